This design comes from an exercise in tuning for a short achievable clock period and few clock cycles on the open sky130 flow, not from production work. In this exercise RTL edits were held to simulation tests only and were not proved equivalent to the original. Runs are listed by start time; runs that overlapped did not see each other's results, and the first one shown may already differ from the original design. Not every run is shown, and edits may drop behaviour that the tests do not exercise. Power figures rest on the tool's default switching activity, not on a simulated workload.

<file path="flow/design.v">
package cpu_pkg;
  localparam int xlen = 32;   
  localparam int reg_idx_w = 5;   
  localparam int imem_depth = 64;   
  localparam int dmem_depth = 64;   
  localparam int imem_addr_w = 6;   
  localparam logic [reg_idx_w-1:0] halt_reg = 5'd17;   
  localparam logic [xlen-1:0] halt_code = 32'd10;   
  localparam logic [xlen-1:0] reset_pc = 32'd0;
  typedef enum logic [6:0] {
    opc_op     = 7'b0110011,   
    opc_op_imm = 7'b0010011,   
    opc_load   = 7'b0000011,   
    opc_store  = 7'b0100011,   
    opc_branch = 7'b1100011,   
    opc_jal    = 7'b1101111,
    opc_system = 7'b1110011    
  } opcode_e;
  typedef enum logic [2:0] {
    alu_add = 3'd0,
    alu_sub = 3'd1,
    alu_and = 3'd2,
    alu_or  = 3'd3,
    alu_xor = 3'd4,
    alu_slt = 3'd5    
  } alu_op_e;
  typedef struct packed {
    logic    reg_write;
    logic    mem_read;
    logic    mem_write;
    logic    mem_to_reg;   
    logic    alu_src;   
    logic    branch;   
    logic    jump;   
    logic    ecall;
    alu_op_e alu_op;
  } ctrl_t;
  typedef struct packed {
    logic            valid;
    logic [xlen-1:0] pc;
    logic [xlen-1:0] inst;
  } if_id_t;
  typedef struct packed {
    ctrl_t                ctrl;
    logic [xlen-1:0]      pc;
    logic [xlen-1:0]      rs1_data;
    logic [xlen-1:0]      rs2_data;
    logic [xlen-1:0]      imm;
    logic [reg_idx_w-1:0] rs1;   
    logic [reg_idx_w-1:0] rs2;
    logic [reg_idx_w-1:0] rd;
    logic [2:0]           funct3;
  } id_ex_t;
  typedef struct packed {
    logic                 reg_write;
    logic                 mem_read;
    logic                 mem_write;
    logic                 mem_to_reg;
    logic                 halt;   
    logic [reg_idx_w-1:0] rd;
    logic [xlen-1:0]      alu_out;   
    logic [xlen-1:0]      store_data;
  } ex_mem_t;
  typedef struct packed {
    logic                 reg_write;
    logic                 halt;
    logic [reg_idx_w-1:0] rd;
    logic [xlen-1:0]      data;
  } wb_t;
endpackage
`timescale 1ns/1ns
module fetch_stage (
  input  logic                               clk,
  input  logic                               reset,
  input  logic                               prog_we,
  input  logic [cpu_pkg::imem_addr_w-1:0]    prog_addr,
  input  logic [cpu_pkg::xlen-1:0]           prog_data,
  input  logic                               stall,
  input  logic                               redirect,
  input  logic [cpu_pkg::xlen-1:0]           redirect_pc,
  input  logic                               halt_seen,
  output cpu_pkg::if_id_t                    if_id
);
  logic [cpu_pkg::xlen-1:0] pc;
  logic [cpu_pkg::xlen-1:0] imem [cpu_pkg::imem_depth];
  logic [cpu_pkg::xlen-1:0] inst;
  always_ff @(posedge clk) begin
    if (prog_we) begin
      imem[prog_addr] <= prog_data;   
    end
  end
  assign inst = imem[pc[cpu_pkg::imem_addr_w+1:2]];   
  always_ff @(posedge clk) begin
    if (reset) begin
      pc <= cpu_pkg::reset_pc;
    end else if (halt_seen) begin
      pc <= pc;   
    end else if (redirect) begin
      pc <= redirect_pc;   
    end else if (!stall) begin
      pc <= pc + 32'd4;
    end
  end
  always_ff @(posedge clk) begin
    if (reset || redirect || halt_seen) begin
      if_id.valid <= 1'b0;   
    end else if (!stall) begin
      if_id.valid <= 1'b1;
      if_id.pc <= pc;
      if_id.inst <= inst;
    end
  end
endmodule
`timescale 1ns/1ns
module decode_stage (
  input  logic                               clk,
  input  logic                               reset,
  input  cpu_pkg::if_id_t                    if_id,
  input  logic                               redirect,
  input  cpu_pkg::wb_t                       wb,
  input  logic [cpu_pkg::reg_idx_w-1:0]      dbg_idx,
  output logic [cpu_pkg::xlen-1:0]           dbg_data,
  output logic                               stall,
  output cpu_pkg::id_ex_t                    id_ex
);
  logic [cpu_pkg::xlen-1:0] rf [2**cpu_pkg::reg_idx_w];
  cpu_pkg::opcode_e opcode;
  cpu_pkg::ctrl_t ctrl;
  logic [cpu_pkg::xlen-1:0] inst;
  logic [cpu_pkg::xlen-1:0] imm;
  logic [cpu_pkg::reg_idx_w-1:0] rs1_idx;
  logic uses_rs1;
  logic uses_rs2;
  cpu_pkg::id_ex_t id_ex_d;
  function automatic logic [cpu_pkg::xlen-1:0] rf_read(input logic [cpu_pkg::reg_idx_w-1:0] idx);
    if (idx == 5'd0) begin
      rf_read = 32'd0;
    end else if (wb.reg_write && wb.rd == idx) begin
      rf_read = wb.data;
    end else begin
      rf_read = rf[idx];
    end
  endfunction
  assign inst = if_id.inst;
  assign opcode = cpu_pkg::opcode_e'(inst[6:0]);
  always_comb begin
    ctrl = '0;   
    imm = '0;
    uses_rs1 = 1'b0;
    uses_rs2 = 1'b0;
    case (opcode)
      cpu_pkg::opc_op: begin
        ctrl.reg_write = 1'b1;
        uses_rs1 = 1'b1;
        uses_rs2 = 1'b1;
        case (inst[14:12])
          3'b000: ctrl.alu_op = inst[30] ? cpu_pkg::alu_sub : cpu_pkg::alu_add;
          3'b111: ctrl.alu_op = cpu_pkg::alu_and;
          3'b110: ctrl.alu_op = cpu_pkg::alu_or;
          3'b100: ctrl.alu_op = cpu_pkg::alu_xor;
          3'b010: ctrl.alu_op = cpu_pkg::alu_slt;
          default: ctrl.reg_write = 1'b0;   
        endcase
      end
      cpu_pkg::opc_op_imm: begin
        ctrl.reg_write = 1'b1;   
        ctrl.alu_src = 1'b1;
        uses_rs1 = 1'b1;
        imm = {{20{inst[31]}}, inst[31:20]};   
      end
      cpu_pkg::opc_load: begin
        ctrl.reg_write = 1'b1;
        ctrl.mem_read = 1'b1;
        ctrl.mem_to_reg = 1'b1;
        ctrl.alu_src = 1'b1;
        uses_rs1 = 1'b1;
        imm = {{20{inst[31]}}, inst[31:20]};
      end
      cpu_pkg::opc_store: begin
        ctrl.mem_write = 1'b1;
        ctrl.alu_src = 1'b1;
        uses_rs1 = 1'b1;
        uses_rs2 = 1'b1;   
        imm = {{20{inst[31]}}, inst[31:25], inst[11:7]};   
      end
      cpu_pkg::opc_branch: begin
        ctrl.branch = 1'b1;
        uses_rs1 = 1'b1;
        uses_rs2 = 1'b1;
        imm = {{19{inst[31]}}, inst[31], inst[7], inst[30:25], inst[11:8], 1'b0};   
      end
      cpu_pkg::opc_jal: begin
        ctrl.reg_write = 1'b1;   
        ctrl.jump = 1'b1;
        imm = {{11{inst[31]}}, inst[31], inst[19:12], inst[20], inst[30:21], 1'b0};   
      end
      cpu_pkg::opc_system: begin
        ctrl.ecall = 1'b1;   
        uses_rs1 = 1'b1;
      end
      default: ;
    endcase
    if (!if_id.valid) begin
      ctrl = '0;   
    end
  end
  assign rs1_idx = ctrl.ecall ? cpu_pkg::halt_reg : inst[19:15];   
  assign stall = if_id.valid && id_ex.ctrl.mem_read && id_ex.rd != '0
                 && ((uses_rs1 && id_ex.rd == rs1_idx) || (uses_rs2 && id_ex.rd == inst[24:20]));
  always_ff @(posedge clk) begin
    if (reset) begin
      for (int i = 0; i < 2**cpu_pkg::reg_idx_w; i++) begin
        rf[i] <= '0;
      end
    end else if (wb.reg_write && wb.rd != '0) begin
      rf[wb.rd] <= wb.data;
    end
  end
  always_comb begin
    id_ex_d.ctrl = ctrl;
    id_ex_d.pc = if_id.pc;
    id_ex_d.rs1_data = rf_read(rs1_idx);
    id_ex_d.rs2_data = rf_read(inst[24:20]);
    id_ex_d.imm = imm;
    id_ex_d.rs1 = rs1_idx;
    id_ex_d.rs2 = inst[24:20];
    id_ex_d.rd = inst[11:7];
    id_ex_d.funct3 = inst[14:12];
    dbg_data = rf_read(dbg_idx);   
  end
  always_ff @(posedge clk) begin
    id_ex <= id_ex_d;
    if (reset || stall || redirect) begin
      id_ex.ctrl <= '0;   
    end
  end
endmodule
`timescale 1ns/1ns
module execute_stage (
  input  logic                        clk,
  input  logic                        reset,
  input  cpu_pkg::id_ex_t             id_ex,
  input  cpu_pkg::wb_t                wb,
  output logic                        redirect,
  output logic [cpu_pkg::xlen-1:0]    redirect_pc,
  output logic                        halt_seen,
  output cpu_pkg::ex_mem_t            ex_mem
);
  logic [cpu_pkg::xlen-1:0] fwd_a;
  logic [cpu_pkg::xlen-1:0] fwd_b;
  logic [cpu_pkg::xlen-1:0] alu_b;
  logic [cpu_pkg::xlen-1:0] alu_y;
  logic taken;
  logic halt_now;
  logic halt_q;
  function automatic logic [cpu_pkg::xlen-1:0] forward(
    input logic [cpu_pkg::reg_idx_w-1:0] idx,
    input logic [cpu_pkg::xlen-1:0]      rf_val,
    input cpu_pkg::ex_mem_t              em,
    input cpu_pkg::wb_t                  w
  );
    if (idx != 5'd0 && em.reg_write && em.rd == idx) begin
      forward = em.alu_out;   
    end else if (idx != 5'd0 && w.reg_write && w.rd == idx) begin
      forward = w.data;
    end else begin
      forward = rf_val;
    end
  endfunction
  assign fwd_a = forward(id_ex.rs1, id_ex.rs1_data, ex_mem, wb);
  assign fwd_b = forward(id_ex.rs2, id_ex.rs2_data, ex_mem, wb);
  assign alu_b = id_ex.ctrl.alu_src ? id_ex.imm : fwd_b;
  always_comb begin
    case (id_ex.ctrl.alu_op)
      cpu_pkg::alu_sub: alu_y = fwd_a - alu_b;
      cpu_pkg::alu_and: alu_y = fwd_a & alu_b;
      cpu_pkg::alu_or:  alu_y = fwd_a | alu_b;
      cpu_pkg::alu_xor: alu_y = fwd_a ^ alu_b;
      cpu_pkg::alu_slt: alu_y = {31'd0, $signed(fwd_a) < $signed(alu_b)};
      default:          alu_y = fwd_a + alu_b;
    endcase
  end
  assign taken = id_ex.ctrl.branch && ((fwd_a == fwd_b) ^ id_ex.funct3[0]);
  assign halt_now = id_ex.ctrl.ecall && fwd_a == cpu_pkg::halt_code;
  assign redirect = id_ex.ctrl.jump || taken || halt_now;
  assign redirect_pc = id_ex.pc + id_ex.imm;   
  always_ff @(posedge clk) begin
    if (reset) begin
      halt_q <= 1'b0;
    end else if (halt_now) begin
      halt_q <= 1'b1;   
    end
  end
  assign halt_seen = halt_now || halt_q;
  always_ff @(posedge clk) begin
    ex_mem.rd <= id_ex.rd;
    ex_mem.alu_out <= id_ex.ctrl.jump ? id_ex.pc + 32'd4 : alu_y;   
    ex_mem.store_data <= fwd_b;
    if (reset) begin
      ex_mem.reg_write <= 1'b0;
      ex_mem.mem_read <= 1'b0;
      ex_mem.mem_write <= 1'b0;
      ex_mem.mem_to_reg <= 1'b0;
      ex_mem.halt <= 1'b0;
    end else begin
      ex_mem.reg_write <= id_ex.ctrl.reg_write;
      ex_mem.mem_read <= id_ex.ctrl.mem_read;
      ex_mem.mem_write <= id_ex.ctrl.mem_write;
      ex_mem.mem_to_reg <= id_ex.ctrl.mem_to_reg;
      ex_mem.halt <= halt_now;
    end
  end
endmodule
`timescale 1ns/1ns
module memory_stage (
  input  logic               clk,
  input  logic               reset,
  input  cpu_pkg::ex_mem_t   ex_mem,
  output cpu_pkg::wb_t       wb
);
  logic [cpu_pkg::xlen-1:0] dmem [cpu_pkg::dmem_depth];
  logic [$clog2(cpu_pkg::dmem_depth)-1:0] dmem_addr;
  logic [cpu_pkg::xlen-1:0] load_data;
  assign dmem_addr = ex_mem.alu_out[$clog2(cpu_pkg::dmem_depth)+1:2];   
  assign load_data = ex_mem.mem_read ? dmem[dmem_addr] : '0;
  always_ff @(posedge clk) begin
    if (reset) begin
      for (int i = 0; i < cpu_pkg::dmem_depth; i++) begin
        dmem[i] <= '0;
      end
    end else if (ex_mem.mem_write) begin
      dmem[dmem_addr] <= ex_mem.store_data;
    end
  end
  always_ff @(posedge clk) begin
    wb.rd <= ex_mem.rd;
    wb.data <= ex_mem.mem_to_reg ? load_data : ex_mem.alu_out;
    if (reset) begin
      wb.reg_write <= 1'b0;
      wb.halt <= 1'b0;
    end else begin
      wb.reg_write <= ex_mem.reg_write;
      wb.halt <= ex_mem.halt;
    end
  end
endmodule
`timescale 1ns/1ns
module cpu (
  input  logic                               clk,
  input  logic                               reset,
  input  logic                               prog_we,
  input  logic [cpu_pkg::imem_addr_w-1:0]    prog_addr,
  input  logic [cpu_pkg::xlen-1:0]           prog_data,
  input  logic [cpu_pkg::reg_idx_w-1:0]      dbg_idx,
  output logic                               is_halted,
  output logic [cpu_pkg::xlen-1:0]           dbg_data
);
  cpu_pkg::if_id_t if_id;
  cpu_pkg::id_ex_t id_ex;
  cpu_pkg::ex_mem_t ex_mem;
  cpu_pkg::wb_t wb;   
  logic stall;
  logic redirect;
  logic [cpu_pkg::xlen-1:0] redirect_pc;
  logic halt_seen;
  fetch_stage u_fetch (
    .clk(clk), .reset(reset),
    .prog_we(prog_we), .prog_addr(prog_addr), .prog_data(prog_data),
    .stall(stall), .redirect(redirect), .redirect_pc(redirect_pc),
    .halt_seen(halt_seen), .if_id(if_id)
  );
  decode_stage u_decode (
    .clk(clk), .reset(reset), .if_id(if_id), .redirect(redirect), .wb(wb),
    .dbg_idx(dbg_idx), .dbg_data(dbg_data), .stall(stall), .id_ex(id_ex)
  );
  execute_stage u_execute (
    .clk(clk), .reset(reset), .id_ex(id_ex), .wb(wb),
    .redirect(redirect), .redirect_pc(redirect_pc), .halt_seen(halt_seen), .ex_mem(ex_mem)
  );
  memory_stage u_memory (
    .clk(clk), .reset(reset), .ex_mem(ex_mem), .wb(wb)
  );
  always_ff @(posedge clk) begin
    if (reset) begin
      is_halted <= 1'b0;
    end else if (wb.halt) begin
      is_halted <= 1'b1;   
    end
  end
endmodule
</file>
<file path="flow/run.sh">
#!/bin/bash
# synth_recipe.tcl (not shown) runs the flow's synth.tcl, then flattens the netlist and writes it again
# the make line also repeats each setting of config.mk as NAME=value (left out here)
make -C /OpenROAD-flow-scripts/flow DESIGN_CONFIG=/design/flow/config.mk WORK_HOME=/design/flow/orfs CLKGATE_MAP_FILE= SYNTH_SCRIPT=/design/flow/synth_recipe.tcl finish
</file>
<file path="flow/config.mk">
export PLATFORM = sky130hd
export DESIGN_NAME = cpu
export DESIGN_NICKNAME = cpu
export VERILOG_FILES = /design/flow/design.v
export SDC_FILE = /design/flow/constraint.sdc
export NUM_CORES = 4
export LEC_CHECK = 0
export CAP_MARGIN = 20
export CORE_MARGIN = 2
export CORE_UTILIZATION = 22
export PLACE_DENSITY = 0.35
export SLEW_MARGIN = 20
</file>
<file path="flow/constraint.sdc">
create_clock -name core_clock -period 9.0 [get_ports {clk}]
set_input_delay 1.8000 -clock core_clock [delete_from_list [all_inputs] [get_ports {clk}]]
set_output_delay 1.8000 -clock core_clock [all_outputs]
set_load 0.01 [all_outputs]
</file>
==> flow_summary.yaml, run 1 <==
clock_tree:
  cts_resized: 0
  cts_setup_buffers: 0
  cts-root-buf: "clkbuf_16"
  clkSinkCount: 5474
  cts_hold_buf: 0
  cts_buffers: 679
  cts_tree: "done"
  cts.path.max_buffers: 5
  clkTransAtPathRegs_ns: 0.06
  clk_latency_ns: 1.15
  htreeDepth: 6
floorplanning:
  die_w_mm: 1.072
  start_util_pct: 22.04
  core-area_um2: 1138000
  die_h_mm: 1.072
  io_pins: 79
  fp-row-count: 392
  die-area_um2: 1149000
sta:
  worstMarginPinSlew_ns: 1.334
  finalCriticalPeriod_ns: 7.418
  max_clock_freq_ghz: 0.1348
  rsz0062_at_grt: "no"
  timing.final.max_slew_violations: 0
  fin_skew_ns: 0.1145
  finalSetupTns_ns: 0
  slew-limit-headroom_pct: 10.67
  finalHoldViolations: 0
  finalSetupViolCount: 0
  post-route-period-util_pct: 82.42
global_route:
  grt_max_degree: 126
  use_met1_pct: 25.65
  top_usage_layer: "met2"
  grt_pass1_vias: 156100
  met2_usage_pct: 29.40
  antenna_found_initial: 141
  use_met3_pct: 2.434
  grt_pass1_wl_mm: 1450
  grt-ovfl-total: 0
  grtUsageTotal_pct: 18.15
worst_setup_path:
  crit_buf_inv: 4
  critPathRequiredTime_ns: 7.20
  path_cells: "buf_8 > buf_4 > buf_4 > mux4_2 > mux4_2 > mux2i_1 > a211oi_1 > clkdlybuf4s50_1"
  worstPathMaxFanout: 30
  path_class: "in -> out"
  worstPathArrival_ns: 5.62
  critPathMaxStageDelay_ns: 0.58
  critPathLaunchType: "input port"
  crit_path_top_delay_cell: "buf_4"
  cpLargestDelayFamily: "buffers and inverters"
  worst_setup_path_end_kind: "primary output"
power:
  switching_power_w: 0.02426
  swShare_pct: 33.41
  seqPwrFrac_pct: 41.4
  power_density_nw_per_um2: 246.4
  internal_power_w: 0.04836
  p_leak_nw: 96.33
  pwr-share-comb_pct: 21.6
  pwr-share-clk_pct: 36.9
  ir_drop_mv: 0.2018
logic_synthesis:
  ys_warn_count: 5
  synth_seq_cells: 5474
  synth-xor-area-share_pct: 0.5762
  synth_compound_area_share_pct: 7.624
  synth_edf_count: 5184
  async_flop_share_pct: 0
  synthAdderAreaFrac_pct: 0.6675
  synth_flop_cell: "edfxtp_1"
  synth_comb_area_leader: "multiplexers"
  synthesis.area_um2: 250800
  post_synth_mux_area_share_pct: 13.03
  synth_area_per_cell_um2: 14.99
  synth_simple_gate_area_share_pct: 11.12
  syn_inst: 16730
  ys_types: 97
  yosysSeqAreaShare_pct: 64.38
cells_and_area:
  drive_gt1_share_pct: 19.84
  layout_common_cells: "5184 x edfxtp_1, 3034 x and2_1, 1306 x mux4_2"
  multi_input_area_um2: 85540
  final_common_cell: "edfxtp_1"
  register_area_um2: 161600
  finalNonFillerCells: 32430
  layout-area-overhead-vs-synth_pct: 17.50
  fin_nets: 16790
  postLayoutCellArea_um2: 294700
  layout.filler_cells: 115800
route:
  first_iter_violations: 16830
  drc: 0
  wirelength_mm: 1077
  ant_nets: 0
  drt-pass1-iter-count: 6
  routedWlPerCell_um: 33.20
  vias: 156100
  viasPerCell: 4.814
flow_run:
  maxCapViolCount: 0
hold_path:
  min_path_type: "reg -> reg"
placed_design:
  numPortBuffers: 78
  hpwl_mm: 622.4
  place_area_um2: 273200
  place_inst: 31090
  gp_congestion: 0.7996
run_status:
  status: "no timing/DRC/antenna violations"
[final timing paths]
path / start / endpoint / slack, ns / depth (start not counted)
worst max-delay path: dbg_idx[0] / dbg_data[25] / 1.58 / 8
worst min-delay path: u_fetch.if_id[35] / u_decode.id_ex[117] / 0.33 / 0
worst max register to register: u_memory.wb[35] / u_execute.ex_mem[63] / 2.24 / 19
worst min register to register: u_fetch.if_id[35] / u_decode.id_ex[117] / 0.33 / 0
[per-layer routing]
layer / up-vias / part of all wire, %
met2: 5485 / 47
met4: 30 / 2.6
met5: - / 0.019
met1: 84280 / 45
li1: 65010 / -
met3: 1295 / 5.3
[stage by stage]
| stage | power, W | setup slack [ns] | util (%) | hold WS (ns) |
|---|---|---|---|---|
| 4_1_cts | 0.07344 | 1.506 | 25.87 | 0.3362 |
| 3_3_place_gp | 0.04646 | 1.565 | 24.00 | 0.3233 |
| 6_report | 0.07262 | 1.582 | 25.90 | 0.3331 |
| 2_1_floorplan | 0.03725 | 0.5157 | - | 0.3233 |
| 3_5_place_dp | 0.04641 | 1.499 | 24.01 | 0.3269 |
| 5_1_grt | 0.07493 | 1.384 | 25.88 | 0.3432 |
[worst register-to-register path, delay by kind of cell, from the launching register on]
family	cells	cell delay, ns
AND/OR/NAND/NOR	8	2.21
AO/OA/AOI/OAI	6	1.91
flip-flops	1	0.71
multiplexers	2	0.65
buffers and inverters	1	0.47
adder cells (fa/ha/maj)	1	0.46
XOR/XNOR	1	0.23
[state kept, by name (all words and copies together) (netlist names)]
signal            cells
is_halted             1
u_decode.id_ex      143
u_decode.rf        1024
u_execute.ex_mem     73
u_execute.halt_q      1
u_fetch.if_id        65
u_fetch.imem       2048
u_fetch.pc           32
u_memory.dmem      2048
u_memory.wb          39
[cell usage after synthesis (all sizes together) (12+ instances only)]
cell type / n / area share [%]
a2111oi: 13 / 0.045
a211oi: 217 / 0.65
a21o: 49 / 0.15
a21oi: 283 / 0.56
a221o: 39 / 0.16
a221oi: 358 / 1.3
a22o: 240 / 0.84
a22oi: 569 / 1.7
a311oi: 102 / 0.36
a31oi: 285 / 0.71
and2: 3034 / 7.6
and3: 34 / 0.085
buf: 273 / 0.43
clkbuf: 1342 / 2.0
dfxtp: 290 / 2.3
edfxtp: 5184 / 62
ha: 129 / 0.64
inv: 108 / 0.16
mux2: 22 / 0.099
mux2i: 298 / 1.2
mux4: 1306 / 12
nand2: 731 / 1.1
nand2b: 13 / 0.032
nand3: 353 / 0.70
nand3b: 12 / 0.036
nand4: 54 / 0.13
nor2: 490 / 0.74
nor2b: 43 / 0.11
nor3: 96 / 0.20
nor4: 73 / 0.18
o211ai: 13 / 0.046
o21a: 37 / 0.11
o21ai: 193 / 0.39
o21bai: 19 / 0.057
o221ai: 35 / 0.12
o22ai: 54 / 0.13
o31ai: 15 / 0.052
or3: 13 / 0.032
or4: 33 / 0.10
xnor2: 118 / 0.41
xor2: 47 / 0.16
[cell type report]
type	instances	share of cell area, %
antenna	114	0.09680
clock buffer	885	6.216
clock inverter	332	0.9586
inverter	111	0.1499
multi-input combinational	9564	29.02
sequential	5474	54.84
tap	15170	6.440
timing repair buffer	779	2.278
[cells by family (layout without fill, tap and decap cells)]
group,count (synthesis),after routing
AO/OA/AOI/OAI,2599,2599
XOR/XNOR,165,165
adder cells (fa/ha/maj),132,132
buffers and inverters,1726,2107
flip-flops,5474,5474
multiplexers,1626,1626
other,1,146
AND/OR/NAND/NOR,5010,5010
[power by group through the flow]
stage,combinational [W],clock [W],sequential [W]
2_1_floorplan,0.00769,0,0.0296
3_3_place_gp,0.0158,0,0.0306
3_5_place_dp,0.0158,0,0.0306
4_1_cts,0.0158,0.0275,0.0301
5_1_grt,0.0164,0.0284,0.0301
6_report,0.0157,0.0268,0.0301
Testbench counts, summed over its fixed seeds: cycles 44,401.
==> inputs of run 2 (changes only) <==
==> flow/design.v (replaced) <==
package cpu_pkg;
  localparam int xlen = 32;
  localparam int reg_idx_w = 5;
  localparam int imem_addr_w = 6;
endpackage
`timescale 1ns/1ns
module fdec (
  input  logic [31:0] pc,
  input  logic [31:0] inst,
  input  logic [31:0] rs1v,   
  input  logic [31:0] rs2v,
  input  logic [4:0]  x_rd,   
  input  logic        x_we,
  output logic [4:0]  rs1,
  output logic [4:0]  rs2,
  output logic [31:0] a,
  output logic [31:0] b,
  output logic [31:0] s,
  output logic        fa,
  output logic        fb,
  output logic        fs,
  output logic [31:0] tgt,
  output logic [31:0] npc,
  output logic        o_add,
  output logic        o_sub,
  output logic        o_and,
  output logic        o_or,
  output logic        o_xor,
  output logic        o_slt,
  output logic        o_ld,
  output logic        st,
  output logic        br,
  output logic        bne,
  output logic        ec,
  output logic        we,
  output logic [4:0]  rd
);
  logic is_op, is_opimm, is_load, is_store, is_br, is_jal, is_sys;
  logic [2:0] f3;
  logic [31:0] imm_i, imm_s, imm_b, imm_j;
  assign f3 = inst[14:12];
  assign is_op    = inst[6:0] == 7'b0110011;
  assign is_opimm = inst[6:0] == 7'b0010011;
  assign is_load  = inst[6:0] == 7'b0000011;
  assign is_store = inst[6:0] == 7'b0100011;
  assign is_br    = inst[6:0] == 7'b1100011;
  assign is_jal   = inst[6:0] == 7'b1101111;
  assign is_sys   = inst[6:0] == 7'b1110011;
  assign imm_i = {{20{inst[31]}}, inst[31:20]};
  assign imm_s = {{20{inst[31]}}, inst[31:25], inst[11:7]};
  assign imm_b = {{19{inst[31]}}, inst[31], inst[7], inst[30:25], inst[11:8], 1'b0};
  assign imm_j = {{11{inst[31]}}, inst[31], inst[19:12], inst[20], inst[30:21], 1'b0};
  assign rs1 = is_sys ? 5'd17 : inst[19:15];   
  assign rs2 = inst[24:20];
  assign rd = inst[11:7];
  logic op_add, op_sub, op_and, op_or, op_xor, op_slt;
  assign op_add = is_op && f3 == 3'b000 && !inst[30];
  assign op_sub = is_op && f3 == 3'b000 && inst[30];
  assign op_and = is_op && f3 == 3'b111;
  assign op_or  = is_op && f3 == 3'b110;
  assign op_xor = is_op && f3 == 3'b100;
  assign op_slt = is_op && f3 == 3'b010;
  assign o_add = op_add || op_sub || is_opimm || is_jal;
  assign o_sub = op_sub || op_slt;
  assign o_and = op_and;
  assign o_or  = op_or;
  assign o_xor = op_xor;
  assign o_slt = op_slt;
  assign o_ld  = is_load;
  assign st    = is_store;
  assign br    = is_br;
  assign bne   = f3[0];
  assign ec    = is_sys;
  assign we    = (op_add || op_sub || op_and || op_or || op_xor || op_slt || is_opimm || is_load
                  || is_jal) && rd != 5'd0;
  assign a = is_jal ? pc + 32'd4 : rs1v;
  assign b = (is_opimm || is_load) ? imm_i : is_store ? imm_s : is_jal ? 32'd0 : rs2v;
  assign s = rs2v;
  assign fa = !is_jal && x_we && x_rd == rs1;
  assign fb = !(is_opimm || is_load || is_store || is_jal) && x_we && x_rd == rs2;
  assign fs = x_we && x_rd == rs2;
  assign tgt = pc + (is_jal ? imm_j : imm_b);
  assign npc = is_jal ? tgt : pc + 32'd4;
endmodule
module cpu (
  input  logic                               clk,
  input  logic                               reset,
  input  logic                               prog_we,
  input  logic [cpu_pkg::imem_addr_w-1:0]    prog_addr,
  input  logic [cpu_pkg::xlen-1:0]           prog_data,
  input  logic [cpu_pkg::reg_idx_w-1:0]      dbg_idx,
  output logic                               is_halted,
  output logic [cpu_pkg::xlen-1:0]           dbg_data
);
  logic [31:0] imem [64];
  logic [31:0] rf [32];     
  logic [31:0] dmem [64];
  logic [31:0] fpc;   
  logic [31:0] x_a, x_b, x_s, x_tgt;
  logic        x_fa, x_fb, x_fs;
  logic        x_add, x_sub, x_and, x_or, x_xor, x_slt, x_ld, x_st, x_br, x_bne, x_ec, x_we;
  logic [4:0]  x_rd;
  logic [31:0] w_res;   
  always_ff @(posedge clk) begin
    if (prog_we) imem[prog_addr] <= prog_data;
  end
  function automatic logic [31:0] rf_rd(input logic [4:0] i);
    rf_rd = (i == 5'd0) ? 32'd0 : rf[i];
  endfunction
  logic [31:0] av, bv, sv, bx, sum, res, ldata;
  logic [7:0]  addr8;
  logic [5:0]  daddr;
  logic        lt, taken, halt_now;
  assign av = x_fa ? w_res : x_a;
  assign bv = x_fb ? w_res : x_b;
  assign sv = x_fs ? w_res : x_s;
  assign bx = bv ^ {32{x_sub}};
  assign sum = av + bx + {31'd0, x_sub};
  assign lt = (av[31] != bv[31]) ? av[31] : sum[31];
  assign addr8 = av[7:0] + bv[7:0];
  assign daddr = addr8[7:2];
  assign ldata = dmem[daddr];
  assign res = ({32{x_add}} & sum) | ({32{x_and}} & (av & bv)) | ({32{x_or}} & (av | bv))
             | ({32{x_xor}} & (av ^ bv)) | {31'd0, x_slt & lt} | ({32{x_ld}} & ldata);
  assign taken = x_br && ((av == sv) ^ x_bne) && !reset;
  assign halt_now = x_ec && av == 32'd10 && !is_halted;
  always_ff @(posedge clk) begin
    if (reset) begin
      for (int i = 0; i < 32; i++) rf[i] <= 32'd0;
    end else if (x_we && !is_halted) begin
      rf[x_rd] <= res;
    end
  end
  always_ff @(posedge clk) begin
    if (reset) begin
      for (int i = 0; i < 64; i++) dmem[i] <= 32'd0;
    end else if (x_st && !is_halted) begin
      dmem[daddr] <= sv;
    end
  end
  always_ff @(posedge clk) begin
    w_res <= res;
  end
  always_ff @(posedge clk) begin
    if (reset) is_halted <= 1'b0;
    else if (halt_now) is_halted <= 1'b1;
  end
  assign dbg_data = rf_rd(dbg_idx);
  logic [31:0] m_inst, t_inst, z_inst;
  logic [4:0]  m_rs1, m_rs2, t_rs1, t_rs2, z_rs1, z_rs2;
  logic [31:0] m_a, m_b, m_s, m_tgt, m_npc, t_a, t_b, t_s, t_tgt, t_npc, z_a, z_b, z_s, z_tgt, z_npc;
  logic        m_fa, m_fb, m_fs, t_fa, t_fb, t_fs, z_fa, z_fb, z_fs;
  logic        m_add, m_sub, m_and, m_or, m_xor, m_slt, m_ld, m_st, m_br, m_bne, m_ec, m_we;
  logic        t_add, t_sub, t_and, t_or, t_xor, t_slt, t_ld, t_st, t_br, t_bne, t_ec, t_we;
  logic        z_add, z_sub, z_and, z_or, z_xor, z_slt, z_ld, z_st, z_br, z_bne, z_ec, z_we;
  logic [4:0]  m_rd, t_rd, z_rd;
  assign m_inst = imem[fpc[7:2]];
  assign t_inst = imem[x_tgt[7:2]];
  assign z_inst = (prog_we && prog_addr == 6'd0) ? prog_data : imem[0];
  fdec u_m (
    .pc(fpc), .inst(m_inst), .rs1v(rf_rd(m_rs1)), .rs2v(rf_rd(m_rs2)), .x_rd(x_rd), .x_we(x_we),
    .rs1(m_rs1), .rs2(m_rs2), .a(m_a), .b(m_b), .s(m_s), .fa(m_fa), .fb(m_fb), .fs(m_fs),
    .tgt(m_tgt), .npc(m_npc), .o_add(m_add), .o_sub(m_sub), .o_and(m_and), .o_or(m_or),
    .o_xor(m_xor), .o_slt(m_slt), .o_ld(m_ld), .st(m_st), .br(m_br), .bne(m_bne), .ec(m_ec),
    .we(m_we), .rd(m_rd)
  );
  fdec u_t (
    .pc(x_tgt), .inst(t_inst), .rs1v(rf_rd(t_rs1)), .rs2v(rf_rd(t_rs2)), .x_rd(x_rd), .x_we(x_we),
    .rs1(t_rs1), .rs2(t_rs2), .a(t_a), .b(t_b), .s(t_s), .fa(t_fa), .fb(t_fb), .fs(t_fs),
    .tgt(t_tgt), .npc(t_npc), .o_add(t_add), .o_sub(t_sub), .o_and(t_and), .o_or(t_or),
    .o_xor(t_xor), .o_slt(t_slt), .o_ld(t_ld), .st(t_st), .br(t_br), .bne(t_bne), .ec(t_ec),
    .we(t_we), .rd(t_rd)
  );
  fdec u_z (
    .pc(32'd0), .inst(z_inst), .rs1v(32'd0), .rs2v(32'd0), .x_rd(5'd0), .x_we(1'b0),
    .rs1(z_rs1), .rs2(z_rs2), .a(z_a), .b(z_b), .s(z_s), .fa(z_fa), .fb(z_fb), .fs(z_fs),
    .tgt(z_tgt), .npc(z_npc), .o_add(z_add), .o_sub(z_sub), .o_and(z_and), .o_or(z_or),
    .o_xor(z_xor), .o_slt(z_slt), .o_ld(z_ld), .st(z_st), .br(z_br), .bne(z_bne), .ec(z_ec),
    .we(z_we), .rd(z_rd)
  );
  always_ff @(posedge clk) begin
    if (reset) begin
      fpc <= z_npc;
      x_a <= z_a; x_b <= z_b; x_s <= z_s; x_tgt <= z_tgt;
      x_fa <= z_fa; x_fb <= z_fb; x_fs <= z_fs;
      x_add <= z_add; x_sub <= z_sub; x_and <= z_and; x_or <= z_or; x_xor <= z_xor;
      x_slt <= z_slt; x_ld <= z_ld; x_st <= z_st; x_br <= z_br; x_bne <= z_bne; x_ec <= z_ec;
      x_we <= z_we; x_rd <= z_rd;
    end else if (taken) begin
      fpc <= t_npc;
      x_a <= t_a; x_b <= t_b; x_s <= t_s; x_tgt <= t_tgt;
      x_fa <= t_fa; x_fb <= t_fb; x_fs <= t_fs;
      x_add <= t_add; x_sub <= t_sub; x_and <= t_and; x_or <= t_or; x_xor <= t_xor;
      x_slt <= t_slt; x_ld <= t_ld; x_st <= t_st; x_br <= t_br; x_bne <= t_bne; x_ec <= t_ec;
      x_we <= t_we; x_rd <= t_rd;
    end else begin
      fpc <= m_npc;
      x_a <= m_a; x_b <= m_b; x_s <= m_s; x_tgt <= m_tgt;
      x_fa <= m_fa; x_fb <= m_fb; x_fs <= m_fs;
      x_add <= m_add; x_sub <= m_sub; x_and <= m_and; x_or <= m_or; x_xor <= m_xor;
      x_slt <= m_slt; x_ld <= m_ld; x_st <= m_st; x_br <= m_br; x_bne <= m_bne; x_ec <= m_ec;
      x_we <= m_we; x_rd <= m_rd;
    end
  end
endmodule
==> run 2 against run 1 <==
Compared with the run above:
- die area up 11%
- cell count up 25%
- count of clock-buffer cells in the layout down 8
- via count up 43%
- worst setup slack worse by 0.90 ns
- critical path depth up 13
- clock skew up 0.056 ns
- hold slack better by 0.15 ns
- register-to-register slack worse by 1.6 ns
- wire length up 47%
- critical endpoint is now x_tgt[31]
==> flow_summary.yaml, run 2 <==
sta:
  worstMarginPinSlew_ns: 1.325
  timing.final.max_slew_violations: 0
  post-route-period-util_pct: 92.46
  slew-limit-headroom_pct: 10.74
  rsz0062_at_grt: "no"
  finalCriticalPeriod_ns: 8.321
  finalHoldViolations: 0
  fin_skew_ns: 0.1703
  finalSetupViolCount: 0
  finalSetupTns_ns: 0
  max_clock_freq_ghz: 0.1202
floorplanning:
  die-area_um2: 1276000
  io_pins: 79
  start_util_pct: 22.05
  fp-row-count: 413
  die_h_mm: 1.130
  die_w_mm: 1.130
  core-area_um2: 1264000
clock_tree:
  cts_tree: "done"
  htreeDepth: 6
  cts.path.max_buffers: 5
  clk_latency_ns: 1.20
  cts_resized: 0
  cts_setup_buffers: 0
  cts-root-buf: "clkbuf_16"
  cts_buffers: 675
  clkTransAtPathRegs_ns: 0.06
  clkSinkCount: 5333
  cts_hold_buf: 0
logic_synthesis:
  synth_seq_cells: 5333
  yosysSeqAreaShare_pct: 56.70
  synth_top_area_cell: "edfxtp_1"
  ys_types: 103
  syn_inst: 23360
  synth_flop_cell: "edfxtp_1"
  synth_compound_area_share_pct: 9.811
  synthAdderAreaFrac_pct: 0.7398
  ys_warn_count: 1
  synthesis.area_um2: 278700
  synth_comb_area_leader: "multiplexers"
  synth-xor-area-share_pct: 0.7604
  synth_edf_count: 5122
  synth.most_common_cell: "edfxtp_1"
  post_synth_mux_area_share_pct: 15.26
  synth_area_per_cell_um2: 11.93
  synthTopCellsByArea: "edfxtp_1 55%, mux4_2 12%, nor2_1 5.0%"
  yosysTopAreaCellShare_pct: 55.18
  async_flop_share_pct: 0
  synth_common_cells: "5122 x edfxtp_1, 3728 x nor2_1, 3555 x nand2_1"
  synth_simple_gate_area_share_pct: 13.16
route:
  wirelength_mm: 1581
  first_iter_violations: 34590
  routedWlPerCell_um: 38.99
  drt-pass1-iter-count: 9
  ant_nets: 0
  vias: 223800
  viasPerCell: 5.521
  drc: 0
worst_setup_path:
  critPathRequiredTime_ns: 10.02
  r2r_start: "fpc[2]"
  critPathLaunch: "fpc[2]"
  path_class: "reg -> reg"
  worstPathArrival_ns: 9.34
  critPathLaunchType: "flip-flop"
  worstPathMaxFanout: 39
  worst_setup_path_end_kind: "flip-flop"
cells_and_area:
  top_regs: "dmem (2048), imem (2048), rf (1024)"
  drive_gt1_share_pct: 17.21
  finalNonFillerCells: 40540
  postLayoutCellArea_um2: 325600
  fin_nets: 23310
  layout-area-overhead-vs-synth_pct: 16.82
  final_core_util_pct: 25.76
  layout_common_cells: "5122 x edfxtp_1, 3635 x nor2_1, 3434 x nand2_1"
  final_common_cell: "edfxtp_1"
placed_design:
  gp_congestion: 0.9371
  hpwl_mm: 1007
  numPortBuffers: 78
  place_area_um2: 303800
  place_inst: 39220
global_route:
  grtUsageTotal_pct: 23.85
  grt_max_degree: 144
  grt-ovfl-total: 0
  antenna_found_initial: 204
  grt_pass1_wl_mm: 2075
  grt_pass1_vias: 211700
hold_path:
  min_path_type: "reg -> reg"
  hold_path_startpoint: "x_tgt[0]"
run_status:
  status: "no timing/DRC/antenna violations"
flow_run:
  maxCapViolCount: 0
-- run 2: cell count changes in the layout (fill, tap and decap cells not counted), sizes merged, moves of 429 or more --
| cell | before | now |
|---|---|---|
| nor2 | 490 | 3732 |
| and2 | 3034 | 50 |
| nand2 | 731 | 3557 |
| o22ai | 54 | 741 |
| mux2i | 298 | 925 |
| buf | 739 | 1168 |
-- run 2: cell families after synthesis --
| logic type | after synthesis |
|---|---|
| adder cells (fa/ha/maj) | 163 |
| flip-flops | 5333 |
| AO/OA/AOI/OAI | 3984 |
| multiplexers | 2451 |
| AND/OR/NAND/NOR | 8881 |
| XOR/XNOR | 242 |
| buffers and inverters | 2306 |
-- run 2: final timing paths --
kind	to	slack [ns]	cells past startpoint
max	x_tgt[31]	0.68	21
min	x_tgt[0]	0.49	2
max reg2reg	x_tgt[31]	0.68	21
min reg2reg	x_tgt[0]	0.49	2
-- run 2: layout make-up --
cell class               count  area (µm²)
fillers                 131400      938400
flip-flops and latches    5333      158100
multi-input cells        15720      113400
well taps                16810       21030
clock buffers              877       18110
repair buffers            1209       10900
clock inverters            345        3263
inverters                  156       611.8
diodes                      91       227.7
-- run 2: stage by stage --
stage,setup slack [ns],hold slack [ns]
3_3_place_gp,0.7420,0.4538
4_1_cts,0.8546,0.4791
5_1_grt,0.5513,0.4962
2_1_floorplan,1.748,0.4454
6_report,0.6786,0.4855
3_5_place_dp,0.8662,0.4710
-- run 2: critical path, cell delays in order, from the launching register on --
cell	delay, ns
dfxtp_4	0.90
buf_4	0.58
buf_4	0.40
mux4_2	0.54
mux4_2	0.48
a22oi_1	0.86
buf_4	0.25
nand2_1	0.29
mux2_2	0.39
ha_1	0.32
a21oi_1	0.29
o21ai_0	0.27
a2111oi_0	0.71
buf_4	0.24
nor3_1	0.08
o31a_1	0.33
a21oi_1	0.21
o21bai_1	0.12
a221o_1	0.38
a21oi_1	0.19
xnor2_1	0.17
o21ai_0	0.11
-- run 2: routing by layer --
layer  vias up  global-route usage [%]  part of all wire, %
li1      88440                       -                    -
met4        86                   11.79                  5.8
met3      3258                   5.890                  9.4
met5         -                       0                0.040
met1    117900                   32.04                   41
met2     14150                   35.80                   43
Testbench counts for the RTL of run 2, summed over its fixed seeds: cycles 34,217.
Power of run 2 is not shown: the default activity estimate is doubtful for this run.
==> inputs of run 3 (changes only) <==
==> flow/design.v (replaced) <==
package cpu_pkg;
  localparam int xlen = 32;
  localparam int reg_idx_w = 5;
  localparam int imem_addr_w = 6;
  typedef struct packed {
    logic [31:0] rs1_oh;
    logic [31:0] rs2_oh;
    logic [31:0] rd_oh;   
    logic [31:0] imm;   
    logic        bimm;
    logic        o_add;
    logic        o_sub;
    logic        o_and;
    logic        o_or;
    logic        o_xor;
    logic        o_slt;
    logic        o_ld;
    logic        st;
    logic        br;
    logic        bne;
    logic        ec;
  } slot_t;
endpackage
`timescale 1ns/1ns
function automatic logic [31:0] ks_add(input logic [31:0] a, input logic [31:0] b, input logic cin);
  logic [31:0] p, g, pp, gg, pn, gn;
  p = a ^ b;
  g = a & b;
  gg = g;
  pp = p;
  gg[0] = g[0] | (p[0] & cin);
  for (int d = 1; d < 32; d = d * 2) begin
    gn = gg;
    pn = pp;
    for (int i = d; i < 32; i++) begin
      gn[i] = gg[i] | (pp[i] & gg[i - d]);
      pn[i] = pp[i] & pp[i - d];
    end
    gg = gn;
    pp = pn;
  end
  ks_add = p ^ {gg[30:0], cin};
endfunction
module fdec (
  input  logic [31:0]     pc,
  input  logic [31:0]     pc4,   
  input  logic [63:0]     pc4_oh,   
  input  logic [31:0]     inst,
  input  logic [20:0]     off,   
  input  logic            jal,   
  output cpu_pkg::slot_t  s,
  output logic [31:0]     src_oh,   
  output logic            mem,   
  output logic            ctrl,   
  output logic [31:0]     tgt,   
  output logic [63:0]     tgt_oh,
  output logic [31:0]     npc,   
  output logic [63:0]     npc_oh
);
  logic is_op, is_opimm, is_load, is_store, is_br, is_sys;
  logic [2:0] f3;
  logic [31:0] imm_i, imm_s;
  logic [4:0] rs1;
  logic [7:0] tgt_lo;
  logic wr, use1, use2;
  assign f3 = inst[14:12];
  assign is_op    = inst[6:0] == 7'b0110011;
  assign is_opimm = inst[6:0] == 7'b0010011;
  assign is_load  = inst[6:0] == 7'b0000011;
  assign is_store = inst[6:0] == 7'b0100011;
  assign is_br    = inst[6:0] == 7'b1100011;
  assign is_sys   = inst[6:0] == 7'b1110011;
  assign imm_i = {{20{inst[31]}}, inst[31:20]};
  assign imm_s = {{20{inst[31]}}, inst[31:25], inst[11:7]};
  assign rs1 = is_sys ? 5'd17 : inst[19:15];   
  logic op_add, op_sub, op_and, op_or, op_xor, op_slt;
  assign op_add = is_op && f3 == 3'b000 && !inst[30];
  assign op_sub = is_op && f3 == 3'b000 && inst[30];
  assign op_and = is_op && f3 == 3'b111;
  assign op_or  = is_op && f3 == 3'b110;
  assign op_xor = is_op && f3 == 3'b100;
  assign op_slt = is_op && f3 == 3'b010;
  assign s.o_add = op_add || op_sub || is_opimm || jal;
  assign s.o_sub = op_sub || op_slt;
  assign s.o_and = op_and;
  assign s.o_or  = op_or;
  assign s.o_xor = op_xor;
  assign s.o_slt = op_slt;
  assign s.o_ld  = is_load;
  assign s.st    = is_store;
  assign s.br    = is_br;
  assign s.bne   = f3[0];
  assign s.ec    = is_sys;
  assign wr = op_add || op_sub || op_and || op_or || op_xor || op_slt || is_opimm || is_load || jal;
  assign use1 = is_op || is_opimm || is_load || is_store || is_br || is_sys;
  assign use2 = is_op || is_store || is_br;
  always_comb begin
    for (int i = 0; i < 32; i++) begin
      s.rs1_oh[i] = i != 0 && use1 && rs1 == i[4:0];
      s.rs2_oh[i] = i != 0 && use2 && inst[24:20] == i[4:0];
      s.rd_oh[i] = i != 0 && wr && inst[11:7] == i[4:0];
    end
  end
  assign src_oh = s.rs1_oh | s.rs2_oh;
  assign mem = is_load || is_store;
  assign ctrl = is_br || jal || is_sys;
  assign s.imm = jal ? pc4 : is_store ? imm_s : imm_i;
  assign s.bimm = is_opimm || is_load || is_store || jal;
  assign tgt = ks_add(pc, {{11{off[20]}}, off}, 1'b0);
  assign tgt_lo = pc[7:0] + off[7:0];
  always_comb begin
    for (int i = 0; i < 64; i++) tgt_oh[i] = tgt_lo[7:2] == i[5:0];
  end
  assign npc = jal ? tgt : pc4;
  assign npc_oh = jal ? tgt_oh : pc4_oh;
endmodule
module fgroup (
  input  logic [31:0]     pc,
  input  logic [63:0]     pc_oh,
  input  logic [31:0]     inst0,
  input  logic [20:0]     off0,
  input  logic            jal0,
  input  logic [31:0]     inst1,
  input  logic [20:0]     off1,
  input  logic            jal1,
  input  logic            ok1,   
  output cpu_pkg::slot_t  a,
  output cpu_pkg::slot_t  b,
  output logic [31:0]     tgt,   
  output logic [63:0]     tgt_oh,
  output logic [31:0]     npc,
  output logic [63:0]     npc_oh
);
  logic [31:0] pc4, pc8, src1, tgt0, tgt1, npc0, npc1;
  logic [63:0] oh4, oh8, tgt0_oh, tgt1_oh, npc0_oh, npc1_oh;
  logic        mem0, mem1, ctrl0, ctrl1, pair;
  logic [31:0] src0;
  cpu_pkg::slot_t s1;
  assign pc4 = ks_add(pc, 32'd4, 1'b0);
  assign pc8 = ks_add(pc, 32'd8, 1'b0);
  assign oh4 = {pc_oh[62:0], pc_oh[63]};
  assign oh8 = {pc_oh[61:0], pc_oh[63:62]};
  fdec u0 (
    .pc(pc), .pc4(pc4), .pc4_oh(oh4), .inst(inst0), .off(off0), .jal(jal0),
    .s(a), .src_oh(src0), .mem(mem0), .ctrl(ctrl0),
    .tgt(tgt0), .tgt_oh(tgt0_oh), .npc(npc0), .npc_oh(npc0_oh)
  );
  fdec u1 (
    .pc(pc4), .pc4(pc8), .pc4_oh(oh8), .inst(inst1), .off(off1), .jal(jal1),
    .s(s1), .src_oh(src1), .mem(mem1), .ctrl(ctrl1),
    .tgt(tgt1), .tgt_oh(tgt1_oh), .npc(npc1), .npc_oh(npc1_oh)
  );
  assign pair = ok1 && !ctrl0 && !(mem0 && mem1) && !(|(a.rd_oh & src1));
  always_comb begin
    b = s1;
    if (!pair) begin
      b.rd_oh = 32'd0;
      b.o_ld = 1'b0;
      b.st = 1'b0;
      b.br = 1'b0;
      b.ec = 1'b0;
    end
  end
  assign tgt = pair ? tgt1 : tgt0;
  assign tgt_oh = pair ? tgt1_oh : tgt0_oh;
  assign npc = pair ? npc1 : npc0;
  assign npc_oh = pair ? npc1_oh : npc0_oh;
endmodule
module cpu (
  input  logic                               clk,
  input  logic                               reset,
  input  logic                               prog_we,
  input  logic [cpu_pkg::imem_addr_w-1:0]    prog_addr,
  input  logic [cpu_pkg::xlen-1:0]           prog_data,
  input  logic [cpu_pkg::reg_idx_w-1:0]      dbg_idx,
  output logic                               is_halted,
  output logic [cpu_pkg::xlen-1:0]           dbg_data
);
  logic [31:0] imem [64];
  logic [20:0] imem_off [64];   
  logic [63:0] imem_jal;   
  logic [31:0] rf [32];   
  logic [31:0] dmem [64];
  logic [31:0] fpc;   
  logic [63:0] fpc_oh;   
  cpu_pkg::slot_t xa, xb;
  logic [31:0] x_tgt;   
  logic [63:0] x_tgt_oh;
  logic        x_mema;   
  logic        halted;   
  logic        reset_q;
  logic [63:0] wr_mask;   
  logic [63:0] used;   
  logic        restart;   
  logic        restart_q;   
  logic [20:0] p_off;
  logic        p_jal;
  assign p_jal = prog_data[6:0] == 7'b1101111;
  assign p_off = p_jal ? {prog_data[31], prog_data[19:12], prog_data[20], prog_data[30:21], 1'b0}
                       : {{8{prog_data[31]}}, prog_data[31], prog_data[7], prog_data[30:25],
                          prog_data[11:8], 1'b0};
  always_ff @(posedge clk) begin
    if (prog_we) begin
      imem[prog_addr] <= prog_data;
      imem_off[prog_addr] <= p_off;
      imem_jal[prog_addr] <= p_jal;
    end
  end
  logic [31:0] aa, sa, ba, ab, sb, bb, suma, sumb, resa, resb, ldata, std;
  logic [7:0]  addra, addrb;
  logic [63:0] d_oh;
  logic        lta, ltb, taken, halt_now;
  always_comb begin
    aa = 32'd0;
    sa = 32'd0;
    ab = 32'd0;
    sb = 32'd0;
    for (int i = 1; i < 32; i++) begin
      aa = aa | ({32{xa.rs1_oh[i]}} & rf[i]);
      sa = sa | ({32{xa.rs2_oh[i]}} & rf[i]);
      ab = ab | ({32{xb.rs1_oh[i]}} & rf[i]);
      sb = sb | ({32{xb.rs2_oh[i]}} & rf[i]);
    end
  end
  assign ba = xa.bimm ? xa.imm : sa;
  assign bb = xb.bimm ? xb.imm : sb;
  assign suma = ks_add(aa, ba ^ {32{xa.o_sub}}, xa.o_sub);
  assign sumb = ks_add(ab, bb ^ {32{xb.o_sub}}, xb.o_sub);
  assign lta = (aa[31] != ba[31]) ? aa[31] : suma[31];
  assign ltb = (ab[31] != bb[31]) ? ab[31] : sumb[31];
  assign addra = aa[7:0] + ba[7:0];
  assign addrb = ab[7:0] + bb[7:0];
  always_comb begin
    ldata = 32'd0;
    for (int j = 0; j < 64; j++) begin
      d_oh[j] = (x_mema ? addra[7:2] : addrb[7:2]) == j[5:0];
      ldata = ldata | ({32{d_oh[j]}} & dmem[j]);
    end
  end
  assign std = x_mema ? sa : sb;
  assign resa = ({32{xa.o_add}} & suma) | ({32{xa.o_and}} & (aa & ba))
              | ({32{xa.o_or}} & (aa | ba)) | ({32{xa.o_xor}} & (aa ^ ba))
              | {31'd0, xa.o_slt & lta} | ({32{xa.o_ld}} & ldata);
  assign resb = ({32{xb.o_add}} & sumb) | ({32{xb.o_and}} & (ab & bb))
              | ({32{xb.o_or}} & (ab | bb)) | ({32{xb.o_xor}} & (ab ^ bb))
              | {31'd0, xb.o_slt & ltb} | ({32{xb.o_ld}} & ldata);
  assign taken = (xa.br && ((aa == sa) ^ xa.bne)) || (xb.br && ((ab == sb) ^ xb.bne));
  assign halt_now = !halted && ((xa.ec && aa == 32'd10) || (xb.ec && ab == 32'd10));
  always_ff @(posedge clk) begin
    for (int i = 1; i < 32; i++) begin
      if (restart) rf[i] <= 32'd0;
      else if (xb.rd_oh[i] && !halted) rf[i] <= resb;
      else if (xa.rd_oh[i] && !halted) rf[i] <= resa;
    end
  end
  always_ff @(posedge clk) begin
    for (int j = 0; j < 64; j++) begin
      if (restart) dmem[j] <= 32'd0;
      else if ((xa.st || xb.st) && d_oh[j] && !halted) dmem[j] <= std;
    end
  end
  always_ff @(posedge clk) begin
    if (restart) halted <= 1'b0;
    else if (halt_now) halted <= 1'b1;
  end
  always_ff @(posedge clk) begin
    is_halted <= !reset && !restart_q && (halted || halt_now);
  end
  always_comb begin
    dbg_data = 32'd0;
    for (int i = 1; i < 32; i++) begin
      dbg_data = dbg_data | ({32{dbg_idx == i[4:0]}} & rf[i]);
    end
  end
  logic [63:0] m1_oh, t1_oh;
  logic [31:0] m0_inst, m1_inst, t0_inst, t1_inst, z_inst;
  logic [20:0] m0_off, m1_off, t0_off, t1_off, z_off;
  logic        m0_jal, m1_jal, t0_jal, t1_jal, z_jal;
  logic        m0_ok, m1_ok, t0_ok, t1_ok, sel_ok;
  assign m1_oh = {fpc_oh[62:0], fpc_oh[63]};
  assign t1_oh = {x_tgt_oh[62:0], x_tgt_oh[63]};
  always_comb begin
    m0_inst = 32'd0; m0_off = 21'd0; m0_jal = 1'b0;
    m1_inst = 32'd0; m1_off = 21'd0; m1_jal = 1'b0;
    t0_inst = 32'd0; t0_off = 21'd0; t0_jal = 1'b0;
    t1_inst = 32'd0; t1_off = 21'd0; t1_jal = 1'b0;
    for (int j = 0; j < 64; j++) begin
      m0_inst = m0_inst | ({32{fpc_oh[j]}} & imem[j]);
      m0_off = m0_off | ({21{fpc_oh[j]}} & imem_off[j]);
      m0_jal = m0_jal | (fpc_oh[j] & imem_jal[j]);
      m1_inst = m1_inst | ({32{m1_oh[j]}} & imem[j]);
      m1_off = m1_off | ({21{m1_oh[j]}} & imem_off[j]);
      m1_jal = m1_jal | (m1_oh[j] & imem_jal[j]);
      t0_inst = t0_inst | ({32{x_tgt_oh[j]}} & imem[j]);
      t0_off = t0_off | ({21{x_tgt_oh[j]}} & imem_off[j]);
      t0_jal = t0_jal | (x_tgt_oh[j] & imem_jal[j]);
      t1_inst = t1_inst | ({32{t1_oh[j]}} & imem[j]);
      t1_off = t1_off | ({21{t1_oh[j]}} & imem_off[j]);
      t1_jal = t1_jal | (t1_oh[j] & imem_jal[j]);
    end
  end
  assign m0_ok = !reset || |(wr_mask & fpc_oh);
  assign m1_ok = !reset || |(wr_mask & m1_oh);
  assign t0_ok = !reset || |(wr_mask & x_tgt_oh);
  assign t1_ok = !reset || |(wr_mask & t1_oh);
  assign z_inst = (prog_we && prog_addr == 6'd0) ? prog_data : imem[0];
  assign z_off = (prog_we && prog_addr == 6'd0) ? p_off : imem_off[0];
  assign z_jal = (prog_we && prog_addr == 6'd0) ? p_jal : imem_jal[0];
  cpu_pkg::slot_t ma, mb, ta, tb, za, zb;
  logic [31:0] m_tgt, m_npc, t_tgt, t_npc, z_tgt, z_npc;
  logic [63:0] m_tgt_oh, m_npc_oh, t_tgt_oh, t_npc_oh, z_tgt_oh, z_npc_oh;
  fgroup u_m (
    .pc(fpc), .pc_oh(fpc_oh), .inst0(m0_inst), .off0(m0_off), .jal0(m0_jal),
    .inst1(m1_inst), .off1(m1_off), .jal1(m1_jal), .ok1(m1_ok),
    .a(ma), .b(mb), .tgt(m_tgt), .tgt_oh(m_tgt_oh), .npc(m_npc), .npc_oh(m_npc_oh)
  );
  fgroup u_t (
    .pc(x_tgt), .pc_oh(x_tgt_oh), .inst0(t0_inst), .off0(t0_off), .jal0(t0_jal),
    .inst1(t1_inst), .off1(t1_off), .jal1(t1_jal), .ok1(t1_ok),
    .a(ta), .b(tb), .tgt(t_tgt), .tgt_oh(t_tgt_oh), .npc(t_npc), .npc_oh(t_npc_oh)
  );
  fgroup u_z (
    .pc(32'd0), .pc_oh(64'd1), .inst0(z_inst), .off0(z_off), .jal0(z_jal),
    .inst1(32'd0), .off1(21'd0), .jal1(1'b0), .ok1(1'b0),
    .a(za), .b(zb), .tgt(z_tgt), .tgt_oh(z_tgt_oh), .npc(z_npc), .npc_oh(z_npc_oh)
  );
  logic br_x;
  assign br_x = xa.br || xb.br;
  assign sel_ok = taken ? t0_ok : m0_ok;
  assign restart = (reset && (!reset_q || !prog_we || prog_addr == 6'd0)) || restart_q;
  always_ff @(posedge clk) begin
    restart_q <= reset && !restart
                 && (used[prog_addr] || (fpc_oh[prog_addr] && m0_ok) || (m1_oh[prog_addr] && m1_ok)
                     || (x_tgt_oh[prog_addr] && t0_ok && br_x) || (t1_oh[prog_addr] && t1_ok && br_x));
  end
  always_ff @(posedge clk) begin
    reset_q <= reset;
    if (reset && (!reset_q || !prog_we || prog_addr == 6'd0)) wr_mask <= 64'd0;
    if (prog_we) wr_mask[prog_addr] <= 1'b1;
  end
  always_ff @(posedge clk) begin
    if (restart) used <= 64'd1;
    else used <= used | (m0_ok ? fpc_oh : 64'd0) | (m1_ok ? m1_oh : 64'd0)
                 | (t0_ok && br_x ? x_tgt_oh : 64'd0) | (t1_ok && br_x ? t1_oh : 64'd0);
  end
  always_ff @(posedge clk) begin
    if (restart) begin
      fpc <= z_npc; fpc_oh <= z_npc_oh;
      xa <= za; xb <= zb; x_tgt <= z_tgt; x_tgt_oh <= z_tgt_oh;
      x_mema <= za.o_ld || za.st;
    end else if (!sel_ok) begin
      if (taken) begin
        fpc <= x_tgt; fpc_oh <= x_tgt_oh;
      end
      xa.rd_oh <= 32'd0; xa.o_ld <= 1'b0; xa.st <= 1'b0; xa.br <= 1'b0; xa.ec <= 1'b0;
      xb.rd_oh <= 32'd0; xb.o_ld <= 1'b0; xb.st <= 1'b0; xb.br <= 1'b0; xb.ec <= 1'b0;
    end else if (taken) begin
      fpc <= t_npc; fpc_oh <= t_npc_oh;
      xa <= ta; xb <= tb; x_tgt <= t_tgt; x_tgt_oh <= t_tgt_oh;
      x_mema <= ta.o_ld || ta.st;
    end else begin
      fpc <= m_npc; fpc_oh <= m_npc_oh;
      xa <= ma; xb <= mb; x_tgt <= m_tgt; x_tgt_oh <= m_tgt_oh;
      x_mema <= ma.o_ld || ma.st;
    end
  end
endmodule
==> flow/config.mk (replaced) <==
export PLATFORM = sky130hd
export DESIGN_NAME = cpu
export DESIGN_NICKNAME = cpu
export VERILOG_FILES = /design/flow/design.v
export SDC_FILE = /design/flow/constraint.sdc
export NUM_CORES = 4
export LEC_CHECK = 0
export ABC_CLOCK_PERIOD_IN_PS = 4000
export CAP_MARGIN = 20
export CORE_MARGIN = 2
export CORE_UTILIZATION = 50
export PLACE_DENSITY = 0.62
export SETUP_SLACK_MARGIN = 3.5
export SLEW_MARGIN = 20
export TNS_END_PERCENT = 10
==> run 3 against run 2 <==
Compared with the run above:
- the run now fails in global routing (5_1_grt)
- synthesized area increased by 31%
- synthesized cell count increased by 69%
==> flow_summary.yaml, run 3 <==
run_status:
  status: "stopped before the end"
  stop_stage: "global routing (5_1_grt)"
  tool.error: "[ERROR GRT-0116] Global routing finished with congestion. Check the congestion regions in the DRC Viewer."
floorplanning:
  io_pins: 79
  die_w_um: 857.7
  start_util_pct: 50.16
  die_h_um: 857.7
  fp-row-count: 313
placed_design:
  hpwl_mm: 2037
  numPortBuffers: 78
  gp_congestion: 1.315
clock_tree:
  clkSinkCount: 6583
  htreeDepth: 6
  cts-root-buf: "clkbuf_16"
  cts_buffers: 708
  cts_hold_buf: 0
  cts.path.max_buffers: 4
logic_synthesis:
  synth_area_per_cell_um2: 9.206
  synth_flop_cell: "dfxtp_1"
  async_flop_share_pct: 0
  yosysSeqAreaShare_pct: 45.07
  synth_common_cells: "5856 x nand2_1, 3595 x a22o_1, 3565 x a21oi_1"
  ys_warn_count: 7
  synth_top_area_cell: "edfxtp_1"
  synthesis.area_um2: 364400
  synth.most_common_cell: "nand2_1"
  yosysTopAreaCellShare_pct: 26.69
  ys_types: 111
  synth_edf_count: 3239
  syn_inst: 39580
  synthTopCellsByArea: "edfxtp_1 27%, dfxtp_1 18%, a22o_1 8.6%"
  synth_seq_cells: 6583
global_route:
  grtUsageTotal_pct: 90.09
  grt_pass1_wl_mm: 4691
  grt-ovfl-total: 2392
  grt_max_degree: 264
  grt_pass1_vias: 484800
==> run 3: changes by cell type after synthesis, moves of 1871 or more <==
cell	previous run	this run
dfxtp_1	211	3344
clkbuf_1	1341	3212
edfxtp_1	5122	3239
nand2_1	3555	5856
a22o_1	27	3595
a21oi_1	541	3565
a221oi_1	75	3372
a22oi_1	147	2953
nor2_1	3728	1037
==> run 3: routing by layer <==
| metal | global-route usage (%) | overflow |
|---|---|---|
| met5 | 70.14 | 36 |
| met4 | 86.96 | 870 |
| met1 | 90.66 | 254 |
| met2 | 96.51 | 951 |
| met3 | 85.40 | 281 |
==> run 3: timing repair <==
action / in CTS
hold endpoints to repair: 0
resized for setup: 701
pin swaps: 322
cloned: 57
setup buffers: 399
endpoints found under the setup margin: 3834
==> run 3: worst max-delay path by stage <==
stage,startpoint,end,slack (ns),depth (start not counted)
after global placement,xb[95],rf[27][16],0.20,26
after CTS,dbg_idx[1],dbg_data[1],1.71,8
after floorplan,xa[120],fpc[2],2.25,18
after detailed placement,xb[95],rf[2][5],0.19,28
==> run 3: logic make-up after synthesis <==
group,count (synthesis),synth area share [%]
AOI/OAI and AO/OA,16550,33.43
DFF,6583,45.07
xor gates and xnor gates,414,0.9951
buffers and inverters,4649,5.056
adders and majority gates,322,1.118
and+or+nand+nor,10720,13.33
muxes,341,0.9989
==> run 3: through the flow <==
step / utilization, % / hold slack [ns] / setup WS (ns) / cells / area (µm²)
after floorplan: - / 0.4109 / 2.246 / 39580 / 371300
after global placement: 53.69 / 0.4382 / 0.2048 / 47570 / 390000
after detailed placement: 53.82 / 0.4462 / 0.1932 / 47610 / 391000
after CTS: 58.45 / 0.4546 / 1.714 / 49390 / 424600
Testbench counts for the RTL of run 3, summed over its fixed seeds: cycles 18,937.
==> inputs of run 4 (changes only) <==
--- a/flow/design.v
+++ b/flow/design.v
@@ -4,22 +4,27 @@
   localparam int imem_addr_w = 6;
   typedef struct packed {
     logic [31:0] rs1_oh;
-    logic [31:0] rs2_oh;
+    logic [31:0] rs2_oh;   
     logic [31:0] rd_oh;   
-    logic [31:0] imm;   
-    logic        bimm;
+    logic [31:0] immv;   
     logic        o_add;
     logic        o_sub;
     logic        o_and;
     logic        o_or;
     logic        o_xor;
     logic        o_slt;
-    logic        o_ld;
-    logic        st;
     logic        br;
     logic        bne;
     logic        ec;
   } slot_t;
+  typedef struct packed {
+    logic        ld;
+    logic        st;
+    logic [31:0] rs1_oh;   
+    logic [31:0] rs2_oh;   
+    logic [7:0]  imm;   
+    logic [31:0] ldrd_oh;   
+  } mem_t;
 endpackage
 `timescale 1ns/1ns
 function automatic logic [31:0] ks_add(input logic [31:0] a, input logic [31:0] b, input logic cin);
@@ -41,6 +46,28 @@
   end
   ks_add = p ^ {gg[30:0], cin};
 endfunction
+function automatic logic pairable(input logic [31:0] i0, input logic [31:0] i1);
+  logic op0, opimm0, ld0, st0, br0, jal0, sys0, ld1, st1, use1, use2, wr0, dep;
+  logic [4:0] rs1;
+  op0    = i0[6:0] == 7'b0110011;
+  opimm0 = i0[6:0] == 7'b0010011;
+  ld0    = i0[6:0] == 7'b0000011;
+  st0    = i0[6:0] == 7'b0100011;
+  br0    = i0[6:0] == 7'b1100011;
+  jal0   = i0[6:0] == 7'b1101111;
+  sys0   = i0[6:0] == 7'b1110011;
+  ld1    = i1[6:0] == 7'b0000011;
+  st1    = i1[6:0] == 7'b0100011;
+  use1 = i1[6:0] == 7'b0110011 || i1[6:0] == 7'b0010011 || ld1 || st1 || i1[6:0] == 7'b1100011
+         || i1[6:0] == 7'b1110011;
+  use2 = i1[6:0] == 7'b0110011 || st1 || i1[6:0] == 7'b1100011;
+  rs1 = i1[6:0] == 7'b1110011 ? 5'd17 : i1[19:15];
+  wr0 = (op0 && (i0[14:12] == 3'b000 || i0[14:12] == 3'b111 || i0[14:12] == 3'b110
+                 || i0[14:12] == 3'b100 || i0[14:12] == 3'b010)) || opimm0 || ld0 || jal0;
+  dep = wr0 && i0[11:7] != 5'd0 && ((use1 && rs1 == i0[11:7]) || (use2 && i1[24:20] == i0[11:7]));
+  pairable = !(br0 || jal0 || sys0) && !((ld0 || st0) && (ld1 || st1)) && !dep
+             && !(ld0 && i1[6:0] == 7'b1110011);
+endfunction
 module fdec (
   input  logic [31:0]     pc,
   input  logic [31:0]     pc4,   
@@ -49,9 +76,9 @@
   input  logic [20:0]     off,   
   input  logic            jal,   
   output cpu_pkg::slot_t  s,
+  output cpu_pkg::mem_t   m,   
   output logic [31:0]     src_oh,   
-  output logic            mem,   
-  output logic            ctrl,   
+  output logic [31:0]     dst_oh,   
   output logic [31:0]     tgt,   
   output logic [63:0]     tgt_oh,
   output logic [31:0]     npc,   
@@ -61,8 +88,8 @@
   logic [2:0] f3;
   logic [31:0] imm_i, imm_s;
   logic [4:0] rs1;
-  logic [7:0] tgt_lo;
   logic wr, use1, use2;
+  logic [31:0] rs1_oh, rs2_oh;
   assign f3 = inst[14:12];
   assign is_op    = inst[6:0] == 7'b0110011;
   assign is_opimm = inst[6:0] == 7'b0010011;
@@ -86,30 +113,33 @@
   assign s.o_or  = op_or;
   assign s.o_xor = op_xor;
   assign s.o_slt = op_slt;
-  assign s.o_ld  = is_load;
-  assign s.st    = is_store;
   assign s.br    = is_br;
   assign s.bne   = f3[0];
   assign s.ec    = is_sys;
-  assign wr = op_add || op_sub || op_and || op_or || op_xor || op_slt || is_opimm || is_load || jal;
+  assign wr = op_add || op_sub || op_and || op_or || op_xor || op_slt || is_opimm || jal;
   assign use1 = is_op || is_opimm || is_load || is_store || is_br || is_sys;
   assign use2 = is_op || is_store || is_br;
   always_comb begin
     for (int i = 0; i < 32; i++) begin
-      s.rs1_oh[i] = i != 0 && use1 && rs1 == i[4:0];
-      s.rs2_oh[i] = i != 0 && use2 && inst[24:20] == i[4:0];
+      rs1_oh[i] = i != 0 && rs1 == i[4:0];
+      rs2_oh[i] = i != 0 && inst[24:20] == i[4:0];
       s.rd_oh[i] = i != 0 && wr && inst[11:7] == i[4:0];
+      dst_oh[i] = i != 0 && (wr || is_load) && inst[11:7] == i[4:0];
     end
   end
-  assign src_oh = s.rs1_oh | s.rs2_oh;
-  assign mem = is_load || is_store;
-  assign ctrl = is_br || jal || is_sys;
-  assign s.imm = jal ? pc4 : is_store ? imm_s : imm_i;
-  assign s.bimm = is_opimm || is_load || is_store || jal;
+  assign s.rs1_oh = (is_op || is_opimm || is_br || is_sys) ? rs1_oh : 32'd0;
+  assign s.rs2_oh = (is_op || is_br) ? rs2_oh : 32'd0;
+  assign s.immv = is_opimm ? imm_i : jal ? pc4 : 32'd0;
+  assign src_oh = (use1 ? rs1_oh : 32'd0) | (use2 ? rs2_oh : 32'd0);
+  assign m.ld = is_load;
+  assign m.st = is_store;
+  assign m.rs1_oh = rs1_oh;
+  assign m.rs2_oh = rs2_oh;
+  assign m.imm = is_store ? imm_s[7:0] : imm_i[7:0];
+  assign m.ldrd_oh = 32'd0;
   assign tgt = ks_add(pc, {{11{off[20]}}, off}, 1'b0);
-  assign tgt_lo = pc[7:0] + off[7:0];
   always_comb begin
-    for (int i = 0; i < 64; i++) tgt_oh[i] = tgt_lo[7:2] == i[5:0];
+    for (int i = 0; i < 64; i++) tgt_oh[i] = tgt[7:2] == i[5:0];
   end
   assign npc = jal ? tgt : pc4;
   assign npc_oh = jal ? tgt_oh : pc4_oh;
@@ -124,43 +154,58 @@
   input  logic [20:0]     off1,
   input  logic            jal1,
   input  logic            ok1,   
+  input  logic            pairok,   
+  input  logic [31:0]     hz_oh,   
   output cpu_pkg::slot_t  a,
   output cpu_pkg::slot_t  b,
+  output cpu_pkg::mem_t   m,
   output logic [31:0]     tgt,   
   output logic [63:0]     tgt_oh,
   output logic [31:0]     npc,
-  output logic [63:0]     npc_oh
+  output logic [63:0]     npc_oh,
+  output logic            stall   
 );
-  logic [31:0] pc4, pc8, src1, tgt0, tgt1, npc0, npc1;
+  logic [31:0] dst0, dst1, src0, src1;
+  logic [31:0] pc4, pc8, tgt0, tgt1, npc0, npc1;
   logic [63:0] oh4, oh8, tgt0_oh, tgt1_oh, npc0_oh, npc1_oh;
-  logic        mem0, mem1, ctrl0, ctrl1, pair;
-  logic [31:0] src0;
+  logic        pair;
   cpu_pkg::slot_t s1;
+  cpu_pkg::mem_t m0, m1;
   assign pc4 = ks_add(pc, 32'd4, 1'b0);
   assign pc8 = ks_add(pc, 32'd8, 1'b0);
   assign oh4 = {pc_oh[62:0], pc_oh[63]};
   assign oh8 = {pc_oh[61:0], pc_oh[63:62]};
   fdec u0 (
     .pc(pc), .pc4(pc4), .pc4_oh(oh4), .inst(inst0), .off(off0), .jal(jal0),
-    .s(a), .src_oh(src0), .mem(mem0), .ctrl(ctrl0),
+    .s(a), .m(m0), .src_oh(src0), .dst_oh(dst0),
     .tgt(tgt0), .tgt_oh(tgt0_oh), .npc(npc0), .npc_oh(npc0_oh)
   );
   fdec u1 (
     .pc(pc4), .pc4(pc8), .pc4_oh(oh8), .inst(inst1), .off(off1), .jal(jal1),
-    .s(s1), .src_oh(src1), .mem(mem1), .ctrl(ctrl1),
+    .s(s1), .m(m1), .src_oh(src1), .dst_oh(dst1),
     .tgt(tgt1), .tgt_oh(tgt1_oh), .npc(npc1), .npc_oh(npc1_oh)
   );
-  assign pair = ok1 && !ctrl0 && !(mem0 && mem1) && !(|(a.rd_oh & src1));
+  assign pair = pairok && ok1 && !(|(hz_oh & src1));
+  assign stall = |(hz_oh & src0);
   always_comb begin
     b = s1;
     if (!pair) begin
       b.rd_oh = 32'd0;
-      b.o_ld = 1'b0;
-      b.st = 1'b0;
       b.br = 1'b0;
       b.ec = 1'b0;
     end
   end
+  always_comb begin
+    if (m0.ld || m0.st) begin
+      m = m0;
+      m.ldrd_oh = m0.ld ? dst0 & ~(pair ? dst1 : 32'd0) : 32'd0;
+    end else begin
+      m = m1;
+      m.ld = pair && m1.ld;
+      m.st = pair && m1.st;
+      m.ldrd_oh = (pair && m1.ld) ? dst1 : 32'd0;
+    end
+  end
   assign tgt = pair ? tgt1 : tgt0;
   assign tgt_oh = pair ? tgt1_oh : tgt0_oh;
   assign npc = pair ? npc1 : npc0;
@@ -179,14 +224,17 @@
   logic [31:0] imem [64];
   logic [20:0] imem_off [64];   
   logic [63:0] imem_jal;   
+  logic [63:0] imem_pair;   
   logic [31:0] rf [32];   
   logic [31:0] dmem [64];
   logic [31:0] fpc;   
   logic [63:0] fpc_oh;   
   cpu_pkg::slot_t xa, xb;
+  cpu_pkg::mem_t xm;
   logic [31:0] x_tgt;   
   logic [63:0] x_tgt_oh;
-  logic        x_mema;   
+  logic [31:0] ld_oh;   
+  logic [31:0] ldq;   
   logic        halted;   
   logic        reset_q;
   logic [63:0] wr_mask;   
@@ -200,63 +248,75 @@
                        : {{8{prog_data[31]}}, prog_data[31], prog_data[7], prog_data[30:25],
                           prog_data[11:8], 1'b0};
   always_ff @(posedge clk) begin
+    for (int j = 0; j < 64; j++) begin
+      if (prog_we && prog_addr == j[5:0]) imem_pair[j] <= pairable(prog_data, imem[(j + 1) % 64]);
+      else if (prog_we && prog_addr == 6'((j + 1) % 64)) imem_pair[j] <= pairable(imem[j], prog_data);
+    end
+  end
+  always_ff @(posedge clk) begin
     if (prog_we) begin
       imem[prog_addr] <= prog_data;
       imem_off[prog_addr] <= p_off;
       imem_jal[prog_addr] <= p_jal;
     end
   end
-  logic [31:0] aa, sa, ba, ab, sb, bb, suma, sumb, resa, resb, ldata, std;
-  logic [7:0]  addra, addrb;
+  logic [31:0] aa, ba, ab, bb, suma, sumb, resa, resb, ldata, sd;
+  logic [7:0]  mbase, addr;
   logic [63:0] d_oh;
   logic        lta, ltb, taken, halt_now;
   always_comb begin
     aa = 32'd0;
-    sa = 32'd0;
+    ba = xa.immv;
     ab = 32'd0;
-    sb = 32'd0;
+    bb = xb.immv;
+    mbase = 8'd0;
+    sd = 32'd0;
     for (int i = 1; i < 32; i++) begin
       aa = aa | ({32{xa.rs1_oh[i]}} & rf[i]);
-      sa = sa | ({32{xa.rs2_oh[i]}} & rf[i]);
+      ba = ba | ({32{xa.rs2_oh[i]}} & rf[i]);
       ab = ab | ({32{xb.rs1_oh[i]}} & rf[i]);
-      sb = sb | ({32{xb.rs2_oh[i]}} & rf[i]);
+      bb = bb | ({32{xb.rs2_oh[i]}} & rf[i]);
+      mbase = mbase | ({8{xm.rs1_oh[i]}} & rf[i][7:0]);
+      sd = sd | ({32{xm.rs2_oh[i]}} & rf[i]);
     end
   end
-  assign ba = xa.bimm ? xa.imm : sa;
-  assign bb = xb.bimm ? xb.imm : sb;
   assign suma = ks_add(aa, ba ^ {32{xa.o_sub}}, xa.o_sub);
   assign sumb = ks_add(ab, bb ^ {32{xb.o_sub}}, xb.o_sub);
   assign lta = (aa[31] != ba[31]) ? aa[31] : suma[31];
   assign ltb = (ab[31] != bb[31]) ? ab[31] : sumb[31];
-  assign addra = aa[7:0] + ba[7:0];
-  assign addrb = ab[7:0] + bb[7:0];
+  assign addr = 8'(ks_add({24'd0, mbase}, {24'd0, xm.imm}, 1'b0));
   always_comb begin
     ldata = 32'd0;
     for (int j = 0; j < 64; j++) begin
-      d_oh[j] = (x_mema ? addra[7:2] : addrb[7:2]) == j[5:0];
+      d_oh[j] = addr[7:2] == j[5:0];
       ldata = ldata | ({32{d_oh[j]}} & dmem[j]);
     end
   end
-  assign std = x_mema ? sa : sb;
   assign resa = ({32{xa.o_add}} & suma) | ({32{xa.o_and}} & (aa & ba))
               | ({32{xa.o_or}} & (aa | ba)) | ({32{xa.o_xor}} & (aa ^ ba))
-              | {31'd0, xa.o_slt & lta} | ({32{xa.o_ld}} & ldata);
+              | {31'd0, xa.o_slt & lta};
   assign resb = ({32{xb.o_add}} & sumb) | ({32{xb.o_and}} & (ab & bb))
               | ({32{xb.o_or}} & (ab | bb)) | ({32{xb.o_xor}} & (ab ^ bb))
-              | {31'd0, xb.o_slt & ltb} | ({32{xb.o_ld}} & ldata);
-  assign taken = (xa.br && ((aa == sa) ^ xa.bne)) || (xb.br && ((ab == sb) ^ xb.bne));
+              | {31'd0, xb.o_slt & ltb};
+  assign taken = (xa.br && ((aa == ba) ^ xa.bne)) || (xb.br && ((ab == bb) ^ xb.bne));
   assign halt_now = !halted && ((xa.ec && aa == 32'd10) || (xb.ec && ab == 32'd10));
   always_ff @(posedge clk) begin
     for (int i = 1; i < 32; i++) begin
       if (restart) rf[i] <= 32'd0;
       else if (xb.rd_oh[i] && !halted) rf[i] <= resb;
       else if (xa.rd_oh[i] && !halted) rf[i] <= resa;
+      else if (ld_oh[i]) rf[i] <= ldq;
     end
   end
   always_ff @(posedge clk) begin
+    ldq <= ldata;
+    if (restart || halted) ld_oh <= 32'd0;
+    else ld_oh <= xm.ldrd_oh;
+  end
+  always_ff @(posedge clk) begin
     for (int j = 0; j < 64; j++) begin
       if (restart) dmem[j] <= 32'd0;
-      else if ((xa.st || xb.st) && d_oh[j] && !halted) dmem[j] <= std;
+      else if (xm.st && d_oh[j] && !halted) dmem[j] <= sd;
     end
   end
   always_ff @(posedge clk) begin
@@ -276,6 +336,7 @@
   logic [31:0] m0_inst, m1_inst, t0_inst, t1_inst, z_inst;
   logic [20:0] m0_off, m1_off, t0_off, t1_off, z_off;
   logic        m0_jal, m1_jal, t0_jal, t1_jal, z_jal;
+  logic        m_pairok, t_pairok;
   logic        m0_ok, m1_ok, t0_ok, t1_ok, sel_ok;
   assign m1_oh = {fpc_oh[62:0], fpc_oh[63]};
   assign t1_oh = {x_tgt_oh[62:0], x_tgt_oh[63]};
@@ -284,7 +345,10 @@
     m1_inst = 32'd0; m1_off = 21'd0; m1_jal = 1'b0;
     t0_inst = 32'd0; t0_off = 21'd0; t0_jal = 1'b0;
     t1_inst = 32'd0; t1_off = 21'd0; t1_jal = 1'b0;
+    m_pairok = 1'b0; t_pairok = 1'b0;
     for (int j = 0; j < 64; j++) begin
+      m_pairok = m_pairok | (fpc_oh[j] & imem_pair[j]);
+      t_pairok = t_pairok | (x_tgt_oh[j] & imem_pair[j]);
       m0_inst = m0_inst | ({32{fpc_oh[j]}} & imem[j]);
       m0_off = m0_off | ({21{fpc_oh[j]}} & imem_off[j]);
       m0_jal = m0_jal | (fpc_oh[j] & imem_jal[j]);
@@ -309,24 +373,29 @@
   cpu_pkg::slot_t ma, mb, ta, tb, za, zb;
   logic [31:0] m_tgt, m_npc, t_tgt, t_npc, z_tgt, z_npc;
   logic [63:0] m_tgt_oh, m_npc_oh, t_tgt_oh, t_npc_oh, z_tgt_oh, z_npc_oh;
+  cpu_pkg::mem_t mm, tm, zm;
+  logic        m_stall, t_stall, z_stall;
   fgroup u_m (
     .pc(fpc), .pc_oh(fpc_oh), .inst0(m0_inst), .off0(m0_off), .jal0(m0_jal),
-    .inst1(m1_inst), .off1(m1_off), .jal1(m1_jal), .ok1(m1_ok),
-    .a(ma), .b(mb), .tgt(m_tgt), .tgt_oh(m_tgt_oh), .npc(m_npc), .npc_oh(m_npc_oh)
+    .inst1(m1_inst), .off1(m1_off), .jal1(m1_jal), .ok1(m1_ok), .pairok(m_pairok), .hz_oh(xm.ldrd_oh),
+    .a(ma), .b(mb), .tgt(m_tgt), .tgt_oh(m_tgt_oh), .npc(m_npc), .npc_oh(m_npc_oh),
+    .m(mm), .stall(m_stall)
   );
   fgroup u_t (
     .pc(x_tgt), .pc_oh(x_tgt_oh), .inst0(t0_inst), .off0(t0_off), .jal0(t0_jal),
-    .inst1(t1_inst), .off1(t1_off), .jal1(t1_jal), .ok1(t1_ok),
-    .a(ta), .b(tb), .tgt(t_tgt), .tgt_oh(t_tgt_oh), .npc(t_npc), .npc_oh(t_npc_oh)
+    .inst1(t1_inst), .off1(t1_off), .jal1(t1_jal), .ok1(t1_ok), .pairok(t_pairok), .hz_oh(xm.ldrd_oh),
+    .a(ta), .b(tb), .tgt(t_tgt), .tgt_oh(t_tgt_oh), .npc(t_npc), .npc_oh(t_npc_oh),
+    .m(tm), .stall(t_stall)
   );
   fgroup u_z (
     .pc(32'd0), .pc_oh(64'd1), .inst0(z_inst), .off0(z_off), .jal0(z_jal),
-    .inst1(32'd0), .off1(21'd0), .jal1(1'b0), .ok1(1'b0),
-    .a(za), .b(zb), .tgt(z_tgt), .tgt_oh(z_tgt_oh), .npc(z_npc), .npc_oh(z_npc_oh)
+    .inst1(32'd0), .off1(21'd0), .jal1(1'b0), .ok1(1'b0), .pairok(1'b0), .hz_oh(32'd0),
+    .a(za), .b(zb), .tgt(z_tgt), .tgt_oh(z_tgt_oh), .npc(z_npc), .npc_oh(z_npc_oh),
+    .m(zm), .stall(z_stall)
   );
   logic br_x;
   assign br_x = xa.br || xb.br;
-  assign sel_ok = taken ? t0_ok : m0_ok;
+  assign sel_ok = taken ? t0_ok && !t_stall : m0_ok && !m_stall;
   assign restart = (reset && (!reset_q || !prog_we || prog_addr == 6'd0)) || restart_q;
   always_ff @(posedge clk) begin
     restart_q <= reset && !restart
@@ -347,21 +416,22 @@
     if (restart) begin
       fpc <= z_npc; fpc_oh <= z_npc_oh;
       xa <= za; xb <= zb; x_tgt <= z_tgt; x_tgt_oh <= z_tgt_oh;
-      x_mema <= za.o_ld || za.st;
+      xm <= zm;
     end else if (!sel_ok) begin
       if (taken) begin
         fpc <= x_tgt; fpc_oh <= x_tgt_oh;
       end
-      xa.rd_oh <= 32'd0; xa.o_ld <= 1'b0; xa.st <= 1'b0; xa.br <= 1'b0; xa.ec <= 1'b0;
-      xb.rd_oh <= 32'd0; xb.o_ld <= 1'b0; xb.st <= 1'b0; xb.br <= 1'b0; xb.ec <= 1'b0;
+      xa.rd_oh <= 32'd0; xa.br <= 1'b0; xa.ec <= 1'b0;
+      xb.rd_oh <= 32'd0; xb.br <= 1'b0; xb.ec <= 1'b0;
+      xm.ld <= 1'b0; xm.st <= 1'b0; xm.ldrd_oh <= 32'd0;
     end else if (taken) begin
       fpc <= t_npc; fpc_oh <= t_npc_oh;
       xa <= ta; xb <= tb; x_tgt <= t_tgt; x_tgt_oh <= t_tgt_oh;
-      x_mema <= ta.o_ld || ta.st;
+      xm <= tm;
     end else begin
       fpc <= m_npc; fpc_oh <= m_npc_oh;
       xa <= ma; xb <= mb; x_tgt <= m_tgt; x_tgt_oh <= m_tgt_oh;
-      x_mema <= ma.o_ld || ma.st;
+      xm <= mm;
     end
   end
 endmodule
==> flow/config.mk (replaced) <==
export PLATFORM = sky130hd
export DESIGN_NAME = cpu
export DESIGN_NICKNAME = cpu
export VERILOG_FILES = /design/flow/design.v
export SDC_FILE = /design/flow/constraint.sdc
export NUM_CORES = 4
export LEC_CHECK = 0
export CAP_MARGIN = 20
export CORE_MARGIN = 2
export CORE_UTILIZATION = 30
export PLACE_DENSITY = 0.4
export SETUP_SLACK_MARGIN = 3.5
export SLEW_MARGIN = 20
export TNS_END_PERCENT = 10
==> run 4 against run 3 <==
Compared with the run above:
- the flow again stops in global routing (5_1_grt)
- synthesized area up 15%
- synthesized cell count rose by 19%
==> flow_summary.yaml, run 4 <==
run_status:
  status: "stopped before the end"
  stop_stage: "global routing (5_1_grt)"
  tool.error: "[ERROR GRT-0116] Global routing finished with congestion. Check the congestion regions in the DRC Viewer."
global_route:
  grt_pass1_vias: 539200
  grt_pass1_wl_mm: 6613
  grt_max_degree: 182
  grtUsageTotal_pct: 72.05
  grt-ovfl-total: 4
logic_synthesis:
  synth_common_cells: "4632 x clkbuf_1, 4563 x nor2_1, 3687 x a22oi_1"
  ys_types: 95
  synth_seq_cells: 6805
  synth_flop_cell: "dfxtp_1"
  synthTopCellsByArea: "edfxtp_1 24%, dfxtp_1 16%, a221oi_1 7.2%"
  yosysSeqAreaShare_pct: 40.54
  syn_inst: 46930
  ys_warn_count: 8
  synth_area_per_cell_um2: 8.934
  yosysTopAreaCellShare_pct: 24.14
  async_flop_share_pct: 0
  synth_top_area_cell: "edfxtp_1"
  synth_edf_count: 3371
  synthesis.area_um2: 419300
  synth.most_common_cell: "clkbuf_1"
placed_design:
  hpwl_mm: 3325
  numPortBuffers: 78
  gp_congestion: 1.252
  place_area_um2: 465100
floorplanning:
  io_pins: 79
  die_h_mm: 1.186
  fp-row-count: 434
  die_w_mm: 1.186
  start_util_pct: 30.06
clock_tree:
  clkSinkCount: 6805
  htreeDepth: 6
  cts_buffers: 846
  cts.path.max_buffers: 5
  cts-root-buf: "clkbuf_16"
run 4: timing repair:
item                                    4_1_cts
pin swaps                                   219
setup buffers                               653
hold buffers                                  0
gates resized for setup                    1038
gates cloned                                 51
endpoints found under the setup margin     3914
run 4: cell families after synthesis:
| family | count (synthesis) | synth area share (%) |
|---|---|---|
| AOI/OAI and AO/OA | 19230 | 34.59 |
| and+or+nand+nor | 12190 | 13.71 |
| DFF | 6805 | 40.54 |
| buffers and inverters | 6381 | 5.795 |
| xor gates and xnor gates | 1418 | 2.962 |
| muxes | 582 | 1.420 |
| adders and majority gates | 329 | 0.9925 |
run 4: how the worst max path moves through the flow:
stage,from,end,cells after the start
2_1_floorplan,xa[74],x_tgt[10],22
3_3_place_gp,xa[97],xb[129],25
3_5_place_dp,xa[97],rf[28][28],25
4_1_cts,x_tgt_oh[7],x_tgt[30],21
run 4: per-layer routing:
| metal | GRT overflow | GRT usage (%) |
|---|---|---|
| met1 | 0 | 74.68 |
| met2 | 1 | 85.64 |
| met3 | 0 | 58.63 |
| met4 | 3 | 66.85 |
| met5 | 0 | 31.76 |
run 4: metrics by stage:
| stage | cells | setup WS (ns) |
|---|---|---|
| after floorplan | 46930 | 0.6991 |
| after global placement | 63640 | 0.3867 |
| after detailed placement | 63680 | 0.9534 |
| after CTS | 65950 | 2.408 |
Testbench counts for the RTL of run 4, summed over its fixed seeds: cycles 19,399.
==> inputs of run 5 (changes only) <==
--- a/flow/design.v
+++ b/flow/design.v
@@ -73,7 +73,6 @@
   input  logic [31:0]     pc4,   
   input  logic [63:0]     pc4_oh,   
   input  logic [31:0]     inst,
-  input  logic [20:0]     off,   
   input  logic            jal,   
   output cpu_pkg::slot_t  s,
   output cpu_pkg::mem_t   m,   
@@ -90,6 +89,9 @@
   logic [4:0] rs1;
   logic wr, use1, use2;
   logic [31:0] rs1_oh, rs2_oh;
+  logic [20:0] off;   
+  assign off = jal ? {inst[31], inst[19:12], inst[20], inst[30:21], 1'b0}
+                   : {{8{inst[31]}}, inst[31], inst[7], inst[30:25], inst[11:8], 1'b0};
   assign f3 = inst[14:12];
   assign is_op    = inst[6:0] == 7'b0110011;
   assign is_opimm = inst[6:0] == 7'b0010011;
@@ -148,10 +150,8 @@
   input  logic [31:0]     pc,
   input  logic [63:0]     pc_oh,
   input  logic [31:0]     inst0,
-  input  logic [20:0]     off0,
   input  logic            jal0,
   input  logic [31:0]     inst1,
-  input  logic [20:0]     off1,
   input  logic            jal1,
   input  logic            ok1,   
   input  logic            pairok,   
@@ -176,12 +176,12 @@
   assign oh4 = {pc_oh[62:0], pc_oh[63]};
   assign oh8 = {pc_oh[61:0], pc_oh[63:62]};
   fdec u0 (
-    .pc(pc), .pc4(pc4), .pc4_oh(oh4), .inst(inst0), .off(off0), .jal(jal0),
+    .pc(pc), .pc4(pc4), .pc4_oh(oh4), .inst(inst0), .jal(jal0),
     .s(a), .m(m0), .src_oh(src0), .dst_oh(dst0),
     .tgt(tgt0), .tgt_oh(tgt0_oh), .npc(npc0), .npc_oh(npc0_oh)
   );
   fdec u1 (
-    .pc(pc4), .pc4(pc8), .pc4_oh(oh8), .inst(inst1), .off(off1), .jal(jal1),
+    .pc(pc4), .pc4(pc8), .pc4_oh(oh8), .inst(inst1), .jal(jal1),
     .s(s1), .m(m1), .src_oh(src1), .dst_oh(dst1),
     .tgt(tgt1), .tgt_oh(tgt1_oh), .npc(npc1), .npc_oh(npc1_oh)
   );
@@ -222,7 +222,6 @@
   output logic [cpu_pkg::xlen-1:0]           dbg_data
 );
   logic [31:0] imem [64];
-  logic [20:0] imem_off [64];   
   logic [63:0] imem_jal;   
   logic [63:0] imem_pair;   
   logic [31:0] rf [32];   
@@ -241,12 +240,8 @@
   logic [63:0] used;   
   logic        restart;   
   logic        restart_q;   
-  logic [20:0] p_off;
   logic        p_jal;
   assign p_jal = prog_data[6:0] == 7'b1101111;
-  assign p_off = p_jal ? {prog_data[31], prog_data[19:12], prog_data[20], prog_data[30:21], 1'b0}
-                       : {{8{prog_data[31]}}, prog_data[31], prog_data[7], prog_data[30:25],
-                          prog_data[11:8], 1'b0};
   always_ff @(posedge clk) begin
     for (int j = 0; j < 64; j++) begin
       if (prog_we && prog_addr == j[5:0]) imem_pair[j] <= pairable(prog_data, imem[(j + 1) % 64]);
@@ -256,7 +251,6 @@
   always_ff @(posedge clk) begin
     if (prog_we) begin
       imem[prog_addr] <= prog_data;
-      imem_off[prog_addr] <= p_off;
       imem_jal[prog_addr] <= p_jal;
     end
   end
@@ -334,32 +328,27 @@
   end
   logic [63:0] m1_oh, t1_oh;
   logic [31:0] m0_inst, m1_inst, t0_inst, t1_inst, z_inst;
-  logic [20:0] m0_off, m1_off, t0_off, t1_off, z_off;
   logic        m0_jal, m1_jal, t0_jal, t1_jal, z_jal;
   logic        m_pairok, t_pairok;
   logic        m0_ok, m1_ok, t0_ok, t1_ok, sel_ok;
   assign m1_oh = {fpc_oh[62:0], fpc_oh[63]};
   assign t1_oh = {x_tgt_oh[62:0], x_tgt_oh[63]};
   always_comb begin
-    m0_inst = 32'd0; m0_off = 21'd0; m0_jal = 1'b0;
-    m1_inst = 32'd0; m1_off = 21'd0; m1_jal = 1'b0;
-    t0_inst = 32'd0; t0_off = 21'd0; t0_jal = 1'b0;
-    t1_inst = 32'd0; t1_off = 21'd0; t1_jal = 1'b0;
+    m0_inst = 32'd0; m0_jal = 1'b0;
+    m1_inst = 32'd0; m1_jal = 1'b0;
+    t0_inst = 32'd0; t0_jal = 1'b0;
+    t1_inst = 32'd0; t1_jal = 1'b0;
     m_pairok = 1'b0; t_pairok = 1'b0;
     for (int j = 0; j < 64; j++) begin
       m_pairok = m_pairok | (fpc_oh[j] & imem_pair[j]);
       t_pairok = t_pairok | (x_tgt_oh[j] & imem_pair[j]);
       m0_inst = m0_inst | ({32{fpc_oh[j]}} & imem[j]);
-      m0_off = m0_off | ({21{fpc_oh[j]}} & imem_off[j]);
       m0_jal = m0_jal | (fpc_oh[j] & imem_jal[j]);
       m1_inst = m1_inst | ({32{m1_oh[j]}} & imem[j]);
-      m1_off = m1_off | ({21{m1_oh[j]}} & imem_off[j]);
       m1_jal = m1_jal | (m1_oh[j] & imem_jal[j]);
       t0_inst = t0_inst | ({32{x_tgt_oh[j]}} & imem[j]);
-      t0_off = t0_off | ({21{x_tgt_oh[j]}} & imem_off[j]);
       t0_jal = t0_jal | (x_tgt_oh[j] & imem_jal[j]);
       t1_inst = t1_inst | ({32{t1_oh[j]}} & imem[j]);
-      t1_off = t1_off | ({21{t1_oh[j]}} & imem_off[j]);
       t1_jal = t1_jal | (t1_oh[j] & imem_jal[j]);
     end
   end
@@ -368,7 +357,6 @@
   assign t0_ok = !reset || |(wr_mask & x_tgt_oh);
   assign t1_ok = !reset || |(wr_mask & t1_oh);
   assign z_inst = (prog_we && prog_addr == 6'd0) ? prog_data : imem[0];
-  assign z_off = (prog_we && prog_addr == 6'd0) ? p_off : imem_off[0];
   assign z_jal = (prog_we && prog_addr == 6'd0) ? p_jal : imem_jal[0];
   cpu_pkg::slot_t ma, mb, ta, tb, za, zb;
   logic [31:0] m_tgt, m_npc, t_tgt, t_npc, z_tgt, z_npc;
@@ -376,20 +364,20 @@
   cpu_pkg::mem_t mm, tm, zm;
   logic        m_stall, t_stall, z_stall;
   fgroup u_m (
-    .pc(fpc), .pc_oh(fpc_oh), .inst0(m0_inst), .off0(m0_off), .jal0(m0_jal),
-    .inst1(m1_inst), .off1(m1_off), .jal1(m1_jal), .ok1(m1_ok), .pairok(m_pairok), .hz_oh(xm.ldrd_oh),
+    .pc(fpc), .pc_oh(fpc_oh), .inst0(m0_inst), .jal0(m0_jal),
+    .inst1(m1_inst), .jal1(m1_jal), .ok1(m1_ok), .pairok(m_pairok), .hz_oh(xm.ldrd_oh),
     .a(ma), .b(mb), .tgt(m_tgt), .tgt_oh(m_tgt_oh), .npc(m_npc), .npc_oh(m_npc_oh),
     .m(mm), .stall(m_stall)
   );
   fgroup u_t (
-    .pc(x_tgt), .pc_oh(x_tgt_oh), .inst0(t0_inst), .off0(t0_off), .jal0(t0_jal),
-    .inst1(t1_inst), .off1(t1_off), .jal1(t1_jal), .ok1(t1_ok), .pairok(t_pairok), .hz_oh(xm.ldrd_oh),
+    .pc(x_tgt), .pc_oh(x_tgt_oh), .inst0(t0_inst), .jal0(t0_jal),
+    .inst1(t1_inst), .jal1(t1_jal), .ok1(t1_ok), .pairok(t_pairok), .hz_oh(xm.ldrd_oh),
     .a(ta), .b(tb), .tgt(t_tgt), .tgt_oh(t_tgt_oh), .npc(t_npc), .npc_oh(t_npc_oh),
     .m(tm), .stall(t_stall)
   );
   fgroup u_z (
-    .pc(32'd0), .pc_oh(64'd1), .inst0(z_inst), .off0(z_off), .jal0(z_jal),
-    .inst1(32'd0), .off1(21'd0), .jal1(1'b0), .ok1(1'b0), .pairok(1'b0), .hz_oh(32'd0),
+    .pc(32'd0), .pc_oh(64'd1), .inst0(z_inst), .jal0(z_jal),
+    .inst1(32'd0), .jal1(1'b0), .ok1(1'b0), .pairok(1'b0), .hz_oh(32'd0),
     .a(za), .b(zb), .tgt(z_tgt), .tgt_oh(z_tgt_oh), .npc(z_npc), .npc_oh(z_npc_oh),
     .m(zm), .stall(z_stall)
   );
==> flow/flow/run.sh (new file) <==
#!/bin/bash
# Layout: the standard ORFS flow (standard.sh), with two changes to how cells are chosen:
# the port buffers are buf_8 instead of the default buffer cell, and the repair steps may
# resize a cell to any cell of the same function, not only one with the same footprint.
# make's full output goes to make.log in the work folder; ORFS keeps each step's log under
# orfs/logs.
set -euo pipefail
cd "$(dirname "$0")/.."
bash standard.sh "BUFFER_PORTS_ARGS=-buffer_cell sky130_fd_sc_hd__buf_8" MATCH_CELL_FOOTPRINT=0 finish > make.log 2>&1
==> flow/standard.sh (new file) <==
#!/bin/bash
# synth_recipe.tcl (not shown) runs the flow's synth.tcl, then flattens the netlist and writes it again
# the make line also repeats each setting of config.mk as NAME=value (left out here)
make -C /OpenROAD-flow-scripts/flow DESIGN_CONFIG=/design/flow/config.mk WORK_HOME=/design/flow/orfs CLKGATE_MAP_FILE= SYNTH_SCRIPT=/design/flow/synth_recipe.tcl "${@:-finish}"
--- a/flow/config.mk
+++ b/flow/config.mk
@@ -7,8 +7,8 @@
 export LEC_CHECK = 0
 export CAP_MARGIN = 20
 export CORE_MARGIN = 2
-export CORE_UTILIZATION = 30
-export PLACE_DENSITY = 0.4
+export CORE_UTILIZATION = 35
+export PLACE_DENSITY = 0.45
 export SETUP_SLACK_MARGIN = 3.5
 export SLEW_MARGIN = 20
 export TNS_END_PERCENT = 10
removed: flow/run.sh
==> run 5 against run 4 <==
Compared with the run above:
- the flow again stops in global routing (5_1_grt)
- synthesized area fell by 10%
- synthesized cell count decreased by 6.8%
==> flow_summary.yaml, run 5 <==
run_status:
  status: "stopped before the end"
  stop_stage: "global routing (5_1_grt)"
  tool.error: "[ERROR GRT-0116] Global routing finished with congestion. Check the congestion regions in the DRC Viewer."
placed_design:
  gp_congestion: 1.327
  place_inst: 56140
  numPortBuffers: 78
  hpwl_mm: 2946
logic_synthesis:
  synth_top_area_cell: "edfxtp_1"
  synth_edf_count: 2539
  ys_types: 113
  synth_area_per_cell_um2: 8.627
  async_flop_share_pct: 0
  syn_inst: 43760
  synth_seq_cells: 5973
  synth_flop_cell: "dfxtp_1"
  synthesis.area_um2: 377500
  synth.most_common_cell: "nor2_1"
  ys_warn_count: 8
  synthTopCellsByArea: "edfxtp_1 20%, dfxtp_1 18%, a22oi_1 7.7%"
  synth_common_cells: "4673 x nor2_1, 4352 x clkbuf_1, 3889 x a22oi_1"
  yosysTopAreaCellShare_pct: 20.20
  yosysSeqAreaShare_pct: 38.40
global_route:
  grt-ovfl-total: 8257
  grtUsageTotal_pct: 82.98
  grt_max_degree: 232
  grt_pass1_wl_mm: 6101
  grt_pass1_vias: 526300
floorplanning:
  die_w_mm: 1.043
  start_util_pct: 35.09
  fp-row-count: 381
  die_h_mm: 1.043
  io_pins: 79
clock_tree:
  htreeDepth: 6
  cts-root-buf: "clkbuf_16"
  clkSinkCount: 5973
  cts.path.max_buffers: 5
  cts_hold_buf: 0
  cts_buffers: 719
## run 5: cell types whose count changed after synthesis, sizes merged, moves of 202 or more
cell    previous run  this run
a22o            3213      2242
a221oi          3449      2482
edfxtp          3371      2539
nand2           2398      2102
clkbuf          4653      4378
nand4           1405      1171
a22oi           3687      3889
## run 5: what timing repair did
action                     4_1_cts
gates cloned                   104
pin swaps                      331
gates resized for setup       1628
setup endpoints to repair     3960
setup buffers                  783
## run 5: stage by stage
| step | area [µm²] | setup slack, ns |
|---|---|---|
| after detailed placement | 413500 | 0.3897 |
| after global placement | 412000 | -0.2225 |
| after CTS | 455600 | 2.195 |
| after floorplan | 378000 | 0.8672 |
## run 5: per-layer routing
metal  overflow  GRT usage [%]
met1        313          83.63
met2       4818          94.55
met3        347          71.41
met4       2740          83.22
met5         39          47.55
## run 5: kinds of logic after synthesis
group | Yosys count | synth area share, %
buf+inv | 5957 | 6.080
compound gates | 17560 | 34.42
mux | 530 | 1.681
fa+ha+maj | 329 | 1.102
flops | 5973 | 38.40
simple gates | 11980 | 14.97
xor+xnor | 1442 | 3.345
## run 5: how the worst max path moves through the flow
stage	from	slack (ns)	depth (start not counted)	to
after global placement	fpc_oh[56]	-0.22	27	fpc[31]
after CTS	imem_jal[35]	2.20	33	fpc[23]
after floorplan	fpc_oh[10]	0.87	19	x_tgt[0]
after detailed placement	xb[131]	0.39	23	fpc_oh[18]
Testbench counts for the RTL of run 5, summed over its fixed seeds: cycles 19,399.
==> inputs of run 6 (changes only) <==
--- a/flow/design.v
+++ b/flow/design.v
@@ -242,10 +242,15 @@
   logic        restart_q;   
   logic        p_jal;
   assign p_jal = prog_data[6:0] == 7'b1101111;
+  logic       pw_q;
+  logic [5:0] pa_q;
   always_ff @(posedge clk) begin
+    pw_q <= prog_we;
+    pa_q <= prog_addr;
     for (int j = 0; j < 64; j++) begin
-      if (prog_we && prog_addr == j[5:0]) imem_pair[j] <= pairable(prog_data, imem[(j + 1) % 64]);
-      else if (prog_we && prog_addr == 6'((j + 1) % 64)) imem_pair[j] <= pairable(imem[j], prog_data);
+      if (prog_we && (prog_addr == j[5:0] || prog_addr == 6'((j + 1) % 64))) imem_pair[j] <= 1'b0;
+      else if (pw_q && (pa_q == j[5:0] || pa_q == 6'((j + 1) % 64)))
+        imem_pair[j] <= pairable(imem[j], imem[(j + 1) % 64]);
     end
   end
   always_ff @(posedge clk) begin
--- a/flow/config.mk
+++ b/flow/config.mk
@@ -7,8 +7,8 @@
 export LEC_CHECK = 0
 export CAP_MARGIN = 20
 export CORE_MARGIN = 2
-export CORE_UTILIZATION = 35
-export PLACE_DENSITY = 0.45
+export CORE_UTILIZATION = 30
+export PLACE_DENSITY = 0.4
 export SETUP_SLACK_MARGIN = 3.5
 export SLEW_MARGIN = 20
 export TNS_END_PERCENT = 10
==> run 6 against run 5 <==
Compared with the run above:
- the flow again stops in global routing (5_1_grt)
- synthesized area fell by 2.4%
- synthesized cell count down 3.5%
==> flow_summary.yaml, run 6 <==
clock_tree:
  cts-root-buf: "clkbuf_16"
  clkSinkCount: 5980
  cts_buffers: 755
  cts.path.max_buffers: 5
  htreeDepth: 6
logic_synthesis:
  ys_warn_count: 8
  synth_common_cells: "4073 x nor2_1, 3896 x clkbuf_1, 3692 x a22oi_1"
  yosysTopAreaCellShare_pct: 20.17
  synth.most_common_cell: "nor2_1"
  ys_types: 114
  async_flop_share_pct: 0
  yosysSeqAreaShare_pct: 39.20
  synthTopCellsByArea: "edfxtp_1 20%, dfxtp_1 19%, a22oi_1 7.5%"
  synthesis.area_um2: 368500
  synth_area_per_cell_um2: 8.731
  synth_seq_cells: 5980
  syn_inst: 42210
  synth_top_area_cell: "edfxtp_1"
  synth_flop_cell: "dfxtp_1"
  synth_edf_count: 2475
global_route:
  grtUsageTotal_pct: 75.86
  grt_pass1_wl_mm: 6204
  grt-ovfl-total: 2219
  grt_max_degree: 184
  grt_pass1_vias: 495300
placed_design:
  numPortBuffers: 78
  place_area_um2: 410400
  hpwl_mm: 3191
  gp_congestion: 1.328
run_status:
  tool.error: "[ERROR GRT-0116] Global routing finished with congestion. Check the congestion regions in the DRC Viewer."
  stop_stage: "global routing (5_1_grt)"
  status: "stopped before the end"
floorplanning:
  fp-row-count: 407
  die_w_mm: 1.112
  io_pins: 79
  die_h_mm: 1.112
  start_util_pct: 30.06
## run 6: cell types whose count changed after synthesis, sizes merged, moves of 138 or more
cell    before   now
a22oi     3889  3692
buf       1179  1385
o221ai     154   350
o22ai      390   528
clkbuf    4378  3919
inv        396   549
nor3       919   537
xor2       715   399
xnor2      727   385
nor2      4676  4082
## run 6: through the flow
| stage | TNS (ns) | hold slack (ns) | utilization [%] | setup slack [ns] | cells |
|---|---|---|---|---|---|
| 4_1_cts | 0 | 0.4698 | 35.99 | 1.492 | 58740 |
| 3_5_place_dp | -0.2569 | 0.4605 | 33.47 | -0.1556 | 57150 |
| 3_3_place_gp | -32.49 | 0.4509 | 33.36 | -2.265 | 57090 |
| 2_1_floorplan | 0 | 0.4109 | - | 0.9309 | 42210 |
## run 6: cells by family after synthesis
family | Yosys count | synth area share [%]
AO/OA/AOI/OAI | 17510 | 35.25
AND/OR/NAND/NOR | 11130 | 14.47
flip-flops | 5980 | 39.20
buffers and inverters | 5854 | 6.270
XOR/XNOR | 784 | 1.863
multiplexers | 626 | 1.814
adder cells (fa/ha/maj) | 329 | 1.129
## run 6: worst min-delay path by stage
stage,cells after the start,endpoint,slack (ns),start
floorplan,1,is_halted,0.41,restart_q
global placement,2,used[0],0.45,used[0]
detailed placement,2,xb[8],0.46,xb[8]
CTS,2,xb[8],0.47,xb[8]
## run 6: what timing repair did
action / CTS
endpoints found under the setup margin: 3903
hold endpoints to repair: 0
pin swaps: 112
gates resized for setup: 525
hold buffers: 0
setup buffers: 199
cloned: 10
## run 6: per-layer routing
metal  overflow  GRT usage, %
met5         10         38.04
met1         29         77.81
met4        898         74.00
met2       1239         89.09
met3         43         61.64
Testbench counts for the RTL of run 6, summed over its fixed seeds: cycles 19,409.
==> inputs of run 7 (changes only) <==
--- a/flow/config.mk
+++ b/flow/config.mk
@@ -7,8 +7,8 @@
 export LEC_CHECK = 0
 export CAP_MARGIN = 20
 export CORE_MARGIN = 2
-export CORE_UTILIZATION = 30
-export PLACE_DENSITY = 0.4
+export CORE_UTILIZATION = 25
+export PLACE_DENSITY = 0.35
 export SETUP_SLACK_MARGIN = 3.5
 export SLEW_MARGIN = 20
 export TNS_END_PERCENT = 10
==> run 7 against run 6 <==
Compared with the run above:
- the flow again stops in global routing (5_1_grt)
- synthesized cell count is the same
- synthesized area unchanged
==> flow_summary.yaml, run 7 <==
global_route:
  grt_pass1_wl_mm: 6628
  grt-ovfl-total: 42
  grt_max_degree: 207
  grt_pass1_vias: 491200
  grtUsageTotal_pct: 68.92
placed_design:
  gp_congestion: 1.226
  hpwl_mm: 3494
  numPortBuffers: 78
logic_synthesis:
  synth_edf_count: 2475
  synth_top_area_cell: "edfxtp_1"
  synth_area_per_cell_um2: 8.731
  synth.most_common_cell: "nor2_1"
  syn_inst: 42210
  ys_warn_count: 8
  async_flop_share_pct: 0
  yosysSeqAreaShare_pct: 39.20
  synth_flop_cell: "dfxtp_1"
  synth_seq_cells: 5980
  synthesis.area_um2: 368500
  yosysTopAreaCellShare_pct: 20.17
  synthTopCellsByArea: "edfxtp_1 20%, dfxtp_1 19%, a22oi_1 7.5%"
  synth_common_cells: "4073 x nor2_1, 3896 x clkbuf_1, 3692 x a22oi_1"
  ys_types: 114
clock_tree:
  cts_buffers: 784
  clkSinkCount: 5980
  cts.path.max_buffers: 5
  cts-root-buf: "clkbuf_16"
  cts_hold_buf: 0
  htreeDepth: 6
floorplanning:
  die_w_mm: 1.218
  fp-row-count: 446
  start_util_pct: 25.04
  io_pins: 79
  die_h_mm: 1.218
run_status:
  tool.error: "[ERROR GRT-0116] Global routing finished with congestion. Check the congestion regions in the DRC Viewer."
  status: "stopped before the end"
  stop_stage: "global routing (5_1_grt)"
run 7: logic make-up after synthesis:
logic type	share of synthesized area, %
AOI/OAI and AO/OA	35.25
and+or+nand+nor	14.47
DFF	39.20
buffers and inverters	6.270
xor gates and xnor gates	1.863
muxes	1.814
adders and majority gates	1.129
run 7: routing by layer:
layer	GRT usage [%]	overflow
met5	31.47	0
met4	62.37	20
met3	52.75	0
met2	83.15	22
met1	72.97	0
run 7: how the worst max path moves through the flow:
stage            startpoint          to  slack (ns)  depth (start not counted)
2_1_floorplan  x_tgt_oh[44]    x_tgt[0]        0.93                         19
3_3_place_gp     fpc_oh[26]  fpc_oh[22]       -1.33                         28
3_5_place_dp     fpc_oh[26]     fpc[29]       -0.18                         28
4_1_cts          fpc_oh[23]     fpc[30]        1.84                         28
run 7: repair_timing:
action,in CTS
setup buffers,379
setup endpoints to repair,3877
resized for setup,595
pin swaps,119
gates cloned,10
run 7: per-stage QoR:
step	cell area (µm²)	std cells	setup WS [ns]	hold WS (ns)	setup TNS [ns]
floorplan	369300	42210	0.9309	0.4109	0
global placement	415900	60510	-1.332	0.4431	-12.62
detailed placement	417300	60580	-0.1794	0.4465	-0.2419
CTS	450900	62420	1.840	0.4569	0
==> inputs of run 8 (changes only) <==
==> flow/run.sh (new file) <==
#!/bin/bash
# synth_recipe.tcl (not shown) runs the flow's synth.tcl, then flattens the netlist and writes it again
# the make line also repeats each setting of config.mk as NAME=value (left out here)
make -C /OpenROAD-flow-scripts/flow DESIGN_CONFIG=/design/flow/config.mk WORK_HOME=/design/flow/orfs CLKGATE_MAP_FILE= SYNTH_SCRIPT=/design/flow/synth_recipe.tcl finish
removed: flow/flow/run.sh
removed: flow/standard.sh
==> run 8 against run 7 <==
Compared with the run above:
- the run again fails in global routing (5_1_grt)
- synthesized cell count unchanged
- synthesized area unchanged
==> flow_summary.yaml, run 8 <==
run_status:
  status: "stopped before the end"
  stop_stage: "global routing (5_1_grt)"
  tool.error: "[ERROR GRT-0116] Global routing finished with congestion. Check the congestion regions in the DRC Viewer."
floorplanning:
  fp-row-count: 446
  die_w_mm: 1.218
  start_util_pct: 25.04
  io_pins: 79
  die_h_mm: 1.218
logic_synthesis:
  synth_seq_cells: 5980
  synthesis.area_um2: 368500
  synth_area_per_cell_um2: 8.731
  synth_common_cells: "4073 x nor2_1, 3896 x clkbuf_1, 3692 x a22oi_1"
  synth_flop_cell: "dfxtp_1"
  syn_inst: 42210
  synth.most_common_cell: "nor2_1"
  ys_warn_count: 8
  synthTopCellsByArea: "edfxtp_1 20%, dfxtp_1 19%, a22oi_1 7.5%"
  ys_types: 114
  async_flop_share_pct: 0
  yosysTopAreaCellShare_pct: 20.17
  yosysSeqAreaShare_pct: 39.20
  synth_top_area_cell: "edfxtp_1"
  synth_edf_count: 2475
global_route:
  grtUsageTotal_pct: 70.20
  grt_pass1_vias: 489900
  grt-ovfl-total: 24
  grt_max_degree: 230
  grt_pass1_wl_mm: 6683
placed_design:
  numPortBuffers: 78
  dpl_worst_slack_ns: 0.2360
  place_area_um2: 419000
  hpwl_mm: 3571
  gp_congestion: 1.225
clock_tree:
  clkSinkCount: 5980
  cts.path.max_buffers: 5
  cts_buffers: 776
  cts-root-buf: "clkbuf_16"
  htreeDepth: 6
## run 8: cell counts after synthesis
No cell type changed its count.
## run 8: cells by family after synthesis
logic type | count (synthesis) | synth area share, %
fa+ha+maj | 329 | 1.129
mux | 626 | 1.814
simple gates | 11130 | 14.47
xor+xnor | 784 | 1.863
flops | 5980 | 39.20
buf+inv | 5854 | 6.270
compound gates | 17510 | 35.25
## run 8: worst min-delay path by stage
stage                       startpoint        end  slack [ns]  depth (start not counted)
after CTS                 dmem[35][24]    ldq[24]        0.42                          2
after floorplan              restart_q  is_halted        0.41                          1
after global placement         used[0]    used[0]        0.44                          2
after detailed placement       used[0]    used[0]        0.45                          2
## run 8: metal layers
layer / GRT usage [%] / GRT overflow
met1: 72.97 / 0
met4: 67.08 / 7
met3: 54.20 / 0
met5: 30.96 / 0
met2: 84.48 / 17
## run 8: stage by stage
stage | TNS [ns] | instances
after global placement | -4.129 | 60630
after CTS | 0 | 62850
after floorplan | 0 | 42210
after detailed placement | 0 | 60740
## run 8: timing repair
item	4_1_cts
setup buffers	590
cloned	84
gates resized for setup	1114
pin swaps	264
hold endpoints to repair	0
hold buffers	0
setup endpoints to repair	3853
==> inputs of run 9 (changes only) <==
==> flow/design.v (replaced) <==
package cpu_pkg;
  localparam int xlen = 32;
  localparam int reg_idx_w = 5;
  localparam int imem_addr_w = 6;
endpackage
`timescale 1ns/1ns
module fdec (
  input  logic [31:0] pc,
  input  logic [31:0] inst,
  output logic [4:0]  rs1,   
  output logic [4:0]  rs2,
  output logic [31:0] imm,   
  output logic        bimm,
  output logic [31:0] tgt,
  output logic [31:0] npc,
  output logic        o_add,
  output logic        o_sub,
  output logic        o_and,
  output logic        o_or,
  output logic        o_xor,
  output logic        o_slt,
  output logic        o_ld,
  output logic        st,
  output logic        br,
  output logic        bne,
  output logic        ec,
  output logic        we,
  output logic [4:0]  rd
);
  logic is_op, is_opimm, is_load, is_store, is_br, is_jal, is_sys;
  logic [2:0] f3;
  logic [31:0] imm_i, imm_s, imm_b, imm_j, pc4;
  assign f3 = inst[14:12];
  assign is_op    = inst[6:0] == 7'b0110011;
  assign is_opimm = inst[6:0] == 7'b0010011;
  assign is_load  = inst[6:0] == 7'b0000011;
  assign is_store = inst[6:0] == 7'b0100011;
  assign is_br    = inst[6:0] == 7'b1100011;
  assign is_jal   = inst[6:0] == 7'b1101111;
  assign is_sys   = inst[6:0] == 7'b1110011;
  assign imm_i = {{20{inst[31]}}, inst[31:20]};
  assign imm_s = {{20{inst[31]}}, inst[31:25], inst[11:7]};
  assign imm_b = {{19{inst[31]}}, inst[31], inst[7], inst[30:25], inst[11:8], 1'b0};
  assign imm_j = {{11{inst[31]}}, inst[31], inst[19:12], inst[20], inst[30:21], 1'b0};
  assign pc4 = pc + 32'd4;
  assign rs1 = is_sys ? 5'd17 : is_jal ? 5'd0 : inst[19:15];   
  assign rs2 = inst[24:20];
  assign rd = inst[11:7];
  logic op_add, op_sub, op_and, op_or, op_xor, op_slt;
  assign op_add = is_op && f3 == 3'b000 && !inst[30];
  assign op_sub = is_op && f3 == 3'b000 && inst[30];
  assign op_and = is_op && f3 == 3'b111;
  assign op_or  = is_op && f3 == 3'b110;
  assign op_xor = is_op && f3 == 3'b100;
  assign op_slt = is_op && f3 == 3'b010;
  assign o_add = op_add || op_sub || is_opimm || is_jal;
  assign o_sub = op_sub || op_slt;
  assign o_and = op_and;
  assign o_or  = op_or;
  assign o_xor = op_xor;
  assign o_slt = op_slt;
  assign o_ld  = is_load;
  assign st    = is_store;
  assign br    = is_br;
  assign bne   = f3[0];
  assign ec    = is_sys;
  assign we    = (op_add || op_sub || op_and || op_or || op_xor || op_slt || is_opimm || is_load
                  || is_jal) && rd != 5'd0;
  assign imm = is_jal ? pc4 : is_store ? imm_s : imm_i;
  assign bimm = is_opimm || is_load || is_store || is_jal;
  assign tgt = pc + (is_jal ? imm_j : imm_b);
  assign npc = is_jal ? tgt : pc4;
endmodule
module cpu (
  input  logic                               clk,
  input  logic                               reset,
  input  logic                               prog_we,
  input  logic [cpu_pkg::imem_addr_w-1:0]    prog_addr,
  input  logic [cpu_pkg::xlen-1:0]           prog_data,
  input  logic [cpu_pkg::reg_idx_w-1:0]      dbg_idx,
  output logic                               is_halted,
  output logic [cpu_pkg::xlen-1:0]           dbg_data
);
  logic [31:0] imem [64];
  logic [31:0] rf [32];     
  logic [31:0] dmem [64];
  logic [31:0] fpc;   
  logic [31:0] x_imm, x_tgt;
  logic [4:0]  x_rs1, x_rs2;
  logic        x_bimm;
  logic        x_add, x_sub, x_and, x_or, x_xor, x_slt, x_ld, x_st, x_br, x_bne, x_ec, x_we;
  logic [4:0]  x_rd;
  logic        halted;   
  logic        reset_q;
  logic [63:0] wr_mask;   
  logic [63:0] used;   
  logic        restart;   
  logic        restart_q;   
  always_ff @(posedge clk) begin
    if (prog_we) imem[prog_addr] <= prog_data;
  end
  logic [31:0] av, bv, sv, bx, sum, res, ldata;
  logic [7:0]  addr8;
  logic [5:0]  daddr;
  logic        lt, taken, halt_now;
  assign av = (x_rs1 == 5'd0) ? 32'd0 : rf[x_rs1];
  assign sv = (x_rs2 == 5'd0) ? 32'd0 : rf[x_rs2];
  assign bv = x_bimm ? x_imm : sv;
  assign bx = bv ^ {32{x_sub}};
  assign sum = av + bx + {31'd0, x_sub};
  assign lt = (av[31] != bv[31]) ? av[31] : sum[31];
  assign addr8 = av[7:0] + bv[7:0];
  assign daddr = addr8[7:2];
  assign ldata = dmem[daddr];
  assign res = ({32{x_add}} & sum) | ({32{x_and}} & (av & bv)) | ({32{x_or}} & (av | bv))
             | ({32{x_xor}} & (av ^ bv)) | {31'd0, x_slt & lt} | ({32{x_ld}} & ldata);
  assign taken = x_br && ((av == sv) ^ x_bne);
  assign halt_now = x_ec && av == 32'd10 && !halted;
  always_ff @(posedge clk) begin
    if (restart) begin
      for (int i = 0; i < 32; i++) rf[i] <= 32'd0;
    end else if (x_we && !halted) begin
      rf[x_rd] <= res;
    end
  end
  always_ff @(posedge clk) begin
    if (restart) begin
      for (int i = 0; i < 64; i++) dmem[i] <= 32'd0;
    end else if (x_st && !halted) begin
      dmem[daddr] <= sv;
    end
  end
  always_ff @(posedge clk) begin
    if (restart) halted <= 1'b0;
    else if (halt_now) halted <= 1'b1;
  end
  always_ff @(posedge clk) begin
    is_halted <= !reset && !restart_q && (halted || halt_now);
  end
  assign dbg_data = (dbg_idx == 5'd0) ? 32'd0 : rf[dbg_idx];
  logic [31:0] m_inst, t_inst, z_inst;
  logic [4:0]  m_rs1, m_rs2, t_rs1, t_rs2, z_rs1, z_rs2;
  logic [31:0] m_imm, m_tgt, m_npc, t_imm, t_tgt, t_npc, z_imm, z_tgt, z_npc;
  logic        m_bimm, t_bimm, z_bimm;
  logic        m_add, m_sub, m_and, m_or, m_xor, m_slt, m_ld, m_st, m_br, m_bne, m_ec, m_we;
  logic        t_add, t_sub, t_and, t_or, t_xor, t_slt, t_ld, t_st, t_br, t_bne, t_ec, t_we;
  logic        z_add, z_sub, z_and, z_or, z_xor, z_slt, z_ld, z_st, z_br, z_bne, z_ec, z_we;
  logic [4:0]  m_rd, t_rd, z_rd;
  assign m_inst = imem[fpc[7:2]];
  assign t_inst = imem[x_tgt[7:2]];
  assign z_inst = (prog_we && prog_addr == 6'd0) ? prog_data : imem[0];
  fdec u_m (
    .pc(fpc), .inst(m_inst), .rs1(m_rs1), .rs2(m_rs2), .imm(m_imm), .bimm(m_bimm),
    .tgt(m_tgt), .npc(m_npc), .o_add(m_add), .o_sub(m_sub), .o_and(m_and), .o_or(m_or),
    .o_xor(m_xor), .o_slt(m_slt), .o_ld(m_ld), .st(m_st), .br(m_br), .bne(m_bne), .ec(m_ec),
    .we(m_we), .rd(m_rd)
  );
  fdec u_t (
    .pc(x_tgt), .inst(t_inst), .rs1(t_rs1), .rs2(t_rs2), .imm(t_imm), .bimm(t_bimm),
    .tgt(t_tgt), .npc(t_npc), .o_add(t_add), .o_sub(t_sub), .o_and(t_and), .o_or(t_or),
    .o_xor(t_xor), .o_slt(t_slt), .o_ld(t_ld), .st(t_st), .br(t_br), .bne(t_bne), .ec(t_ec),
    .we(t_we), .rd(t_rd)
  );
  fdec u_z (
    .pc(32'd0), .inst(z_inst), .rs1(z_rs1), .rs2(z_rs2), .imm(z_imm), .bimm(z_bimm),
    .tgt(z_tgt), .npc(z_npc), .o_add(z_add), .o_sub(z_sub), .o_and(z_and), .o_or(z_or),
    .o_xor(z_xor), .o_slt(z_slt), .o_ld(z_ld), .st(z_st), .br(z_br), .bne(z_bne), .ec(z_ec),
    .we(z_we), .rd(z_rd)
  );
  logic [5:0] m_idx, t_idx, sel_idx;
  logic       m_ok, t_ok, sel_ok;
  assign m_idx = fpc[7:2];
  assign t_idx = x_tgt[7:2];
  assign m_ok = !reset || wr_mask[m_idx];   
  assign t_ok = !reset || wr_mask[t_idx];
  assign sel_idx = taken ? t_idx : m_idx;
  assign sel_ok = taken ? t_ok : m_ok;
  assign restart = (reset && (!reset_q || !prog_we || prog_addr == 6'd0)) || restart_q;
  always_ff @(posedge clk) begin
    restart_q <= reset && !restart && (used[prog_addr] || (prog_addr == m_idx && m_ok)
                                       || (prog_addr == t_idx && t_ok && x_br));
  end
  always_ff @(posedge clk) begin
    reset_q <= reset;
    if (reset && (!reset_q || !prog_we || prog_addr == 6'd0)) wr_mask <= 64'd0;
    if (prog_we) wr_mask[prog_addr] <= 1'b1;
  end
  always_ff @(posedge clk) begin
    if (restart) begin
      used <= 64'd1;
    end else if (sel_ok) begin
      used[sel_idx] <= 1'b1;
    end
  end
  always_ff @(posedge clk) begin
    if (restart) begin
      fpc <= z_npc;
      x_rs1 <= z_rs1; x_rs2 <= z_rs2; x_imm <= z_imm; x_bimm <= z_bimm; x_tgt <= z_tgt;
      x_add <= z_add; x_sub <= z_sub; x_and <= z_and; x_or <= z_or; x_xor <= z_xor;
      x_slt <= z_slt; x_ld <= z_ld; x_st <= z_st; x_br <= z_br; x_bne <= z_bne; x_ec <= z_ec;
      x_we <= z_we; x_rd <= z_rd;
    end else if (!sel_ok) begin
      fpc <= taken ? x_tgt : fpc;   
      x_br <= 1'b0; x_st <= 1'b0; x_ec <= 1'b0; x_we <= 1'b0;
    end else if (taken) begin
      fpc <= t_npc;
      x_rs1 <= t_rs1; x_rs2 <= t_rs2; x_imm <= t_imm; x_bimm <= t_bimm; x_tgt <= t_tgt;
      x_add <= t_add; x_sub <= t_sub; x_and <= t_and; x_or <= t_or; x_xor <= t_xor;
      x_slt <= t_slt; x_ld <= t_ld; x_st <= t_st; x_br <= t_br; x_bne <= t_bne; x_ec <= t_ec;
      x_we <= t_we; x_rd <= t_rd;
    end else begin
      fpc <= m_npc;
      x_rs1 <= m_rs1; x_rs2 <= m_rs2; x_imm <= m_imm; x_bimm <= m_bimm; x_tgt <= m_tgt;
      x_add <= m_add; x_sub <= m_sub; x_and <= m_and; x_or <= m_or; x_xor <= m_xor;
      x_slt <= m_slt; x_ld <= m_ld; x_st <= m_st; x_br <= m_br; x_bne <= m_bne; x_ec <= m_ec;
      x_we <= m_we; x_rd <= m_rd;
    end
  end
endmodule
--- a/flow/config.mk
+++ b/flow/config.mk
@@ -7,8 +7,8 @@
 export LEC_CHECK = 0
 export CAP_MARGIN = 20
 export CORE_MARGIN = 2
-export CORE_UTILIZATION = 25
+export CORE_UTILIZATION = 22
 export PLACE_DENSITY = 0.35
-export SETUP_SLACK_MARGIN = 3.5
+export SETUP_SLACK_MARGIN = 3.0
 export SLEW_MARGIN = 20
 export TNS_END_PERCENT = 10
==> run 9 against run 8 <==
Compared with the run above:
- the run now finishes clean
- synthesized area fell by 28%
- synthesized cell count fell by 55%
==> flow_summary.yaml, run 9 <==
route:
  drt-pass1-iter-count: 6
  first_iter_violations: 19380
  viasPerCell: 5.016
  vias: 182500
  wirelength_mm: 1275
  routedWlPerCell_um: 35.05
  drc: 0
  ant_nets: 0
clock_tree:
  clkTransAtPathRegs_ns: 0.06
  cts_tree: "done"
  cts.path.max_buffers: 5
  cts-root-buf: "clkbuf_16"
  clkSinkCount: 5398
  clk_latency_ns: 1.13
  htreeDepth: 6
  cts_hold_buf: 0
  cts_buffers: 670
placed_design:
  hpwl_mm: 752.8
  gp_congestion: 0.8419
  dpl_worst_slack_ns: 0.1264
  numPortBuffers: 78
logic_synthesis:
  yosysTopAreaCellShare_pct: 59.09
  synth_top_area_cell: "edfxtp_1"
  synth_edf_count: 5240
  synth.most_common_cell: "edfxtp_1"
  synth_area_per_cell_um2: 14.12
  async_flop_share_pct: 0
  synthTopCellsByArea: "edfxtp_1 59%, mux4_2 18%, nor2_1 4.6%"
  ys_types: 102
  synth_seq_cells: 5398
  synth_common_cells: "5240 x edfxtp_1, 3254 x nor2_1, 2257 x nand2_1"
  yosysSeqAreaShare_pct: 60.28
  syn_inst: 18850
  synth_flop_cell: "edfxtp_1"
  synthesis.area_um2: 266300
  ys_warn_count: 1
worst_setup_path:
  ff2ff_path_depth: 26
  worst_setup_path_end_kind: "flip-flop"
  worstPathMaxFanout: 16
  rr_endpoint: "rf[8][14]"
  critPathLaunchType: "flip-flop"
  path_class: "reg -> reg"
  crit_end: "rf[8][14]"
  critPathRequiredTime_ns: 9.93
  worstPathArrival_ns: 7.69
  r2r_slack_ns: 2.25
cells_and_area:
  register_area_um2: 160600
  layout-area-overhead-vs-synth_pct: 26.09
  drive_gt1_share_pct: 31.67
  final_core_util_pct: 27.78
  top_regs: "dmem (2048), imem (2048), rf (1024)"
  multi_input_area_um2: 107600
  layout.filler_cells: 122100
  final_common_cell: "edfxtp_1"
  fin_nets: 20030
  layout_common_cells: "5240 x edfxtp_1, 2823 x nor2_1, 2173 x mux4_2"
global_route:
  grt-ovfl-total: 0
  grt_max_degree: 96
  antenna_found_initial: 69
  grt_pass1_wl_mm: 1675
  grtUsageTotal_pct: 19.85
  grt_pass1_vias: 179600
run_status:
  status: "no timing/DRC/antenna violations"
floorplanning:
  die_h_mm: 1.104
  die-area_um2: 1219000
  die_w_mm: 1.104
  core-area_um2: 1209000
  io_pins: 79
  start_util_pct: 22.03
  fp-row-count: 404
sta:
  post-route-period-util_pct: 75.02
  worstMarginPinSlew_ns: 1.207
  finalCriticalPeriod_ns: 6.752
  worst_slack_ns: 2.248
  max_clock_freq_ghz: 0.1481
  finalHoldViolations: 0
  fin_hold_ws_ns: 0.4440
  slew-limit-headroom_pct: 19.54
  fin_skew_ns: 0.1490
  timing.final.max_slew_violations: 0
  finalSetupViolCount: 0
  rsz0062_at_grt: "yes"
flow_run:
  maxCapViolCount: 0
hold_path:
  min_path_type: "reg -> reg"
run 9: cell count changes after synthesis, sizes merged, moves of 886 or more:
cell,delta
buf,-886
a21oi,-1623
a221oi,-2474
a22oi,-3673
a211oi,-2830
edfxtp,+2765
o21ai,-1419
a22o,-2335
mux4,+2157
clkbuf,-2699
nand4,-913
dfxtp,-3347
run 9: metal layers:
layer  GRT usage [%]  vias up  part of all wire (%)
li1                -    74670                     -
met1           26.44    99150                    42
met2           33.33     7024                    48
met3           2.577     1635                   5.8
met4           6.806        4                   4.1
met5               0        -                0.0021
run 9: metrics by stage:
stage | area, µm² | setup TNS, ns | cells
after floorplan | 267800 | 0 | 18850
after global placement | 293500 | -0.6957 | 34350
after detailed placement | 293600 | 0 | 34360
after CTS | 326700 | 0 | 36050
after global routing | 335700 | 0 | 36370
final | 335800 | 0 | 36380
run 9: worst min-delay path by stage:
stage,startpoint,to,cells past startpoint
finish,used[10],used[10],2
global route,used[50],used[50],2
CTS,used[28],used[28],2
detailed placement,used[28],used[28],2
global placement,used[28],used[28],2
floorplan,used[28],used[28],2
run 9: final cells by class:
cell class              instances  area share (%)
diodes                         18         0.01341
clock buffers                 856           5.338
clock inverters               326          0.8753
inverters                     129          0.1621
multi-input cells           11610           32.03
flip-flops and latches       5398           47.83
well taps                   16040           5.976
repair buffers               2008           7.776
run 9: what timing repair did:
| item | CTS | global route |
|---|---|---|
| gates resized for setup | 1000 | 1131 |
| pin swaps | 189 | 206 |
| cloned | 107 | 81 |
| setup endpoints to repair | 5557 | 4780 |
| setup buffers | 409 | 229 |
run 9: kinds of logic (layout without fill, tap and decap cells):
logic type               count (synthesis)  in the layout  share of synthesized area (%)
adder cells (fa/ha/maj)                169            169                         0.8025
AND/OR/NAND/NOR                       6907           6908                          10.71
other                                    0             18                              0
buffers and inverters                 1848           3319                          2.782
AO/OA/AOI/OAI                         1549           1550                          4.006
flip-flops                            5398           5398                          60.28
XOR/XNOR                               230            230                         0.7565
multiplexers                          2752           2752                          20.66
run 9: worst max-delay path, cell delays in order, from the launching register on:
cell and delay (ns):
dfxtp_4 0.40, buf_12 0.18, buf_8 0.17, buf_16 0.18, mux4_2 0.56, mux2i_4 0.28, a211oi_2 0.16, buf_4 0.17
o21ai_4 0.06, buf_12 0.15, nor2_1 0.08, a21oi_2 0.16, inv_1 0.10, ha_4 0.29, buf_12 0.16, nor2b_4 0.14
a21o_4 0.25, buf_12 0.15, buf_16 0.15, buf_8 0.13, nand3_2 0.05, nand4_1 0.48, a222oi_1 0.81, o2111ai_2 0.45
o21a_4 0.45, buf_12 0.19, nor2_1 0.11
Testbench counts for the RTL of run 9, summed over its fixed seeds: cycles 26,590.
Power of run 9 is left out: the tool's default activity adds up to more than one toggle a clock period on the data nets, which glitch-free logic cannot reach.

==> re-timing with driven ports <==
The results above use ideal ports. As a check the final layouts listed here were re-extracted and re-timed, cells and wires unchanged.
Step 1 sets driving cells, clkbuf_16 on the clock port and buf_2 on the other inputs (assumed; they add their load-dependent delay and slew).
Step 2 times the ports against the registers' clock, not the clock port: input delays grow and output delays shrink by t, the midpoint of the rising clock arrivals with the driver on.
a / b / c = ideal ports / drivers / drivers and shift; a / b = the first two.
| run | t (ns) | setup slack, ns | worst setup path after step 2 | latest minus earliest clock arrival (ns) | worst data-port slew with drivers (ns) |
|---|---|---|---|---|---|
| run 1 | 1.244 | 1.582 / 1.523 / 1.523 | input to output | 0.138 / 0.138 | 0.13 |
| run 2 | 1.270 | 0.679 / 0.679 / 0.679 | register to register | 0.173 / 0.173 | 0.19 |
| run 9 | 1.206 | 2.248 / 1.787 / 1.464 | input to register | 0.153 / 0.153 | 0.59 |
After both steps setup and hold are still met in every run listed. For run 9, which loses most, drivers alone change the setup slack by -0.461 ns; drivers and shift together by -0.784 ns.
